This is an optimization exercise on Yosys and OpenROAD, whose aim is small area, not a production implementation. RTL that was checked went through simulation tests only; none was proved equivalent to the original. The runs stand in the order in which they began. Some may have run side by side, so a run need not build on the results above it, and the first need not be the original design. Not every run is shown, and edits may drop behaviour that the tests do not exercise. Only the layout flow was run in runs 11 and 12; the RTL was not checked for function there. The flow treats the clock pin as an ideal source, which a real chip does not have.

## design/flow/design.v

```verilog
module sd_block_writer #(
  parameter logic [31:0] START_ADR = 32'h0010_0000,
  parameter logic [31:0] STOP_ADR  = 32'h0010_4000,
  parameter logic [7:0]  PAD_BYTE  = 8'h80
) (
  input  logic        clk,
  input  logic        reset,
  input  logic        start,
  input  logic        flush,
  input  logic [7:0]  in_data,
  input  logic        in_valid,
  output logic        in_ready,
  input  logic        sd_ready,
  input  logic        sd_ready_for_next_byte,
  output logic        sd_wr,
  output logic [7:0]  sd_din,
  output logic [31:0] sd_adr,
  output logic        busy,
  output logic        done,
  output logic [15:0] blocks_written,
  output logic        overflow
);
  typedef enum logic [3:0] {
    S_IDLE, S_FILL, S_PAD, S_WAIT_READY, S_ISSUE, S_STREAM, S_WAIT_DONE, S_NEXT, S_DONE
  } state_t;
  state_t      r_state;
  state_t      w_state_nxt;
  logic [7:0]  r_mem [0:511];
  logic [9:0]  r_cnt;
  logic [8:0]  r_idx;
  logic [7:0]  r_dout;
  logic [31:0] r_adr;
  logic [15:0] r_blocks;
  logic        r_ovf;
  logic        r_flushed;
  logic        r_rfnb_prev;
  logic        w_accept;
  logic [9:0]  w_cnt_acc;
  logic        w_edge;
  logic [8:0]  w_idx_nxt;
  logic [31:0] w_adr_inc;
  logic        w_we;
  logic [7:0]  w_wdata;
  logic        w_rd_en;
  assign w_accept  = in_ready && in_valid;
  assign w_cnt_acc = r_cnt + {9'd0, w_accept};
  assign w_edge    = (r_state == S_STREAM) && sd_ready_for_next_byte && !r_rfnb_prev;
  assign w_idx_nxt = r_idx + {8'd0, w_edge};
  assign w_adr_inc = r_adr + 32'h0000_0200;
  always_comb begin
    w_state_nxt = r_state;
    in_ready    = 1'b0;
    sd_wr       = 1'b0;
    busy        = 1'b1;
    done        = 1'b0;
    w_we        = 1'b0;
    w_wdata     = in_data;
    w_rd_en     = 1'b0;
    case (r_state)
      S_IDLE: begin
        busy = 1'b0;
        if (start) w_state_nxt = S_FILL;
      end
      S_FILL: begin
        in_ready = (r_cnt < 10'd512);
        w_we     = w_accept;
        if (flush) begin
          if (w_cnt_acc == 10'd0)        w_state_nxt = S_DONE;
          else if (w_cnt_acc == 10'd512) w_state_nxt = S_WAIT_READY;
          else                           w_state_nxt = S_PAD;
        end else if (w_cnt_acc == 10'd512) begin
          w_state_nxt = S_WAIT_READY;
        end
      end
      S_PAD: begin
        w_we    = 1'b1;
        w_wdata = PAD_BYTE;
        if (r_cnt == 10'd511) w_state_nxt = S_WAIT_READY;
      end
      S_WAIT_READY: begin
        w_rd_en = 1'b1;
        if (sd_ready) w_state_nxt = S_ISSUE;
      end
      S_ISSUE: begin
        w_rd_en = 1'b1;
        sd_wr   = 1'b1;
        if (!sd_ready) w_state_nxt = S_STREAM;
      end
      S_STREAM: begin
        w_rd_en = 1'b1;
        if (w_edge && r_idx == 9'd511) w_state_nxt = S_WAIT_DONE;
      end
      S_WAIT_DONE: begin
        if (sd_ready) w_state_nxt = S_NEXT;
      end
      S_NEXT: begin
        if (r_flushed || w_adr_inc >= STOP_ADR) w_state_nxt = S_DONE;
        else                                    w_state_nxt = S_FILL;
      end
      S_DONE: begin
        busy        = 1'b0;
        done        = 1'b1;
        w_state_nxt = S_IDLE;
      end
      default: begin
        busy        = 1'b0;
        w_state_nxt = S_IDLE;
      end
    endcase
  end
  always_ff @(posedge clk) begin
    if (w_we && !reset) r_mem[r_cnt[8:0]] <= w_wdata;
  end
  always_ff @(posedge clk) begin
    if (reset)        r_dout <= 8'h00;
    else if (w_rd_en) r_dout <= r_mem[w_idx_nxt];
  end
  always_ff @(posedge clk) begin
    if (reset) begin
      r_state     <= S_IDLE;
      r_cnt       <= 10'd0;
      r_idx       <= 9'd0;
      r_adr       <= 32'd0;
      r_blocks    <= 16'd0;
      r_ovf       <= 1'b0;
      r_flushed   <= 1'b0;
      r_rfnb_prev <= 1'b0;
    end else begin
      r_state     <= w_state_nxt;
      r_rfnb_prev <= sd_ready_for_next_byte;
      if (busy && in_valid && !in_ready) r_ovf <= 1'b1;
      case (r_state)
        S_IDLE: begin
          if (start) begin
            r_adr     <= START_ADR;
            r_blocks  <= 16'd0;
            r_ovf     <= 1'b0;
            r_flushed <= 1'b0;
            r_cnt     <= 10'd0;
            r_idx     <= 9'd0;
          end
        end
        S_FILL: begin
          r_cnt <= w_cnt_acc;
          if (flush && w_cnt_acc != 10'd0) r_flushed <= 1'b1;
        end
        S_PAD:    r_cnt <= r_cnt + 10'd1;
        S_STREAM: r_idx <= w_idx_nxt;
        S_NEXT: begin
          r_blocks <= r_blocks + 16'd1;
          r_adr    <= w_adr_inc;
          r_cnt    <= 10'd0;
        end
        default: ;
      endcase
    end
  end
  assign sd_din         = r_dout;
  assign sd_adr         = r_adr;
  assign blocks_written = r_blocks;
  assign overflow       = r_ovf;
endmodule
```

## design/flow/run.sh

```bash
#!/bin/bash
# synth_recipe.tcl (not shown) runs the flow's synth.tcl, then flattens the netlist and writes it again
# the make line also repeats each setting of config.mk as NAME=value (left out here)
make -C /OpenROAD-flow-scripts/flow DESIGN_CONFIG=/design/flow/config.mk WORK_HOME=/design/flow/orfs CLKGATE_MAP_FILE= SYNTH_SCRIPT=/design/flow/synth_recipe.tcl finish
```

## design/flow/config.mk

```make
export PLATFORM = sky130hd
export DESIGN_NAME = sd_block_writer
export DESIGN_NICKNAME = sd_block_writer
export VERILOG_FILES = /design/flow/design.v
export SDC_FILE = /design/flow/constraint.sdc
export NUM_CORES = 4
export LEC_CHECK = 0
export CAP_MARGIN = 20
export CORE_MARGIN = 2
export CORE_UTILIZATION = 40
export SLEW_MARGIN = 20
export SYNTH_MEMORY_MAX_BITS = 8192
```

## design/flow/constraint.sdc

```tcl
create_clock -name core_clock -period 10.0 [get_ports {clk}]
set_input_delay 2.0000 -clock core_clock [delete_from_list [all_inputs] [get_ports {clk}]]
set_output_delay 2.0000 -clock core_clock [all_outputs]
set_load 0.01 [all_outputs]
```

==> flow_summary.toml, run 1 <==
[global_routing]
grt_max_degree = 221
antenna_found_initial = 20
grt.total_usage_pct = 19.93
grt_pass1_vias = 80259
grt_pass1_wl_um = 599600
grt_remaining_overflow = 0

[worst_hold_path]
hold_path.class = "flip-flop to flip-flop"

[sta]
clock_skew_ps = 72.29
hold_violations = 0
layout_setup_ws_ps = 3087
worst_pin_slew_ps = 1212
grt_setup_unrepaired = "false"
finalMaxSlewViolations = 0
fmax_mhz = 144.7
fin_crit_ps = 6913
relSlewSlack_pct = 18.78
setup_viol = 0
timing.final.crit_share_pct = 69.13
fin_setup_tns_ps = 0

[die]
design.core.area_um2 = 405800
die_area_um2 = 412100
start_util_pct = 40.11
num_rows = 234
ios = 76
die_y_um = 641.9
fp.dieW_um = 641.9

[final_layout]
drive_gt1_share_pct = 24.07
layout_commonest_cell = "edfxtp_1"
layout_common_cells = "edfxtp_1 (4096), mux4_2 (1126), nor2_1 (598)"
nets = 7962
n_fill_cell = 33745
final_core_util_pct = 45.33
area_delta_synth_final_pct = 13.00

[synth]
ys_ff_latch = 4169
yosys_warnings = 1
yosys_most_used_dff = "edfxtp_1"
synthesis.instances = 7745
synth_edf_count = 4096
netlist_area_um2 = 162800
synth_seq_area_share_pct = 76.46
synthArstFlopShare_pct = 0
syn_area_per_cell_um2 = 21.02
ys_types = 71

[place]
portBuffers = 66
dp_hpwl_um = 243700
gp_congestion = 0.8094
dp_slack_ps = 2031

[clock_tree]
cts_root_buf = "clkbuf_16"
clock_sinks = 4169
clkTransAtPathRegs_ps = 60
cts_resized = 0
cts_buffers = 424
cts_hold_buf = 0
clk-insertion-delay-late_ps = 990
cts_max_path_buffers = 4
htree_levels = 5
cts_setup_buffers = 0
cts_tree = "built"

[flow_run]
cap_violations = 0

[route]
via_count = 80332
viasPerCell = 5.850
drt-initial-drc-count = 10091
drt_wl_total_um = 419400
drc = 0
dr.pass1.iters = 5
wl_per_cell_um = 30.54
final_antenna_net_count = 0

[critical_path]
worstPathRequired_ps = 10850
critPathArrivalTime_ps = 7770
critPathKind = "input pin to flip-flop"
critPathMaxFanout = 46
cp-start-kind = "input pin"
endpoint_kind = "flip-flop"
rrSetupSlack_ps = 3640

[status]
status = "no timing/DRC/antenna violations"
==> synth_stat cells (12+ instances only) <==
cell,instances,area [um^2]
o22ai_1,17,106.4
a32oi_1,50,437.9
dfxtp_1,73,1461
xnor2_1,12,105.1
nor3_1,45,225.2
buf_4,69,518.0
o21ai_0,53,265.3
buf_1,22,82.58
a21oi_1,87,435.4
nand3_1,138,690.7
a22o_1,15,131.4
nand2_1,420,1577
buf_6,39,439.2
a22oi_1,40,300.3
nor4_1,16,100.1
a311oi_1,17,148.9
nand4_1,21,131.4
a221oi_1,24,210.2
and2_1,14,87.58
and3_1,40,250.2
a31oi_1,41,256.5
clkbuf_1,229,859.6
inv_1,15,56.30
nor2_1,616,2312
a211oi_1,16,120.1
mux2i_1,119,1191
buf_2,124,620.6
mux4_2,1126,25360
edfxtp_1,4096,123000
==> sequential cells by signal (all words and copies together), names as in the netlist <==
| name | cells |
|---|---|
| r_flushed | 1 |
| r_blocks | 16 |
| r_cnt | 10 |
| r_dout | 8 |
| r_state | 4 |
| r_rfnb_prev | 1 |
| r_idx | 9 |
| r_adr | 23 |
| r_mem | 4096 |
| r_ovf | 1 |
==> area by class of cell <==
type                       instances  area, um^2  share of cell area (%)
clock inverter                   262        2628                   1.428
multi-input combinational       3085       36300                   19.74
sequential                      4169      124500                   67.66
tap                             5428        6792                   3.692
timing repair buffer             241        2481                   1.349
clock buffer                     520       11180                   6.079
antenna                           11       27.53                 0.01497
inverter                          16       65.06                 0.03537
==> cells by family (layout without fill, tap and decap cells) <==
group	count (synthesis)	after routing	share of synthesized area [%]
AO/OA/AOI/OAI	435	435	1.872
adder cells (fa/ha/maj)	10	10	0.07686
XOR/XNOR	23	23	0.1422
AND/OR/NAND/NOR	1360	1360	3.532
buffers and inverters	499	1039	1.585
multiplexers	1248	1248	16.33
other	1	20	0.002304
flip-flops	4169	4169	76.46
==> stage by stage <==
stage | cells | area [um^2] | hold WS [ps]
global placement | 12932 | 169900 | 495.9
detailed placement | 12934 | 170000 | 510.2
CTS | 13716 | 183800 | 519.3
finish | 13732 | 183900 | 519.0
global route | 13722 | 183900 | 540.7
floorplan | 7753 | 162800 | 465.7
==> critical path: stages <==
cell	delay (ps)
clkdlybuf4s50_1	430
nand2b_1	240
nor2_1	120
ha_4	190
ha_4	790
buf_4	590
buf_4	550
mux4_2	400
mux4_2	460
mux2i_1	390
o221ai_1	400
nor3_2	810
and4b_1	280
==> metal layers <==
metal	global-route usage (%)	vias up	share of wire (%)
met5	0	-	0.0064
met4	6.342	4	3.0
met3	3.047	649	8.2
met2	32.22	3799	49
met1	27.94	43268	40
li1	-	32612	-
==> path summary, 6_finish.rpt <==
check,startpoint,endpoint,cells after the start
worst max-delay path,sd_ready_for_next_byte,r_dout[4],13
worst min-delay path,r_blocks[1],r_blocks[1],2
worst max register to register,r_state[2],r_dout[5],15
worst min register to register,r_blocks[1],r_blocks[1],2
Power of run 1 is not shown: the default activity estimate is doubtful for this run.
==> run 2, diff against run 1 <==
==> design/flow/design.v (replaced) <==
module sd_block_writer #(
  parameter logic [31:0] START_ADR = 32'h0010_0000,
  parameter logic [31:0] STOP_ADR  = 32'h0010_4000,
  parameter logic [7:0]  PAD_BYTE  = 8'h80
) (
  input  logic        clk,
  input  logic        reset,
  input  logic        start,
  input  logic        flush,
  input  logic [7:0]  in_data,
  input  logic        in_valid,
  output logic        in_ready,
  input  logic        sd_ready,
  input  logic        sd_ready_for_next_byte,
  output logic        sd_wr,
  output logic [7:0]  sd_din,
  output logic [31:0] sd_adr,
  output logic        busy,
  output logic        done,
  output logic [15:0] blocks_written,
  output logic        overflow
);
  localparam int NBLK = (STOP_ADR - START_ADR + 32'd511) / 32'd512;
  localparam int KW   = (NBLK < 2)    ? 1  : (NBLK < 4)    ? 2  : (NBLK < 8)     ? 3  : (NBLK < 16)    ? 4  :
                        (NBLK < 32)   ? 5  : (NBLK < 64)   ? 6  : (NBLK < 128)   ? 7  : (NBLK < 256)   ? 8  :
                        (NBLK < 512)  ? 9  : (NBLK < 1024) ? 10 : (NBLK < 2048)  ? 11 : (NBLK < 4096)  ? 12 :
                        (NBLK < 8192) ? 13 : (NBLK < 16384) ? 14 : (NBLK < 32768) ? 15 : 16;
  localparam logic [3:0] S_IDLE       = 4'd0;
  localparam logic [3:0] S_FILL       = 4'd1;
  localparam logic [3:0] S_PAD        = 4'd2;
  localparam logic [3:0] S_WAIT_READY = 4'd3;
  localparam logic [3:0] S_ISSUE      = 4'd4;
  localparam logic [3:0] S_STREAM     = 4'd5;
  localparam logic [3:0] S_WAIT_DONE  = 4'd6;
  localparam logic [3:0] S_NEXT       = 4'd7;
  localparam logic [3:0] S_DONE       = 4'd8;
  logic [3:0]    r_state;
  logic [3:0]    w_state_nxt;
  logic [7:0]    r_buf [0:511];    
  logic [8:0]    r_cnt;            
  logic [7:0]    r_dout;
  logic [KW-1:0] r_blk;            
  logic          r_started;        
  logic          r_ovf;
  logic          r_flushed;
  logic          r_rfnb_prev;
  logic          w_accept;
  logic          w_edge;
  logic          w_shift;
  logic [7:0]    w_tail;
  logic          w_last;
  assign w_accept = (r_state == S_FILL) && in_valid;
  assign w_edge   = (r_state == S_STREAM) && sd_ready_for_next_byte && !r_rfnb_prev;
  assign w_last   = (r_cnt == 9'd511);
  always_comb begin
    w_state_nxt = r_state;
    in_ready    = 1'b0;
    sd_wr       = 1'b0;
    busy        = 1'b1;
    done        = 1'b0;
    w_shift     = 1'b0;
    w_tail      = in_data;
    case (r_state)
      S_IDLE: begin
        busy = 1'b0;
        if (start) w_state_nxt = S_FILL;
      end
      S_FILL: begin
        in_ready = 1'b1;
        w_shift  = in_valid;
        if (w_accept && w_last)       w_state_nxt = S_WAIT_READY;
        else if (flush) begin
          if (r_cnt == 9'd0 && !w_accept) w_state_nxt = S_DONE;
          else                            w_state_nxt = S_PAD;
        end
      end
      S_PAD: begin
        w_shift = 1'b1;
        w_tail  = PAD_BYTE;
        if (w_last) w_state_nxt = S_WAIT_READY;
      end
      S_WAIT_READY: begin
        if (sd_ready) w_state_nxt = S_ISSUE;
      end
      S_ISSUE: begin
        sd_wr = 1'b1;
        if (!sd_ready) w_state_nxt = S_STREAM;
      end
      S_STREAM: begin
        w_shift = w_edge;
        w_tail  = r_buf[511];
        if (w_edge && w_last) w_state_nxt = S_WAIT_DONE;
      end
      S_WAIT_DONE: begin
        if (sd_ready) w_state_nxt = S_NEXT;
      end
      S_NEXT: begin
        if (r_flushed || r_blk >= KW'(NBLK - 1)) w_state_nxt = S_DONE;
        else                                     w_state_nxt = S_FILL;
      end
      S_DONE: begin
        busy        = 1'b0;
        done        = 1'b1;
        w_state_nxt = S_IDLE;
      end
      default: begin
        busy        = 1'b0;
        w_state_nxt = S_IDLE;
      end
    endcase
  end
  always_ff @(posedge clk) begin
    if (w_shift) begin
      for (int i = 511; i > 0; i--) r_buf[i] <= r_buf[i-1];
      r_buf[0] <= w_tail;
    end
  end
  always_ff @(posedge clk) begin
    if (reset)
      r_dout <= 8'h00;
    else if (r_state == S_WAIT_READY || r_state == S_ISSUE)
      r_dout <= r_buf[511];
    else if (r_state == S_STREAM)
      r_dout <= w_edge ? r_buf[510] : r_buf[511];
  end
  always_ff @(posedge clk) begin
    if (reset) begin
      r_state     <= S_IDLE;
      r_cnt       <= 9'd0;
      r_blk       <= '0;
      r_started   <= 1'b0;
      r_ovf       <= 1'b0;
      r_flushed   <= 1'b0;
      r_rfnb_prev <= 1'b0;
    end else begin
      r_state     <= w_state_nxt;
      r_rfnb_prev <= sd_ready_for_next_byte;
      if (busy && in_valid && !in_ready) r_ovf <= 1'b1;
      case (r_state)
        S_IDLE: begin
          if (start) begin
            r_started <= 1'b1;
            r_blk     <= '0;
            r_ovf     <= 1'b0;
            r_flushed <= 1'b0;
          end
        end
        S_FILL: begin
          r_cnt <= r_cnt + {8'd0, w_accept};
          if (flush && (w_accept || r_cnt != 9'd0)) r_flushed <= 1'b1;
        end
        S_PAD:    r_cnt <= r_cnt + 9'd1;
        S_STREAM: r_cnt <= r_cnt + {8'd0, w_edge};
        S_NEXT:   r_blk <= r_blk + 1'b1;
        default: ;
      endcase
    end
  end
  assign sd_din         = r_dout;
  assign sd_adr         = r_started ? START_ADR + {r_blk, 9'd0} : 32'd0;
  assign blocks_written = 16'(r_blk);
  assign overflow       = r_ovf;
endmodule
==> flow_summary.toml, run 2 <==
[die]
ios = 76
design.core.area_um2 = 311600
die_y_um = 563.2
start_util_pct = 40.14
num_rows = 205
die_area_um2 = 317200
fp.dieW_um = 563.2

[final_layout]
layout_common_cells = "edfxtp_1 (4096), clkbuf_16 (401), clkinv_1 (99)"
stdcell_count = 9299
largest_reg_flops = 4096
layout_commonest_cell = "edfxtp_1"
nets = 4846
drive_gt1_share_pct = 11.57
final_cell_area_um2 = 143500
area_delta_synth_final_pct = 14.74

[clock_tree]
cts_tree = "built"
cts_hold_buf = 0
htree_levels = 5
cts_resized = 0
cts_max_path_buffers = 4
cts_root_buf = "clkbuf_16"
cts_buffers = 394
clock_sinks = 4127
clkTransAtPathRegs_ps = 60
cts_setup_buffers = 0
clk-insertion-delay-late_ps = 900

[critical_path]
critPathSlowestCell = "buf_12"
critPathTopFamily = "buffers and inverters"
critPathMaxFanout = 197
timing.rr.start = "r_state[2]"
cp.depth = 6
critPathArrivalTime_ps = 5550
endpoint_kind = "flip-flop"
ff2ff_path_depth = 6
crit_chain = "clkdlybuf4s50_1, nor2b_1, nand2_4, nand3_4, buf_4, buf_12"
max_stage_delay_ps = 660
cp_num_buf_inv = 3
cp-start-kind = "input pin"
rrSetupSlack_ps = 5640
worstPathRequired_ps = 10490
regToRegEndpoint = "r_buf[297][7]"
critPathKind = "input pin to flip-flop"

[synth]
synthesis.instances = 4363
netlist_area_um2 = 125100
yosys_warnings = 2
ys_top_cells_by_area = "edfxtp_1 (98%), dfxtp_1 (0.50%), buf_4 (0.22%)"
synth_edf_count = 4096
synth_commonest_cells = "edfxtp_1 (4096), buf_4 (36), nor2_1 (34)"
yosys_most_used_dff = "edfxtp_1"
ys_ff_latch = 4127
synth_most_common_cell = "edfxtp_1"
synth_seq_area_share_pct = 98.82
yosysTopAreaCellShare_pct = 98.32
yosysTopAreaCell = "edfxtp_1"
synthArstFlopShare_pct = 0
syn_area_per_cell_um2 = 28.67
ys_types = 43

[route]
drt_wl_total_um = 148600
final_antenna_net_count = 0
via_count = 41451
drt-initial-drc-count = 4405
wl_per_cell_um = 15.98
viasPerCell = 4.458
drc = 0
dr.pass1.iters = 6

[sta]
fin_setup_tns_ps = 0
relSlewSlack_pct = 27.21
hold_violations = 0
grt_setup_unrepaired = "false"
clock_skew_ps = 51.13
fmax_mhz = 197.7
fin_crit_ps = 5058
worst_pin_slew_ps = 1092
setup_viol = 0
timing.final.crit_share_pct = 50.58
finalMaxSlewViolations = 0

[flow_run]
cap_violations = 0

[global_routing]
antenna_found_initial = 3
grt.total_usage_pct = 8.881
grt_pass1_wl_um = 228800
grt_pass1_vias = 39626
grt_max_degree = 206
grt_remaining_overflow = 0

[status]
status = "no timing/DRC/antenna violations"

[worst_hold_path]
whs_path_depth = 0
whs_endpoint = "r_buf[260][3]"
hold_path.class = "flip-flop to flip-flop"
hp-start = "r_buf[259][3]"

[place]
gp_congestion = 0.7111
dp_hpwl_um = 60230
dp_cells = 8572
place_area_um2 = 131100
portBuffers = 40
run 2: kinds of logic after synthesis:
logic type	Yosys count	share of synthesized area (%)
adders and majority gates	3	0.03001
muxes	4	0.03201
xor gates and xnor gates	9	0.06302
DFF	4127	98.82
AOI/OAI and AO/OA	45	0.2711
buffers and inverters	54	0.2881
other	1	0.002998
and+or+nand+nor	120	0.4931
run 2: how the worst max path moves through the flow:
stage	slack [ps]	end	startpoint
6_report	4940	r_buf[297][7]	sd_ready_for_next_byte
5_1_grt	4680	r_buf[333][1]	sd_ready_for_next_byte
4_1_cts	5030	r_buf[150][3]	sd_ready_for_next_byte
3_5_place_dp	4030	r_buf[155][3]	sd_ready_for_next_byte
3_3_place_gp	4130	r_buf[157][3]	sd_ready_for_next_byte
2_1_floorplan	-33180	r_buf[0][0]	sd_ready_for_next_byte
run 2: per-stage QoR:
step	utilization, %	setup WS [ps]	hold WS (ps)
after global routing	46.06	4682	384.1
after global placement	42.05	4135	400.5
after floorplan	-	-33180	400.3
after CTS	46.05	5032	378.2
after detailed placement	42.05	4033	404.5
final	46.06	4942	385.2
run 2: worst register-to-register path, cell delays in order, from the launching register on:
cell and delay (ps):
dfxtp_1 600, nand2b_1 230, nor3b_4 670, nand2_4 210
nand3_4 650, buf_4 680, buf_12 670
run 2: cell type report:
type                       count  area [um^2]
fill                       24942       168100
sequential                  4127       123600
clock buffer                 478        10320
tap                         4140         5180
clock inverter               243         2147
multi-input combinational    216         1264
timing repair buffer          85        975.9
inverter                       4        15.01
antenna                        6        15.01
run 2: routing by layer:
layer | GRT usage [%] | vias up | routed length (um)
met5 | 0 | - | 0
met4 | 3.128 | 0 | 3828
met3 | 2.239 | 328 | 7210
met2 | 10.77 | 735 | 57110
met1 | 15.02 | 21727 | 80400
li1 | - | 18661 | -
Power of run 2 is not shown: the default activity estimate is doubtful for this run.
==> run 3, diff against run 2 <==
--- a/design/flow/config.mk
+++ b/design/flow/config.mk
@@ -7,6 +7,9 @@
 export LEC_CHECK = 0
 export CAP_MARGIN = 20
 export CORE_MARGIN = 2
-export CORE_UTILIZATION = 40
+export CORE_UTILIZATION = 70
+export CTS_BUF_LIST = sky130_fd_sc_hd__clkbuf_16
+export CTS_CLUSTER_DIAMETER = 60
+export CTS_CLUSTER_SIZE = 30
 export SLEW_MARGIN = 20
 export SYNTH_MEMORY_MAX_BITS = 8192
==> flow_summary.toml, run 3 <==
[status]
status = "no timing/DRC/antenna violations"

[route]
drc = 0
drt-initial-drc-count = 4022
viasPerCell = 5.517
drt_wl_total_um = 139600
final_antenna_net_count = 0
dr.pass1.iters = 5
via_count = 39228
wl_per_cell_um = 19.63

[clock_tree]
clkTransAtPathRegs_ps = 100
cts_tree = "built"
cts_hold_buf = 0
clock_sinks = 4127
cts_setup_buffers = 0
cts_buffers = 185
clk-insertion-delay-late_ps = 830
cts_root_buf = "clkbuf_16"
cts_max_path_buffers = 3
htree_levels = 4
cts_resized = 0

[critical_path]
endpoint_kind = "flip-flop"
cp_num_buf_inv = 4
max_stage_delay_ps = 690
critPathSlowestCell = "nand3_4"
critPathKind = "input pin to flip-flop"
worstPathRequired_ps = 10440
critPathMaxFanout = 204
crit_chain = "clkdlybuf4s50_1, nor2b_1, buf_4, nand2_4, nand3_4, buf_4, buf_12"
critPathArrivalTime_ps = 5270
cpMostUsedCell = "buf_4"
cp-start-kind = "input pin"
critPathTopFamily = "buffers and inverters"

[synth]
synth_most_common_cell = "edfxtp_1"
synth_seq_area_share_pct = 98.82
synthesis.instances = 4363
yosys_most_used_dff = "edfxtp_1"
yosysTopAreaCell = "edfxtp_1"
synth_commonest_cells = "edfxtp_1 (4096), buf_4 (36), nor2_1 (34)"
synthArstFlopShare_pct = 0
netlist_area_um2 = 125100
yosys_warnings = 2
ys_ff_latch = 4127
ys_top_cells_by_area = "edfxtp_1 (98%), dfxtp_1 (0.50%), buf_4 (0.22%)"
ys_types = 43
synth_edf_count = 4096
syn_area_per_cell_um2 = 28.67
yosysTopAreaCellShare_pct = 98.32

[flow_run]
cap_violations = 0

[final_layout]
area_delta_synth_final_pct = 7.942
largest_reg_flops = 4096
drive_gt1_share_pct = 7.487
nets = 4642
layout_commonest_cell = "edfxtp_1"
layout_common_cells = "edfxtp_1 (4096), clkbuf_16 (189), clkdlybuf4s50_1 (40)"

[die]
ios = 76
die_area_um2 = 182100
num_rows = 155
design.core.area_um2 = 178000
die_y_um = 426.7
fp.dieW_um = 426.7
start_util_pct = 70.26

[place]
dp_hpwl_um = 61730
gp_congestion = 0.7879
portBuffers = 40

[sta]
hold_violations = 0
grt_setup_unrepaired = "false"
fmax_mhz = 206.8
worst_pin_slew_ps = 1095
clock_skew_ps = 36.92
relSlewSlack_pct = 27.01
fin_crit_ps = 4835
fin_setup_tns_ps = 0
holdWs_ps = 399.7
finalMaxSlewViolations = 0
setup_viol = 0
timing.final.crit_share_pct = 48.35

[global_routing]
grt.total_usage_pct = 15.05
antenna_found_initial = 0
grt_pass1_wl_um = 209500
grt_max_degree = 212
grt_remaining_overflow = 0
grt_pass1_vias = 35967

[worst_hold_path]
hold_path.class = "flip-flop to flip-flop"
run 3: cell counts after synthesis:
No cell type changed its count.
run 3: area by class of cell:
type / instances / area, um^2
Inverter: 4 / 15.01
Fill cell: 9049 / 43000
Clock inverter: 129 / 1395
Timing Repair Buffer: 90 / 1059
Tap cell: 2355 / 2947
Multi-Input combinational cell: 216 / 1264
Antenna cell: 1 / 2.502
Sequential cell: 4127 / 123600
Clock buffer: 189 / 4730
run 3: worst paths after layout:
kind,startpoint,end,slack [ps],depth (start not counted)
setup / recovery,sd_ready_for_next_byte,r_buf[429][2],5170,7
setup reg to reg,r_state[2],r_buf[429][2],5900,7
hold / removal,r_buf[205][7],r_buf[206][7],400,0
hold reg to reg,r_buf[205][7],r_buf[206][7],400,0
run 3: metal layers:
metal | wire length (um) | track usage (%) | share of wire (%) | vias up
met2 | 56050 | 18.96 | 40 | 556
met1 | 74840 | 27.16 | 54 | 20423
met4 | 3885 | 4.930 | 2.8 | 0
met3 | 4804 | 2.614 | 3.4 | 203
li1 | - | - | - | 18046
met5 | 0 | 0 | 0 | -
run 3: cells by family after synthesis:
kind of cell	synth area share, %
compound gates	0.2711
other cells	0.002998
fa+ha+maj	0.03001
mux	0.03201
simple gates	0.4931
buf+inv	0.2881
flops	98.82
xor+xnor	0.06302
run 3: per-stage QoR:
| step | utilization, % | std cells | setup slack (ps) | cell area (um^2) |
|---|---|---|---|---|
| after CTS | 75.83 | 7109 | 5187 | 135000 |
| after floorplan | - | 4397 | -33180 | 125200 |
| after global routing | 75.84 | 7110 | 5040 | 135000 |
| after global placement | 72.39 | 6791 | 4334 | 128900 |
| after detailed placement | 72.39 | 6791 | 4254 | 128900 |
| final | 75.85 | 7111 | 5165 | 135000 |
Power of run 3 is not shown: the default activity estimate is doubtful for this run.
==> run 4, diff against run 3 <==
==> design/flow/config.mk (replaced) <==
export PLATFORM = sky130hd
export DESIGN_NAME = sd_block_writer
export DESIGN_NICKNAME = sd_block_writer
export VERILOG_FILES = /design/flow/design.v
export SDC_FILE = /design/flow/constraint.sdc
export NUM_CORES = 4
export LEC_CHECK = 0
export CAP_MARGIN = 0
export CORE_MARGIN = 2
export CORE_UTILIZATION = 70
export CTS_BUF_LIST = sky130_fd_sc_hd__clkbuf_16
export CTS_CLUSTER_DIAMETER = 60
export CTS_CLUSTER_SIZE = 36
export SLEW_MARGIN = 0
export SYNTH_MEMORY_MAX_BITS = 8192
==> flow_summary.toml, run 4 <==
[synth]
netlist_area_um2 = 125100
yosys_warnings = 2
ys_top_cells_by_area = "edfxtp_1 (98%), dfxtp_1 (0.50%), buf_4 (0.22%)"
synth_commonest_cells = "edfxtp_1 (4096), buf_4 (36), nor2_1 (34)"
synth_adder_area_share_pct = 0.03001
ys_ff_latch = 4127
yosysTopAreaCell = "edfxtp_1"
syn_area_per_cell_um2 = 28.67
yosys_most_used_dff = "edfxtp_1"
synth_compound_area_share_pct = 0.2711
synthMuxAreaShare_pct = 0.03201
synthesis.instances = 4363
ys_types = 43
synth_comb_area_leader = "simple AND/OR/NAND/NOR gates"
synthXorXnorAreaFrac_pct = 0.06301
synthArstFlopShare_pct = 0
synth_edf_count = 4096
yosys.area_share.simple_pct = 0.4931
synth_most_common_cell = "edfxtp_1"
yosysTopAreaCellShare_pct = 98.32
synth_seq_area_share_pct = 98.82

[global_routing]
top_usage_layer = "met1"
use_met3_pct = 2.692
grt_pass1_wl_um = 211400
grtUsageMet2_pct = 19.36
grt_remaining_overflow = 0
antenna_found_initial = 1
grt_max_degree = 212
grt.total_usage_pct = 15.20
grt_pass1_vias = 36077
met1_usage_pct = 27.21

[final_layout]
multi_input_area_um2 = 1264
layout_common_cells = "edfxtp_1 (4096), clkbuf_16 (187), clkdlybuf4s50_1 (40)"
n_fill_cell = 8945
largest_reg_flops = 4096
area_delta_synth_final_pct = 8.444
seqCellArea_um2 = 123600
nets = 4634
drive_gt1_share_pct = 7.886
layout_commonest_cell = "edfxtp_1"

[clock_tree]
cts_tree = "built"
cts_max_path_buffers = 3
htree_levels = 4
cts_resized = 0
clk-insertion-delay-late_ps = 830
clock_sinks = 4127
cts_buffers = 178
cts_root_buf = "clkbuf_16"
cts_hold_buf = 0
clkTransAtPathRegs_ps = 110
cts_setup_buffers = 0

[route]
drt_wl_total_um = 140400
viasPerCell = 5.507
final_antenna_net_count = 0
dr.pass1.iters = 5
via_count = 39229
drt-initial-drc-count = 4274
wl_per_cell_um = 19.71
drc = 0

[critical_path]
worstPathRequired_ps = 10440
critPathMaxFanout = 90
endpoint_kind = "flip-flop"
setup.worst_path.start = "sd_ready_for_next_byte"
critPathKind = "input pin to flip-flop"
timing.rr.start = "r_state[2]"
crit_chain = "clkdlybuf4s50_1, nor2b_1, buf_4, nand2_4, nand3_4, buf_4, buf_4"
critPathSlowestCell = "buf_4"
cpMostUsedCell = "buf_4"
endpoint = "r_buf[451][6]"
critPathArrivalTime_ps = 5300
cp-start-kind = "input pin"
rrSetupSlack_ps = 5840
max_stage_delay_ps = 860
ff2ff_path_depth = 7
regToRegEndpoint = "r_buf[451][6]"

[die]
num_rows = 155
die_y_um = 426.7
ios = 76
design.core.area_um2 = 178000
fp.dieW_um = 426.7
die_area_um2 = 182100
start_util_pct = 70.26

[sta]
grt_setup_unrepaired = "false"
worst_pin_slew_ps = 1077
setup_viol = 0
timing.final.crit_share_pct = 48.59
hold_violations = 0
clock_skew_ps = 27.94
relSlewSlack_pct = 28.23
fmax_mhz = 205.8
fin_setup_tns_ps = 0
fin_crit_ps = 4859
finalMaxSlewViolations = 0

[place]
dp_hpwl_um = 61730
gp_congestion = 0.7879
portBuffers = 40

[worst_hold_path]
hold_path.class = "flip-flop to flip-flop"

[status]
status = "no timing/DRC/antenna violations"

[flow_run]
cap_violations = 0
[run 4: area by class of cell]
cell class	count	area share [%]
inverter	4	0.01107
sequential	4127	91.13
clock buffer	187	3.449
multi-input combinational	216	0.9315
antenna	1	0.001845
clock inverter	145	1.549
timing repair buffer	89	0.7600
tap	2355	2.172
[run 4: how the worst min path moves through the flow]
stage	startpoint	depth (start not counted)	endpoint	slack [ps]
2_1_floorplan	r_buf[99][0]	0	r_buf[100][0]	400
3_3_place_gp	r_buf[238][4]	0	r_buf[239][4]	400
3_5_place_dp	r_buf[107][0]	0	r_buf[108][0]	400
4_1_cts	r_buf[149][5]	0	r_buf[150][5]	410
5_1_grt	r_buf[368][0]	0	r_buf[369][0]	400
6_report	r_buf[368][0]	0	r_buf[369][0]	410
[run 4: cell families after synthesis]
| family | count (synthesis) |
|---|---|
| flip-flops | 4127 |
| AO/OA/AOI/OAI | 45 |
| XOR/XNOR | 9 |
| multiplexers | 4 |
| AND/OR/NAND/NOR | 120 |
| adder cells (fa/ha/maj) | 3 |
| buffers and inverters | 54 |
| other | 1 |
[run 4: worst max-delay path, delay by kind of cell]
| family | cells | cell delay, ps |
|---|---|---|
| simple gates | 3 | 1020 |
| buf+inv | 4 | 2140 |
[run 4: metal layers]
layer  wire [um]  share of wire (%)
met5           0                  0
met4        3929                2.8
met3        5033                3.6
met2       56730                 40
met1       74690                 53
[run 4: stage by stage]
step           hold WS [ps]  instance area (um^2)  cells  utilization, %  setup WS [ps]
2_1_floorplan         400.3                125200   4397               -         -33180
3_3_place_gp          400.4                128900   6791           72.39           4334
3_5_place_dp          404.5                128900   6791           72.39           4254
4_1_cts               405.7                135700   7123           76.20           5181
5_1_grt               398.9                135700   7124           76.20           5010
6_report              405.1                135700   7124           76.20           5141
Power of run 4 is not shown: the default activity estimate is doubtful for this run.
==> run 5, diff against run 4 <==
==> design/flow/flow/run.sh (new file) <==
#!/bin/bash
# Standard layout, with clock tree synthesis told not to add dummy loads.
set -euo pipefail
bash standard.sh "CTS_ARGS=-sink_clustering_enable -repair_clock_nets -dont_use_dummy_load -buf_list sky130_fd_sc_hd__clkbuf_16 -sink_clustering_size 36 -sink_clustering_max_diameter 60" finish > standard_flow.log 2>&1
==> design/flow/standard.sh (new file) <==
#!/bin/bash
# synth_recipe.tcl (not shown) runs the flow's synth.tcl, then flattens the netlist and writes it again
# the make line also repeats each setting of config.mk as NAME=value (left out here)
make -C /OpenROAD-flow-scripts/flow DESIGN_CONFIG=/design/flow/config.mk WORK_HOME=/design/flow/orfs CLKGATE_MAP_FILE= SYNTH_SCRIPT=/design/flow/synth_recipe.tcl "${@:-finish}"
removed: design/flow/run.sh
==> flow_summary.toml, run 5 <==
[status]
status = "no timing/DRC/antenna violations"

[critical_path]
cpMostUsedCell = "buf_4"
cp.depth = 7
endpoint_kind = "flip-flop"
cp-start-kind = "input pin"
max_stage_delay_ps = 690
critPathArrivalTime_ps = 5270
worstPathRequired_ps = 10410
rrSetupSlack_ps = 5900
cp_num_buf_inv = 4
critPathTopFamily = "buffers and inverters"
critPathMaxFanout = 204
crit_chain = "clkdlybuf4s50_1, nor2b_1, buf_4, nand2_4, nand3_4, buf_4, buf_12"
critPathSlowestCell = "nand3_4"
ff2ff_path_depth = 7
critPathKind = "input pin to flip-flop"

[global_routing]
grt_pass1_wl_um = 207200
antenna_found_initial = 1
grt_pass1_vias = 35771
grt.total_usage_pct = 14.88
grt_remaining_overflow = 0
grt_max_degree = 212

[final_layout]
area_delta_synth_final_pct = 6.582
largest_reg_flops = 4096
layout_common_cells = "edfxtp_1 (4096), clkbuf_16 (178), clkdlybuf4s50_1 (40)"
layout_commonest_cell = "edfxtp_1"
final_cell_area_um2 = 133300
drive_gt1_share_pct = 5.050
nets = 4634
n_antenna_cell = 0
n_fill_cell = 9221

[synth]
synth_commonest_cells = "edfxtp_1 (4096), buf_4 (36), nor2_1 (34)"
synthMuxAreaShare_pct = 0.03201
yosysTopAreaCellShare_pct = 98.32
yosys_warnings = 2
ys_ff_latch = 4127
synth_most_common_cell = "edfxtp_1"
syn_area_per_cell_um2 = 28.67
synth_adder_area_share_pct = 0.03001
ys_types = 43
yosys_most_used_dff = "edfxtp_1"
synthXorXnorAreaFrac_pct = 0.06301
synthArstFlopShare_pct = 0
synth_comb_area_leader = "simple AND/OR/NAND/NOR gates"
yosysTopAreaCell = "edfxtp_1"
yosys.area_share.simple_pct = 0.4931
synth_compound_area_share_pct = 0.2711
synth_seq_area_share_pct = 98.82
ys_top_cells_by_area = "edfxtp_1 (98%), dfxtp_1 (0.50%), buf_4 (0.22%)"
synth_edf_count = 4096
netlist_area_um2 = 125100
synthesis.instances = 4363

[clock_tree]
cts_tree = "built"
cts_root_buf = "clkbuf_16"
clk-insertion-delay-late_ps = 820
clkTransAtPathRegs_ps = 110
clock_sinks = 4127
cts_buffers = 178
cts_max_path_buffers = 3
htree_levels = 4
cts_setup_buffers = 0
cts_resized = 0
cts_hold_buf = 0

[sta]
fmax_mhz = 205.9
clock_skew_ps = 66.21
worst_pin_slew_ps = 1081
holdWs_ps = 359.5
fin_setup_tns_ps = 0
fin_crit_ps = 4857
hold_violations = 0
grt_setup_unrepaired = "false"
finalMaxSlewViolations = 0
timing.final.crit_share_pct = 48.57
setup_viol = 0
relSlewSlack_pct = 27.91

[route]
wl_per_cell_um = 19.77
final_antenna_net_count = 0
drc = 0
via_count = 39027
drt-initial-drc-count = 4275
viasPerCell = 5.600
dr.pass1.iters = 5
drt_wl_total_um = 137800

[die]
die_y_um = 426.7
start_util_pct = 70.26
fp.dieW_um = 426.7
die_area_um2 = 182100
ios = 76
design.core.area_um2 = 178000
num_rows = 155

[place]
dp_hpwl_um = 61730
portBuffers = 40
place_area_um2 = 128900
gp_congestion = 0.7879

[worst_hold_path]
hold_path.class = "flip-flop to flip-flop"
whs_path_depth = 0

[flow_run]
cap_violations = 0
## run 5: layout make-up
cell class	instances	area (um^2)	area share [%]
well taps	2355	2947	2.210
inverters	4	15.01	0.01126
clock buffers	178	4454	3.341
multi-input cells	216	1264	0.9478
flip-flops and latches	4127	123600	92.72
repair buffers	89	1031	0.7733
## run 5: routing by layer
| metal | part of all wire [%] | GRT usage (%) | vias up | wire, um |
|---|---|---|---|---|
| li1 | - | - | 17862 | - |
| met2 | 40 | 18.67 | 530 | 55210 |
| met4 | 2.7 | 4.759 | 0 | 3758 |
| met1 | 54 | 27.04 | 20421 | 74000 |
| met3 | 3.5 | 2.532 | 214 | 4788 |
| met5 | 0 | 0 | - | 0 |
## run 5: metrics by stage
step	std cells	worst slack [ps]	utilization (%)
floorplan	4397	-33180	-
global placement	6791	4334	72.39
detailed placement	6791	4254	72.39
CTS	6969	5182	74.89
global route	6969	4996	74.89
finish	6969	5143	74.89
## run 5: final timing paths
check	to	startpoint
worst max-delay path	r_buf[429][2]	sd_ready_for_next_byte
worst min-delay path	r_buf[298][2]	r_buf[297][2]
worst max register to register	r_buf[429][2]	r_state[2]
worst min register to register	r_buf[298][2]	r_buf[297][2]
## run 5: cells by family (layout without fill, tap and decap cells)
kind of cell,after synthesis,in the layout
fa+ha+maj,3,3
flops,4127,4127
xor+xnor,9,9
other cells,1,35
simple gates,120,120
compound gates,45,45
mux,4,4
buf+inv,54,271
Power of run 5 is not shown: the default activity estimate is doubtful for this run.
==> run 6, diff against run 5 <==
--- a/design/flow/design.v
+++ b/design/flow/design.v
@@ -135,6 +135,7 @@
     end else begin
       r_state     <= w_state_nxt;
       r_rfnb_prev <= sd_ready_for_next_byte;
+      r_cnt       <= r_cnt + {8'd0, w_shift};
       if (busy && in_valid && !in_ready) r_ovf <= 1'b1;
       case (r_state)
         S_IDLE: begin
@@ -146,18 +147,15 @@
           end
         end
         S_FILL: begin
-          r_cnt <= r_cnt + {8'd0, w_accept};
           if (flush && (w_accept || r_cnt != 9'd0)) r_flushed <= 1'b1;
         end
-        S_PAD:    r_cnt <= r_cnt + 9'd1;
-        S_STREAM: r_cnt <= r_cnt + {8'd0, w_edge};
         S_NEXT:   r_blk <= r_blk + 1'b1;
         default: ;
       endcase
     end
   end
   assign sd_din         = r_dout;
-  assign sd_adr         = r_started ? START_ADR + {r_blk, 9'd0} : 32'd0;
+  assign sd_adr         = (r_started ? START_ADR : 32'd0) + {r_blk, 9'd0};
   assign blocks_written = 16'(r_blk);
   assign overflow       = r_ovf;
 endmodule
==> design/flow/flow/run.sh (replaced) <==
#!/bin/bash
# Standard layout, with clock tree synthesis given its buffer and clustering settings and told
# not to add dummy loads.
set -euo pipefail
bash standard.sh "CTS_ARGS=-sink_clustering_enable -repair_clock_nets -dont_use_dummy_load -buf_list sky130_fd_sc_hd__clkbuf_16 -sink_clustering_size 36 -sink_clustering_max_diameter 60" finish > standard_flow.log 2>&1
==> design/flow/config.mk (replaced) <==
export PLATFORM = sky130hd
export DESIGN_NAME = sd_block_writer
export DESIGN_NICKNAME = sd_block_writer
export VERILOG_FILES = /design/flow/design.v
export SDC_FILE = /design/flow/constraint.sdc
export NUM_CORES = 4
export LEC_CHECK = 0
export CAP_MARGIN = 0
export CORE_MARGIN = 2
export CORE_UTILIZATION = 78
export SLEW_MARGIN = 0
export SYNTH_MEMORY_MAX_BITS = 8192
==> flow_summary.toml, run 6 <==
[synth]
ys_top_cells_by_area = "edfxtp_1 (98%), dfxtp_1 (0.50%), buf_4 (0.26%)"
syn_area_per_cell_um2 = 28.75
synth_edf_count = 4096
synth_most_common_cell = "edfxtp_1"
yosys_warnings = 2
synthArstFlopShare_pct = 0
netlist_area_um2 = 125100
synth_seq_area_share_pct = 98.83
yosys_most_used_dff = "edfxtp_1"
synth_commonest_cells = "edfxtp_1 (4096), buf_4 (43), dfxtp_1 (31), nor2_1 (31), nand3_1 (11)"
yosysTopAreaCellShare_pct = 98.34
ys_types = 48
ys_ff_latch = 4127
synthesis.instances = 4350
yosysTopAreaCell = "edfxtp_1"

[die]
num_rows = 146
ios = 76
start_util_pct = 78.79
die_y_um = 404.5
fp.dieW_um = 404.5

[place]
dp_hpwl_um = 61600
portBuffers = 40
gp_congestion = 0.7435

[status]
haltStage = "3_5_place_dp"
status = "aborted with a tool error"
error = "[ERROR DPL-0033] detailed placement checks failed during check placement."
==> run 6: through the flow <==
step / instances / hold slack [ps]
floorplan: 4384 / 400.3
global placement: 6469 / 400.3
==> run 6: cell families after synthesis <==
logic type               after synthesis  share of synthesized area (%)
XOR/XNOR                               7                        0.04902
flip-flops                          4127                          98.83
buffers and inverters                 63                         0.3381
other                                  1                       0.002998
adder cells (fa/ha/maj)                3                        0.03001
AND/OR/NAND/NOR                       88                         0.3541
multiplexers                          12                        0.09803
AO/OA/AOI/OAI                         49                         0.2961
==> run 6: how the worst min path moves through the flow <==
| stage | cells past startpoint | end | startpoint |
|---|---|---|---|
| global placement | 0 | r_buf[49][4] | r_buf[48][4] |
| floorplan | 0 | r_buf[100][0] | r_buf[99][0] |
==> run 7, diff against run 6 <==
==> design/flow/flow/run.sh (replaced) <==
#!/bin/bash
# Standard layout, except the clock tree: flow/cts_tree.tcl builds it before ORFS's CTS step
# (by recursive bisection of the registers into compact groups, one buffer per group), and
# TritonCTS, limited to the clock port's net, then finds nothing left to do.
set -euo pipefail
bash standard.sh "PRE_CTS_TCL=$PWD/flow/cts_tree.tcl" \
  "CTS_ARGS=-clk_nets clk -sink_clustering_enable -dont_use_dummy_load -buf_list sky130_fd_sc_hd__clkbuf_16" \
  finish > standard_flow.log 2>&1
==> design/flow/flow/cts_tree.tcl (new file) <==
# Clock tree built by recursive bisection: the clock sinks are split into compact groups of at most
# N sinks, each driven by one buffer at the group's centre; the buffers are grouped the same way,
# level by level, until one root buffer remains, which the clock port drives.
proc ct_bisect {items maxn} {
  set n [llength $items]
  if {$n <= $maxn} { return [list $items] }
  set xs [lsort -integer [lmap s $items {lindex $s 1}]]
  set ys [lsort -integer [lmap s $items {lindex $s 2}]]
  set k [expr {([lindex $xs end] - [lindex $xs 0]) >= ([lindex $ys end] - [lindex $ys 0]) ? 1 : 2}]
  set sorted [lsort -integer -index $k $items]
  set ng [expr {($n + $maxn - 1) / $maxn}]
  set nl [expr {(($ng / 2) * $n + $ng / 2) / $ng}]
  return [concat [ct_bisect [lrange $sorted 0 [expr {$nl-1}]] $maxn] [ct_bisect [lrange $sorted $nl end] $maxn]]
}
# items: {iterm x y}; drives each group from a new buffer; returns the buffers' inputs as items
proc ct_level {items bufname maxn lvl} {
  set block [ord::get_db_block]
  set master [[ord::get_db] findMaster $bufname]
  set out {}
  set i 0
  foreach g [ct_bisect $items $maxn] {
    set sx 0; set sy 0
    foreach s $g { incr sx [lindex $s 1]; incr sy [lindex $s 2] }
    set cx [expr {$sx / [llength $g]}]; set cy [expr {$sy / [llength $g]}]
    set inst [odb::dbInst_create $block $master "ctb_${lvl}_$i"]
    $inst setLocation [expr {$cx - [$master getWidth] / 2}] [expr {$cy - [$master getHeight] / 2}]
    $inst setPlacementStatus PLACED
    set net [odb::dbNet_create $block "ctn_${lvl}_$i"]
    $net setSigType CLOCK
    foreach s $g { set it [lindex $s 0]; $it disconnect; $it connect $net }
    [$inst findITerm X] connect $net
    lappend out [list [$inst findITerm A] $cx $cy]
    incr i
  }
  puts "clock tree level $lvl: [llength $items] loads, $i $bufname"
  return $out
}
proc ct_build {clkname leafbuf leafn treebuf treen} {
  set block [ord::get_db_block]
  set clk [$block findNet $clkname]
  set items {}
  foreach it [$clk getITerms] {
    set b [[$it getInst] getBBox]
    lappend items [list $it [expr {([$b xMin] + [$b xMax]) / 2}] [expr {([$b yMin] + [$b yMax]) / 2}]]
  }
  set items [ct_level $items $leafbuf $leafn 0]
  set lvl 1
  while {[llength $items] > 1} {
    set items [ct_level $items $treebuf $treen $lvl]
    incr lvl
  }
  set it [lindex $items 0 0]
  $it connect $clk
}
# Resize each leaf buffer of the tree to the smallest of sizes whose sinks' clock slew stays at or
# below target (ns), measured on the placement's estimated parasitics.
proc ct_leaf_slew {inst} {
  set m 0
  foreach it [[[$inst findITerm X] getNet] getITerms] {
    if {[$it getInst] eq $inst} continue
    set p [get_pins [[$it getInst] getName]/[[$it getMTerm] getName]]
    set s [get_property $p slew_max]
    if {$s > $m} { set m $s }
  }
  return $m
}
proc ct_fix_leaves {sizes target} {
  estimate_parasitics -placement
  set block [ord::get_db_block]
  set hist [dict create]
  foreach inst [$block getInsts] {
    if {![string match ctb_0_* [$inst getName]]} continue
    set chosen [lindex $sizes end]
    foreach sz $sizes {
      replace_cell [$inst getName] $sz
      if {[ct_leaf_slew $inst] <= $target} { set chosen $sz; break }
    }
    replace_cell [$inst getName] $chosen
    dict incr hist $chosen
  }
  puts "leaf sizes: $hist"
}

# Run as ORFS's PRE_CTS_TCL hook, on the placed design: build the tree, legalize, size the leaves.
# clock_tree_synthesis then finds the clock port driving a single buffer and leaves the tree alone.
set ct_leaf_n   [expr {[info exists ::env(CT_LEAF_N)] ? $::env(CT_LEAF_N) : 21}]
set ct_tree_n   [expr {[info exists ::env(CT_TREE_N)] ? $::env(CT_TREE_N) : 16}]
set ct_target   [expr {[info exists ::env(CT_SLEW)] ? $::env(CT_SLEW) : 0.115}]
ct_build clk sky130_fd_sc_hd__clkbuf_8 $ct_leaf_n sky130_fd_sc_hd__clkbuf_16 $ct_tree_n
set_propagated_clock [all_clocks]
detailed_placement
ct_fix_leaves {sky130_fd_sc_hd__clkbuf_8 sky130_fd_sc_hd__clkbuf_16} $ct_target
--- a/design/flow/config.mk
+++ b/design/flow/config.mk
@@ -7,6 +7,6 @@
 export LEC_CHECK = 0
 export CAP_MARGIN = 0
 export CORE_MARGIN = 2
-export CORE_UTILIZATION = 78
+export CORE_UTILIZATION = 70
 export SLEW_MARGIN = 0
 export SYNTH_MEMORY_MAX_BITS = 8192
==> flow_summary.toml, run 7 <==
[critical_path]
critPathMaxFanout = 88
critPathKind = "input pin to flip-flop"
regToRegEndpoint = "r_buf[451][2]"
worstPathRequired_ps = 10410
endpoint = "r_buf[451][2]"
critPathSlowestCell = "buf_4"
cpMostUsedCell = "buf_4"
timing.rr.start = "r_state[2]"
cp-start-kind = "input pin"
ff2ff_path_depth = 7
critPathTopFamily = "buffers and inverters"
critPathArrivalTime_ps = 5630
max_stage_delay_ps = 910
rrSetupSlack_ps = 5160
endpoint_kind = "flip-flop"
crit_chain = "clkdlybuf4s50_1, nand2b_1, nand2b_1, o31ai_4, buf_4, buf_4, buf_4"
cp.depth = 7
setup.worst_path.start = "sd_ready_for_next_byte"
cp_num_buf_inv = 4

[worst_hold_path]
hold_path.class = "flip-flop to flip-flop"
hp-start = "r_buf[141][2]"

[sta]
setup_viol = 0
worst_pin_slew_ps = 1154
timing.final.crit_share_pct = 52.19
finalMaxSlewViolations = 0
fin_setup_tns_ps = 0
relSlewSlack_pct = 23.06
hold_violations = 0
clock_skew_ps = 51.99
fmax_mhz = 191.6
grt_setup_unrepaired = "false"
fin_crit_ps = 5219

[route]
viasPerCell = 5.557
drt_wl_total_um = 134500
drt-initial-drc-count = 3935
routed.top_layer = "met4"
wl_met1_um = 72710
wl_per_cell_um = 19.30
final_antenna_net_count = 0
via_count = 38744
wl_met2_um = 54000
wl_met3_um = 4603
dr.pass1.iters = 7
drc = 0

[global_routing]
grt_pass1_vias = 34810
grt_max_degree = 217
antenna_found_initial = 1
grt_pass1_wl_um = 201100
grt.total_usage_pct = 14.07
grt_remaining_overflow = 0

[synth]
netlist_area_um2 = 125100
yosysTopAreaCellShare_pct = 98.34
synth_edf_count = 4096
syn_area_per_cell_um2 = 28.75
yosys_warnings = 2
ys_ff_latch = 4127
ys_top_cells_by_area = "edfxtp_1 (98%), dfxtp_1 (0.50%), buf_4 (0.26%)"
yosys_most_used_dff = "edfxtp_1"
synthesis.instances = 4350
synth_most_common_cell = "edfxtp_1"
synth_seq_area_share_pct = 98.83
ys_types = 48
synth_commonest_cells = "edfxtp_1 (4096), buf_4 (43), dfxtp_1 (31), nor2_1 (31), nand3_1 (11)"
yosysTopAreaCell = "edfxtp_1"
synthArstFlopShare_pct = 0

[die]
start_util_pct = 70.26
ios = 76
num_rows = 155
die_y_um = 426.7
design.core.area_um2 = 178000
die_area_um2 = 182100
fp.dieW_um = 426.7

[status]
status = "no timing/DRC/antenna violations"

[final_layout]
layout_commonest_cell = "edfxtp_1"
n_antenna_cell = 0
layout_common_cells = "edfxtp_1 (4096), clkbuf_8 (153), clkbuf_16 (58)"
area_delta_synth_final_pct = 5.734
nets = 4637
drive_gt1_share_pct = 5.631
n_fill_cell = 9298
largest_reg_flops = 4096

[place]
dp_hpwl_um = 61490
gp_congestion = 0.7259
portBuffers = 40

[clock_tree]
clk-insertion-delay-late_ps = 840
cts_resized = 0
clkTransAtPathRegs_ps = 110
cts_hold_buf = 0
cts_setup_buffers = 0

[flow_run]
cap_violations = 0
-- run 7: cell counts after synthesis --
No cell type changed its count.
-- run 7: stage by stage --
stage	hold WS, ps	cells	util (%)	worst slack, ps	instance area, um^2
after floorplan	400.3	4384	-	-99660	125200
final	388.0	6972	74.28	4781	132300
after global routing	391.4	6972	74.28	4542	132300
after CTS	389.9	6972	74.28	4760	132300
after detailed placement	404.5	6761	72.29	3803	128700
after global placement	400.0	6761	72.29	3872	128700
-- run 7: metal layers --
| layer | vias to the layer above | global-route usage (%) |
|---|---|---|
| met1 | 20230 | 26.25 |
| li1 | 17799 | - |
| met4 | 0 | 3.151 |
| met2 | 491 | 18.03 |
| met3 | 224 | 1.838 |
| met5 | - | 0 |
-- run 7: cell type report --
cell class                 instances  area (um^2)  share of cell area (%)
multi-input combinational        194         1206                  0.9120
inverter                           4        15.01                 0.01135
timing repair buffer              81        908.4                  0.6868
buffer                           211         3557                   2.690
sequential                      4127       123600                   93.47
tap                             2355         2947                   2.228
-- run 7: kinds of logic (layout without fill, tap and decap cells) --
group	count (synthesis)	count (layout)	share of synthesized area [%]
flops	4127	4127	98.83
simple gates	88	88	0.3541
buf+inv	63	296	0.3381
compound gates	49	49	0.2961
mux	12	12	0.09803
xor+xnor	7	7	0.04902
fa+ha+maj	3	3	0.03001
other cells	1	35	0.002998
-- run 7: how the worst min path moves through the flow --
stage                                to  depth (start not counted)
after floorplan           r_buf[100][0]                          0
after global placement    r_buf[154][5]                          0
after detailed placement  r_buf[105][2]                          0
after CTS                 r_buf[142][2]                          0
after global routing      r_buf[274][7]                          0
final                     r_buf[142][2]                          0
Power of run 7 is not shown: the default activity estimate is doubtful for this run.
==> run 8, diff against run 7 <==
==> design/flow/flow/run.sh (replaced) <==
#!/bin/bash
# Standard layout, except the clock tree: flow/cts_tree.tcl builds it before ORFS's CTS step
# (by recursive bisection of the registers into compact groups, one buffer per group), and
# the port buffers are the smallest buffer, and TritonCTS, limited to the clock port's net, then finds nothing left to do.
set -euo pipefail
CT_LEAF_N=19 CT_SLEW=0.122 bash standard.sh "BUFFER_PORTS_ARGS=-buffer_cell sky130_fd_sc_hd__buf_1" "PRE_CTS_TCL=$PWD/flow/cts_tree.tcl" \
  "CTS_ARGS=-clk_nets clk -sink_clustering_enable -dont_use_dummy_load -buf_list sky130_fd_sc_hd__clkbuf_16" \
  finish > standard_flow.log 2>&1
==> flow_summary.toml, run 8 <==
[status]
status = "no timing/DRC/antenna violations"

[place]
gp_congestion = 0.7107
dp_hpwl_um = 60820
place_area_um2 = 128400
portBuffers = 40
dp_slack_ps = 4205

[sta]
fin_crit_ps = 5143
layout_setup_ws_ps = 4857
worst_pin_slew_ps = 1206
fmax_mhz = 194.4
finalMaxSlewViolations = 0
hold_violations = 0
setup_viol = 0
timing.final.crit_share_pct = 51.43
relSlewSlack_pct = 19.58
grt_setup_unrepaired = "false"
fin_setup_tns_ps = 0
clock_skew_ps = 19.18

[critical_path]
critPathSlowestCell = "buf_12"
setup.worst_path.start = "r_state[2]"
critPathKind = "flip-flop to flip-flop"
cp_num_buf_inv = 2
critPathMaxFanout = 227
max_stage_delay_ps = 890
cpMostUsedCell = "buf_12"
endpoint_kind = "flip-flop"
crit_chain = "nor4bb_4, nand2b_1, o31ai_4, buf_12, buf_12"
cp-start-kind = "flip-flop"
rrSetupSlack_ps = 4860
critPathArrivalTime_ps = 5610
regToRegEndpoint = "r_buf[266][0]"
ff2ff_path_depth = 5
critPathTopFamily = "buffers and inverters"
worstPathRequired_ps = 10470
timing.rr.start = "r_state[2]"

[synth]
netlist_area_um2 = 125100
ys_ff_latch = 4127
ys_types = 48
synth_most_common_cell = "edfxtp_1"
yosys_warnings = 2
syn_area_per_cell_um2 = 28.75
synth_seq_area_share_pct = 98.83
synthesis.instances = 4350
yosysTopAreaCell = "edfxtp_1"
synth_edf_count = 4096
synth_commonest_cells = "edfxtp_1 (4096), buf_4 (43), dfxtp_1 (31), nor2_1 (31), nand3_1 (11)"
yosysTopAreaCellShare_pct = 98.34
synthArstFlopShare_pct = 0
ys_top_cells_by_area = "edfxtp_1 (98%), dfxtp_1 (0.50%), buf_4 (0.26%)"
yosys_most_used_dff = "edfxtp_1"

[worst_hold_path]
whs_path_depth = 0
whs_endpoint = "r_buf[451][6]"
hp-start = "r_buf[450][6]"
hold_path.class = "flip-flop to flip-flop"

[route]
drc = 0
viasPerCell = 5.539
drt-initial-drc-count = 3920
dr.pass1.iters = 8
via_count = 38716
final_antenna_net_count = 0
drt_wl_total_um = 135500
wl_per_cell_um = 19.39

[clock_tree]
cts_setup_buffers = 0
cts_hold_buf = 0
clkTransAtPathRegs_ps = 100
clk-insertion-delay-late_ps = 840
cts_resized = 0

[final_layout]
n_antenna_cell = 0
layout_common_cells = "edfxtp_1 (4096), clkbuf_8 (218), buf_1 (39)"
final_core_util_pct = 74.04
final_cell_area_um2 = 131800
largest_reg_flops = 4096
nets = 4655
layout_commonest_cell = "edfxtp_1"
area_delta_synth_final_pct = 5.385
drive_gt1_share_pct = 6.019

[die]
num_rows = 155
design.core.area_um2 = 178000
die_area_um2 = 182100
start_util_pct = 70.26
ios = 76
die_y_um = 426.7
fp.dieW_um = 426.7

[global_routing]
grt.total_usage_pct = 14.11
grtUsageMet2_pct = 17.94
grt_max_degree = 228
use_met3_pct = 1.905
antenna_found_initial = 5
grt_remaining_overflow = 0
grt_pass1_vias = 35302
met1_usage_pct = 26.37
top_usage_layer = "met1"
grt_pass1_wl_um = 202000

[flow_run]
cap_violations = 0
[run 8: cell types whose count changed in the layout (fill, tap and decap cells not counted)]
cell and delta:
buf_1 +39, buf_12 +2, buf_4 -6, clkbuf_16 -43, clkbuf_2 +1, clkbuf_8 +65
clkdlybuf4s50_1 -40
[run 8: through the flow]
stage	hold WS, ps	instances
floorplan	400.3	4384
detailed placement	404.5	6757
global placement	400.1	6757
CTS	414.8	6990
global route	418.9	6990
finish	414.9	6990
[run 8: cell type report]
class	count	area [um^2]
repair buffers	77	654.4
multi-input cells	194	1206
inverters	4	15.01
well taps	2355	2947
flip-flops and latches	4127	123600
fillers	9330	46220
plain buffers	233	3376
[run 8: logic make-up after synthesis]
kind of cell	after synthesis	synth area share, %
adder cells (fa/ha/maj)	3	0.03001
buffers and inverters	63	0.3381
AND/OR/NAND/NOR	88	0.3541
other	1	0.002998
multiplexers	12	0.09803
XOR/XNOR	7	0.04902
flip-flops	4127	98.83
AO/OA/AOI/OAI	49	0.2961
[run 8: worst max-delay path by stage]
stage                     to  slack (ps)  depth (start not counted)
2_1_floorplan       r_cnt[0]      -99660                          4
3_3_place_gp   r_buf[468][2]        4280                          5
3_5_place_dp   r_buf[469][2]        4210                          5
4_1_cts        r_buf[470][2]        4730                          5
5_1_grt        r_buf[259][6]        4520                          5
6_report       r_buf[266][0]        4860                          5
[run 8: routing by layer]
layer  wire length [um]  vias up
met5                  0        -
met4               3366        0
met3               5385      235
met2              53230      577
met1              73540    20084
li1                   -    17820
Power of run 8 is not shown: the default activity estimate is doubtful for this run.
==> run 9, diff against run 8 <==
==> design/flow/flow/run.sh (replaced) <==
#!/bin/bash
# Standard layout, except the clock tree: flow/cts_tree.tcl builds it before ORFS's CTS step
# (by recursive bisection of the registers into compact groups, one buffer per group), and
# the port buffers are the smallest buffer, and TritonCTS, limited to the clock port's net, then finds nothing left to do.
set -euo pipefail
CT_LEAF_N=21 CT_SLEW=0.122 bash standard.sh "BUFFER_PORTS_ARGS=-buffer_cell sky130_fd_sc_hd__buf_1" "PRE_CTS_TCL=$PWD/flow/cts_tree.tcl" \
  "CTS_ARGS=-clk_nets clk -sink_clustering_enable -dont_use_dummy_load -buf_list sky130_fd_sc_hd__clkbuf_16" \
  finish > standard_flow.log 2>&1
==> flow_summary.toml, run 9 <==
[final_layout]
largest_reg_flops = 4096
multi_input_area_um2 = 1206
n_fill_cell = 9338
drive_gt1_share_pct = 5.571
n_antenna_cell = 0
area_delta_synth_final_pct = 5.144
nets = 4633
stdcell_count = 6968
seqCellArea_um2 = 123600
layout_common_cells = "edfxtp_1 (4096), clkbuf_8 (196), buf_1 (39)"
layout_commonest_cell = "edfxtp_1"
final_core_util_pct = 73.87

[die]
fp.dieW_um = 426.7
die_area_um2 = 182100
num_rows = 155
design.core.area_um2 = 178000
die_y_um = 426.7
start_util_pct = 70.26
ios = 76

[global_routing]
grt_pass1_wl_um = 201200
met1_usage_pct = 26.24
top_usage_layer = "met1"
grt_max_degree = 228
grtUsageMet2_pct = 17.97
grt.total_usage_pct = 14.05
grt_remaining_overflow = 0
use_met3_pct = 1.880
antenna_found_initial = 5
grt_pass1_vias = 35227

[clock_tree]
cts_setup_buffers = 0
clkTransAtPathRegs_ps = 110
clk-insertion-delay-late_ps = 840
cts_hold_buf = 0
cts_resized = 0

[critical_path]
cpMostUsedCell = "buf_12"
ff2ff_path_depth = 5
timing.rr.start = "r_state[2]"
worstPathRequired_ps = 10450
regToRegEndpoint = "r_buf[188][0]"
cp_num_buf_inv = 2
critPathKind = "flip-flop to flip-flop"
rrSetupSlack_ps = 4810
critPathTopFamily = "simple AND/OR/NAND/NOR gates"
endpoint_kind = "flip-flop"
crit_chain = "nor4bb_4, nand2b_1, o31ai_4, buf_12, buf_12"
critPathSlowestCell = "nor4bb_4"
cp-start-kind = "flip-flop"
critPathArrivalTime_ps = 5640
critPathMaxFanout = 227
max_stage_delay_ps = 870

[synth]
ys_top_cells_by_area = "edfxtp_1 (98%), dfxtp_1 (0.50%), buf_4 (0.26%)"
synthMuxAreaShare_pct = 0.09803
yosys.area_share.simple_pct = 0.3541
synthesis.instances = 4350
synthXorXnorAreaFrac_pct = 0.04902
synth_most_common_cell = "edfxtp_1"
synth_adder_area_share_pct = 0.03001
netlist_area_um2 = 125100
synth_seq_area_share_pct = 98.83
synth_commonest_cells = "edfxtp_1 (4096), buf_4 (43), dfxtp_1 (31), nor2_1 (31), nand3_1 (11)"
synth_compound_area_share_pct = 0.2961
synth_comb_area_leader = "simple AND/OR/NAND/NOR gates"
ys_ff_latch = 4127
syn_area_per_cell_um2 = 28.75
synthArstFlopShare_pct = 0
yosysTopAreaCellShare_pct = 98.34
ys_types = 48
yosys_most_used_dff = "edfxtp_1"
yosysTopAreaCell = "edfxtp_1"
synth_edf_count = 4096
yosys_warnings = 2

[route]
drt_wl_total_um = 134800
drc = 0
drt-initial-drc-count = 3535
dr.pass1.iters = 5
final_antenna_net_count = 0
via_count = 38634
wl_per_cell_um = 19.34
viasPerCell = 5.544

[worst_hold_path]
whs_endpoint = "r_buf[160][4]"
hold_path.class = "flip-flop to flip-flop"
whs_path_depth = 0
hp-start = "r_buf[159][4]"

[status]
status = "no timing/DRC/antenna violations"

[place]
portBuffers = 40
dp_hpwl_um = 60820
dp_cells = 6757
gp_congestion = 0.7107

[sta]
fin_crit_ps = 5187
clock_skew_ps = 29.69
fmax_mhz = 192.8
holdWs_ps = 411.2
setup_viol = 0
grt_setup_unrepaired = "false"
hold_violations = 0
finalMaxSlewViolations = 0
timing.final.crit_share_pct = 51.87
worst_pin_slew_ps = 1224
fin_setup_tns_ps = 0
relSlewSlack_pct = 18.42

[flow_run]
cap_violations = 0
==> run 9: cell counts after synthesis <==
Identical to the previous run, type by type.
==> run 9: cells by family (layout without fill, tap and decap cells) <==
kind of cell | after synthesis | in the layout
compound gates | 49 | 49
xor+xnor | 7 | 7
fa+ha+maj | 3 | 3
buf+inv | 63 | 292
flops | 4127 | 4127
mux | 12 | 12
other cells | 1 | 35
simple gates | 88 | 88
==> run 9: worst max-delay path by stage <==
stage          startpoint            end  slack (ps)  cells after the start
2_1_floorplan    in_valid       r_cnt[0]      -99660                      4
3_3_place_gp     in_valid  r_buf[468][2]        4280                      5
3_5_place_dp     in_valid  r_buf[469][2]        4210                      5
4_1_cts        r_state[2]  r_buf[429][2]        4730                      5
5_1_grt        r_state[2]  r_buf[429][2]        4510                      5
6_report       r_state[2]  r_buf[188][0]        4810                      5
==> run 9: routing by layer <==
layer / part of all wire, % / up-vias
li1: - / 17774
met1: 54 / 20101
met2: 40 / 535
met3: 3.8 / 224
met4: 2.4 / 0
met5: 0 / -
==> run 9: final cells by class <==
type,instances,area share (%)
inverters,4,0.01142
multi-input cells,194,0.9171
plain buffers,211,2.337
flip-flops and latches,4127,94.00
well taps,2355,2.241
repair buffers,77,0.4976
==> run 9: metrics by stage <==
step                setup WS, ps  area (um^2)
floorplan                 -99660       125200
global placement            4280       128400
detailed placement          4205       128400
CTS                         4725       131500
global route                4512       131500
finish                      4813       131500
==> run 9: worst register-to-register path, stage by stage, from the launching register on <==
cell	delay [ps]
dfxtp_1	780
nor4bb_4	870
nand2b_1	650
o31ai_4	520
buf_12	700
buf_12	1070
Power of run 9 is not shown: the default activity estimate is doubtful for this run.
==> run 10, diff against run 9 <==
==> design/flow/flow/run.sh (replaced) <==
#!/bin/bash
# Standard layout, except:
# - the clock tree: flow/cts_tree.tcl builds it before ORFS's CTS step (recursive bisection of the
#   registers into compact groups, one buffer per group, level by level), and TritonCTS, limited
#   to the clock port's net, then finds only the root buffer on it and leaves the tree alone;
# - the port buffers are the smallest buffer, buf_1.
set -euo pipefail
CT_LEAF_N=21 CT_SLEW=0.122 bash standard.sh \
  "BUFFER_PORTS_ARGS=-buffer_cell sky130_fd_sc_hd__buf_1" \
  "PRE_CTS_TCL=$PWD/flow/cts_tree.tcl" \
  "CTS_ARGS=-clk_nets clk -sink_clustering_enable -dont_use_dummy_load -buf_list sky130_fd_sc_hd__clkbuf_16" \
  finish > standard_flow.log 2>&1
==> flow_summary.toml, run 10 <==
[status]
status = "no timing/DRC/antenna violations"

[die]
die_area_um2 = 182100
ios = 76
num_rows = 155
die_y_um = 426.7
design.core.area_um2 = 178000
fp.dieW_um = 426.7
start_util_pct = 70.26

[critical_path]
critPathMaxFanout = 227
rrSetupSlack_ps = 4810
cpMostUsedCell = "buf_12"
critPathSlowestCell = "nor4bb_4"
cp-start-kind = "flip-flop"
regToRegEndpoint = "r_buf[188][0]"
cp_num_buf_inv = 2
max_stage_delay_ps = 870
crit_chain = "nor4bb_4, nand2b_1, o31ai_4, buf_12, buf_12"
worstPathRequired_ps = 10450
critPathArrivalTime_ps = 5640
endpoint_kind = "flip-flop"
ff2ff_path_depth = 5
critPathKind = "flip-flop to flip-flop"
critPathTopFamily = "simple AND/OR/NAND/NOR gates"
timing.rr.start = "r_state[2]"

[synth]
ys_top_cells_by_area = "edfxtp_1 (98%), dfxtp_1 (0.50%), buf_4 (0.26%)"
synth_most_common_cell = "edfxtp_1"
synthesis.instances = 4350
synthArstFlopShare_pct = 0
yosysTopAreaCellShare_pct = 98.34
netlist_area_um2 = 125100
yosys_warnings = 2
ys_types = 48
ys_ff_latch = 4127
yosysTopAreaCell = "edfxtp_1"
syn_area_per_cell_um2 = 28.75
synth_commonest_cells = "edfxtp_1 (4096), buf_4 (43), dfxtp_1 (31), nor2_1 (31), nand3_1 (11)"
synth_seq_area_share_pct = 98.83
synth_edf_count = 4096
yosys_most_used_dff = "edfxtp_1"

[sta]
relSlewSlack_pct = 18.42
fin_crit_ps = 5187
worst_pin_slew_ps = 1224
fmax_mhz = 192.8
timing.final.crit_share_pct = 51.87
fin_setup_tns_ps = 0
finalMaxSlewViolations = 0
grt_setup_unrepaired = "false"
clock_skew_ps = 29.69
setup_viol = 0
hold_violations = 0

[global_routing]
grt_pass1_wl_um = 201200
grt_max_degree = 228
grt_remaining_overflow = 0
antenna_found_initial = 5
grt.total_usage_pct = 14.05
grt_pass1_vias = 35227

[route]
dr.pass1.iters = 5
via_count = 38634
final_antenna_net_count = 0
wl_per_cell_um = 19.34
viasPerCell = 5.544
drc = 0
drt_wl_total_um = 134800
drt-initial-drc-count = 3535

[worst_hold_path]
whs_path_depth = 0
whs_endpoint = "r_buf[160][4]"
hold_path.class = "flip-flop to flip-flop"
hp-start = "r_buf[159][4]"

[place]
gp_congestion = 0.7107
dp_hpwl_um = 60820
portBuffers = 40

[final_layout]
largest_reg_flops = 4096
layout_commonest_cell = "edfxtp_1"
n_antenna_cell = 0
drive_gt1_share_pct = 5.571
layout_common_cells = "edfxtp_1 (4096), clkbuf_8 (196), buf_1 (39)"
nets = 4633
area_delta_synth_final_pct = 5.144

[clock_tree]
cts_hold_buf = 0
cts_setup_buffers = 0
clkTransAtPathRegs_ps = 110
clk-insertion-delay-late_ps = 840
cts_resized = 0

[flow_run]
cap_violations = 0
==> run 10: cell counts after synthesis <==
Identical to the previous run, type by type.
==> run 10: worst max-delay path by stage <==
stage                    start       endpoint  slack, ps  cells after the start
floorplan             in_valid       r_cnt[0]     -99660                      4
global placement      in_valid  r_buf[468][2]       4280                      5
detailed placement    in_valid  r_buf[469][2]       4210                      5
CTS                 r_state[2]  r_buf[429][2]       4730                      5
global route        r_state[2]  r_buf[429][2]       4510                      5
finish              r_state[2]  r_buf[188][0]       4810                      5
==> run 10: kinds of logic after synthesis <==
family / Yosys count / synth area share, %
mux: 12 / 0.09803
flops: 4127 / 98.83
xor+xnor: 7 / 0.04902
compound gates: 49 / 0.2961
buf+inv: 63 / 0.3381
simple gates: 88 / 0.3541
other cells: 1 / 0.002998
fa+ha+maj: 3 / 0.03001
==> run 10: stage by stage <==
| stage | area [um^2] | std cells | util, % | worst slack (ps) | hold slack, ps |
|---|---|---|---|---|---|
| after global routing | 131500 | 6968 | 73.87 | 4512 | 421.9 |
| after global placement | 128400 | 6757 | 72.14 | 4280 | 400.1 |
| final | 131500 | 6968 | 73.87 | 4813 | 411.2 |
| after floorplan | 125200 | 4384 | - | -99660 | 400.3 |
| after detailed placement | 128400 | 6757 | 72.14 | 4205 | 404.5 |
| after CTS | 131500 | 6968 | 73.87 | 4725 | 409.1 |
==> run 10: routing by layer <==
layer,wire (um),GRT usage [%]
met3,5089,1.880
met2,53280,17.97
met4,3180,3.163
met1,73240,26.24
met5,0,0
==> run 10: cell type report <==
class                   instances  area, um^2
plain buffers                 211        3073
well taps                    2355        2947
fillers                      9338       46520
multi-input cells             194        1206
flip-flops and latches       4127      123600
inverters                       4       15.01
repair buffers                 77       654.4
==> run 10: worst register-to-register path, stage by stage (launching register included) <==
cell	delay [ps]
dfxtp_1	780
nor4bb_4	870
nand2b_1	650
o31ai_4	520
buf_12	700
buf_12	1070
Power of run 10 is not shown: the default activity estimate is doubtful for this run.
==> run 11, diff against run 10 <==
--- a/design/flow/design.v
+++ b/design/flow/design.v
@@ -49,9 +49,13 @@
   logic          w_shift;
   logic [7:0]    w_tail;
   logic          w_last;
+  logic          w_zero;
+  logic          w_first;
   assign w_accept = (r_state == S_FILL) && in_valid;
   assign w_edge   = (r_state == S_STREAM) && sd_ready_for_next_byte && !r_rfnb_prev;
   assign w_last   = (r_cnt == 9'd511);
+  assign w_zero   = (r_cnt == 9'd0);
+  assign w_first  = (r_state == S_WAIT_READY) && w_zero;
   always_comb begin
     w_state_nxt = r_state;
     in_ready    = 1'b0;
@@ -80,6 +84,8 @@
         if (w_last) w_state_nxt = S_WAIT_READY;
       end
       S_WAIT_READY: begin
+        w_shift = w_first;
+        w_tail  = r_buf[511];
         if (sd_ready) w_state_nxt = S_ISSUE;
       end
       S_ISSUE: begin
@@ -89,7 +95,7 @@
       S_STREAM: begin
         w_shift = w_edge;
         w_tail  = r_buf[511];
-        if (w_edge && w_last) w_state_nxt = S_WAIT_DONE;
+        if (w_edge && w_zero) w_state_nxt = S_WAIT_DONE;
       end
       S_WAIT_DONE: begin
         if (sd_ready) w_state_nxt = S_NEXT;
@@ -118,10 +124,8 @@
   always_ff @(posedge clk) begin
     if (reset)
       r_dout <= 8'h00;
-    else if (r_state == S_WAIT_READY || r_state == S_ISSUE)
+    else if (w_shift && (r_state == S_WAIT_READY || r_state == S_STREAM))
       r_dout <= r_buf[511];
-    else if (r_state == S_STREAM)
-      r_dout <= w_edge ? r_buf[510] : r_buf[511];
   end
   always_ff @(posedge clk) begin
     if (reset) begin
@@ -135,7 +139,7 @@
     end else begin
       r_state     <= w_state_nxt;
       r_rfnb_prev <= sd_ready_for_next_byte;
-      r_cnt       <= r_cnt + {8'd0, w_shift};
+      r_cnt       <= r_cnt + {8'd0, w_shift && !(w_edge && w_zero)};
       if (busy && in_valid && !in_ready) r_ovf <= 1'b1;
       case (r_state)
         S_IDLE: begin
--- a/design/flow/flow/run.sh
+++ b/design/flow/flow/run.sh
@@ -5,7 +5,7 @@
 #   to the clock port's net, then finds only the root buffer on it and leaves the tree alone;
 # - the port buffers are the smallest buffer, buf_1.
 set -euo pipefail
-CT_LEAF_N=21 CT_SLEW=0.122 bash standard.sh \
+CT_LEAF_N=21 CT_TREE_N=24 CT_SLEW=0.122 bash standard.sh \
   "BUFFER_PORTS_ARGS=-buffer_cell sky130_fd_sc_hd__buf_1" \
   "PRE_CTS_TCL=$PWD/flow/cts_tree.tcl" \
   "CTS_ARGS=-clk_nets clk -sink_clustering_enable -dont_use_dummy_load -buf_list sky130_fd_sc_hd__clkbuf_16" \
==> flow_summary.toml, run 11 <==
[sta]
setup_viol = 0
fin_crit_ps = 4602
clock_skew_ps = 42.86
worst_pin_slew_ps = 1088
finalMaxSlewViolations = 0
relSlewSlack_pct = 27.45
grt_setup_unrepaired = "false"
timing.final.crit_share_pct = 46.02
fmax_mhz = 217.3
hold_violations = 0
fin_setup_tns_ps = 0
layout_setup_ws_ps = 5398

[worst_hold_path]
hold_path.class = "flip-flop to flip-flop"
hp-start = "r_buf[8][0]"
whs_path_depth = 0
whs_endpoint = "r_buf[9][0]"

[final_layout]
seqCellArea_um2 = 123600
area_delta_synth_final_pct = 5.165
largest_reg_flops = 4096
multi_input_area_um2 = 1127
layout_common_cells = "edfxtp_1 (4096), clkbuf_8 (196), buf_1 (40)"
drive_gt1_share_pct = 5.973
layout_commonest_cell = "edfxtp_1"
n_fill_cell = 9342
nets = 4641
stdcell_count = 6977

[synth]
synth_commonest_cells = "edfxtp_1 (4096), buf_4 (42), nor2_1 (37)"
yosys_warnings = 2
synth_most_common_cell = "edfxtp_1"
synthesis.instances = 4336
ys_types = 49
yosysTopAreaCell = "edfxtp_1"
netlist_area_um2 = 125000
synth_seq_area_share_pct = 98.87
ys_top_cells_by_area = "edfxtp_1 (98%), dfxtp_1 (0.50%), buf_4 (0.25%)"
synthArstFlopShare_pct = 0
syn_area_per_cell_um2 = 28.84
synth_edf_count = 4096
ys_ff_latch = 4127
yosys_most_used_dff = "edfxtp_1"
yosysTopAreaCellShare_pct = 98.38

[global_routing]
grt_remaining_overflow = 0
grt_pass1_wl_um = 197000
grt_pass1_vias = 34782
grt_max_degree = 213
grt.total_usage_pct = 13.70
antenna_found_initial = 2

[route]
dr.pass1.iters = 5
drc = 0
drt_wl_total_um = 131400
via_count = 38459
wl_per_cell_um = 18.83
drt-initial-drc-count = 3676
viasPerCell = 5.512
final_antenna_net_count = 0

[clock_tree]
clk-insertion-delay-late_ps = 830
cts_resized = 0
cts_setup_buffers = 0
clkTransAtPathRegs_ps = 110
cts_hold_buf = 0

[critical_path]
critPathSlowestCell = "buf_12"
cp-start-kind = "input pin"
crit_chain = "buf_1, or2b_1, nor2_1, a21oi_1, buf_4, nand2_8, buf_12, buf_12"
timing.rr.start = "r_state[2]"
rrSetupSlack_ps = 5540
critPathArrivalTime_ps = 5030
ff2ff_path_depth = 7
regToRegEndpoint = "r_buf[240][6]"
endpoint_kind = "flip-flop"
critPathTopFamily = "buffers and inverters"
cpMostUsedCell = "buf_12"
max_stage_delay_ps = 750
worstPathRequired_ps = 10430
cp_num_buf_inv = 4
critPathMaxFanout = 209
critPathKind = "input pin to flip-flop"

[place]
portBuffers = 40
gp_congestion = 0.7361
dp_slack_ps = 4595
dp_cells = 6768
dp_hpwl_um = 60020

[flow_run]
cap_violations = 0

[die]
die_y_um = 426.6
ios = 76
die_area_um2 = 182000
design.core.area_um2 = 178000
fp.dieW_um = 426.6
num_rows = 155
start_util_pct = 70.23

[status]
status = "no timing/DRC/antenna violations"
-- run 11: cell count changes in the layout (fill, tap and decap cells not counted), moves of 3 or more --
cell,change
a211oi_1,-9
a21oi_1,+3
a22o_1,+7
and2b_2,+3
buf_4,+17
clkbuf_16,-4
nor2_1,+6
o21a_1,-8
o22a_1,-7
-- run 11: layer usage --
metal  wire [um]  global-route usage, %  share of wire (%)  up-vias
met5           0                      0                  0        -
met4        2990                  2.964                2.3        0
met3        5139                  1.766                3.9      201
met2       50790                  16.84                 39      509
met1       72470                  26.39                 55    19981
li1            -                      -                  -    17768
-- run 11: how the worst max path moves through the flow --
| stage | start | end | slack, ps | cells past startpoint |
|---|---|---|---|---|
| after floorplan | sd_ready_for_next_byte | r_buf[0][0] | -9190 | 5 |
| after global placement | sd_ready_for_next_byte | r_buf[273][3] | 4620 | 8 |
| after detailed placement | sd_ready_for_next_byte | r_buf[184][3] | 4600 | 8 |
| after CTS | r_state[0] | in_ready | 5530 | 3 |
| after global routing | sd_ready_for_next_byte | r_buf[274][3] | 5240 | 8 |
| final | sd_ready_for_next_byte | r_buf[240][6] | 5400 | 8 |
-- run 11: cell type report --
| cell class | count | area share [%] |
|---|---|---|
| antenna | 1 | 0.001903 |
| sequential | 4127 | 94.02 |
| buffer | 207 | 2.261 |
| tap | 2355 | 2.241 |
| timing repair buffer | 95 | 0.6052 |
| inverter | 6 | 0.01713 |
| multi-input combinational | 186 | 0.8574 |
-- run 11: logic make-up after synthesis --
| kind of cell | Yosys count | share of synthesized area (%) |
|---|---|---|
| buffers and inverters | 57 | 0.3412 |
| other | 1 | 0.002999 |
| and+or+nand+nor | 99 | 0.4293 |
| AOI/OAI and AO/OA | 32 | 0.1971 |
| DFF | 4127 | 98.87 |
| xor gates and xnor gates | 9 | 0.06305 |
| muxes | 8 | 0.06405 |
| adders and majority gates | 3 | 0.03003 |
-- run 11: through the flow --
stage,instance area (um^2),hold slack [ps],util [%]
6_report,131500,405.0,73.85
4_1_cts,131500,391.6,73.85
3_3_place_gp,128500,400.2,72.18
5_1_grt,131500,401.0,73.85
3_5_place_dp,128500,404.5,72.18
2_1_floorplan,125200,400.3,-
Power of run 11 is not shown: the default activity estimate is doubtful for this run.
==> run 12, diff against run 11 <==
--- a/design/flow/config.mk
+++ b/design/flow/config.mk
@@ -7,6 +7,6 @@
 export LEC_CHECK = 0
 export CAP_MARGIN = 0
 export CORE_MARGIN = 2
-export CORE_UTILIZATION = 70
+export CORE_UTILIZATION = 74
 export SLEW_MARGIN = 0
 export SYNTH_MEMORY_MAX_BITS = 8192
==> flow_summary.toml, run 12 <==
[status]
status = "no timing/DRC/antenna violations"

[critical_path]
cp-start-kind = "input pin"
cp_num_buf_inv = 4
ff2ff_path_depth = 7
max_stage_delay_ps = 750
critPathMaxFanout = 225
critPathTopFamily = "buffers and inverters"
cp.depth = 8
critPathKind = "input pin to flip-flop"
timing.rr.start = "r_state[2]"
regToRegEndpoint = "r_buf[43][1]"
crit_chain = "buf_1, or2b_1, nor2_1, a21oi_1, buf_4, nand2_8, buf_12, buf_12"
critPathArrivalTime_ps = 4970
setup.worst_path.start = "sd_ready_for_next_byte"
endpoint = "r_buf[43][1]"
critPathSlowestCell = "buf_12"
cpMostUsedCell = "buf_12"
rrSetupSlack_ps = 5620
endpoint_kind = "flip-flop"
worstPathRequired_ps = 10420

[route]
wl_per_cell_um = 19.13
dr.pass1.iters = 6
via_count = 38356
final_antenna_net_count = 0
drt_wl_total_um = 130300
drt-initial-drc-count = 3680
viasPerCell = 5.631
drc = 0

[flow_run]
cap_violations = 0

[synth]
netlist_area_um2 = 125000
synthArstFlopShare_pct = 0
synth_edf_count = 4096
ys_ff_latch = 4127
synth_most_common_cell = "edfxtp_1"
ys_top_cells_by_area = "edfxtp_1 (98%), dfxtp_1 (0.50%), buf_4 (0.25%)"
synth_commonest_cells = "edfxtp_1 (4096), buf_4 (42), nor2_1 (37)"
synthesis.instances = 4336
synth_seq_area_share_pct = 98.87
syn_area_per_cell_um2 = 28.84
ys_types = 49
yosys_most_used_dff = "edfxtp_1"
yosysTopAreaCellShare_pct = 98.38
yosys_warnings = 2
yosysTopAreaCell = "edfxtp_1"

[global_routing]
use_met3_pct = 1.768
grt_pass1_wl_um = 195900
grtUsageMet2_pct = 18.42
grt_remaining_overflow = 0
met1_usage_pct = 27.32
grt_pass1_vias = 34371
grt_max_degree = 226
top_usage_layer = "met1"
antenna_found_initial = 2
grt.total_usage_pct = 14.41

[clock_tree]
cts_setup_buffers = 0
clk-insertion-delay-late_ps = 820
cts_resized = 0
cts_hold_buf = 0
clkTransAtPathRegs_ps = 120

[place]
gp_congestion = 0.7447
dp_hpwl_um = 59130
dp_slack_ps = 4589
portBuffers = 40

[die]
die_area_um2 = 172300
design.core.area_um2 = 167400
die_y_um = 415.0
ios = 76
start_util_pct = 74.68
num_rows = 150
fp.dieW_um = 415.0

[sta]
timing.final.crit_share_pct = 45.44
layout_setup_ws_ps = 5456
fin_crit_ps = 4544
fmax_mhz = 220.1
fin_setup_tns_ps = 0
relSlewSlack_pct = 21.37
worst_pin_slew_ps = 1179
finalMaxSlewViolations = 0
clock_skew_ps = 31.87
grt_setup_unrepaired = "false"
hold_violations = 0
setup_viol = 0
holdWs_ps = 398.0

[final_layout]
layout_commonest_cell = "edfxtp_1"
final_core_util_pct = 78.37
area_delta_synth_final_pct = 4.938
largest_reg_flops = 4096
drive_gt1_share_pct = 5.688
nets = 4626
layout_common_cells = "edfxtp_1 (4096), clkbuf_8 (196), buf_1 (39)"

[worst_hold_path]
hold_path.class = "flip-flop to flip-flop"
[run 12: cell counts after synthesis]
No cell type changed its count.
[run 12: logic make-up (layout without fill, tap and decap cells)]
family | Yosys count | after routing | share of synthesized area, %
AND/OR/NAND/NOR | 99 | 99 | 0.4293
adder cells (fa/ha/maj) | 3 | 3 | 0.03003
buffers and inverters | 57 | 293 | 0.3412
AO/OA/AOI/OAI | 32 | 32 | 0.1971
XOR/XNOR | 9 | 9 | 0.06305
multiplexers | 8 | 8 | 0.06405
flip-flops | 4127 | 4127 | 98.87
other | 1 | 36 | 0.002999
[run 12: metrics by stage]
stage	area, um^2	std cells
after floorplan	125200	4370
after global placement	128200	6603
after detailed placement	128200	6603
after CTS	131200	6810
after global routing	131200	6810
final	131200	6811
[run 12: final cells by class]
| type | instances | area, um^2 |
|---|---|---|
| antenna | 1 | 2.502 |
| buffer | 207 | 2973 |
| fill | 7874 | 36210 |
| inverter | 6 | 22.52 |
| multi-input combinational | 186 | 1127 |
| sequential | 4127 | 123600 |
| tap | 2204 | 2758 |
| timing repair buffer | 80 | 701.9 |
[run 12: worst min path at each step]
stage | startpoint | end | slack [ps] | cells past startpoint
after global placement | r_buf[410][0] | r_buf[411][0] | 400 | 0
after detailed placement | r_buf[100][5] | r_buf[101][5] | 400 | 0
after global routing | r_buf[510][2] | r_buf[511][2] | 410 | 0
after CTS | r_buf[390][5] | r_buf[391][5] | 410 | 0
after floorplan | r_buf[99][0] | r_buf[100][0] | 400 | 0
final | r_buf[66][2] | r_buf[67][2] | 400 | 0
[run 12: per-layer routing]
metal / vias to the layer above / part of all wire [%]
met1: 19863 / 54
met3: 207 / 4.0
met4: 0 / 2.2
met2: 556 / 40
met5: - / 0
li1: 17730 / -
Power of run 12 is not shown: the default activity estimate is doubtful for this run.
==> run 13, diff against run 12 <==
--- a/design/flow/design.v
+++ b/design/flow/design.v
@@ -115,11 +115,21 @@
       end
     endcase
   end
+  logic [4095:0] w_buf_q;
+  logic [4095:0] w_buf_in;
+  logic [4095:0] w_buf_d;
+  logic          w_keep;
+  assign w_keep = !w_shift;
+  always_comb begin
+    for (int i = 0; i < 512; i++) w_buf_q[8*i +: 8] = r_buf[i];
+    w_buf_in[7:0] = w_tail;
+    for (int i = 1; i < 512; i++) w_buf_in[8*i +: 8] = r_buf[i-1];
+  end
+  sd_block_writer_pick #(.W(4096)) u_pick (
+    .a(w_buf_in), .sel_a(w_shift), .b(w_buf_q), .sel_b(w_keep), .y(w_buf_d)
+  );
   always_ff @(posedge clk) begin
-    if (w_shift) begin
-      for (int i = 511; i > 0; i--) r_buf[i] <= r_buf[i-1];
-      r_buf[0] <= w_tail;
-    end
+    for (int i = 0; i < 512; i++) r_buf[i] <= w_buf_d[8*i +: 8];
   end
   always_ff @(posedge clk) begin
     if (reset)
@@ -163,3 +173,14 @@
   assign blocks_written = 16'(r_blk);
   assign overflow       = r_ovf;
 endmodule
+module sd_block_writer_pick #(
+  parameter int W = 8
+) (
+  input  logic [W-1:0] a,
+  input  logic         sel_a,
+  input  logic [W-1:0] b,
+  input  logic         sel_b,
+  output logic [W-1:0] y
+);
+  assign y = (a & {W{sel_a}}) | (b & {W{sel_b}});
+endmodule
--- a/design/flow/config.mk
+++ b/design/flow/config.mk
@@ -7,6 +7,7 @@
 export LEC_CHECK = 0
 export CAP_MARGIN = 0
 export CORE_MARGIN = 2
-export CORE_UTILIZATION = 74
+export CORE_UTILIZATION = 70
 export SLEW_MARGIN = 0
+export SYNTH_HIERARCHICAL = 1
 export SYNTH_MEMORY_MAX_BITS = 8192
==> flow_summary.toml, run 13 <==
[status]
status = "no timing/DRC/antenna violations"

[place]
dp_hpwl_um = 89550
portBuffers = 40
gp_congestion = 0.7534

[synth]
ys_ff_latch = 4127
ys_top_cells_by_area = "dfxtp_1 (64%), a22o_1 (28%), buf_6 (5.9%)"
synthMuxAreaShare_pct = 0.07975
synthXorXnorAreaFrac_pct = 0.04765
yosys.area_share.simple_pct = 0.4094
synth_commonest_cells = "dfxtp_1 (4127), a22o_1 (4103), buf_6 (679)"
synthArstFlopShare_pct = 0
netlist_area_um2 = 128700
synth_compound_area_share_pct = 28.06
yosys_warnings = 8
synthesis.instances = 9344
synth_edf_count = 0
yosysTopAreaCellShare_pct = 64.22
yosysTopAreaCell = "dfxtp_1"
synth_comb_area_leader = "compound AO/OA/AOI/OAI gates"
synth_adder_area_share_pct = 0.02918
synth_seq_area_share_pct = 64.22
yosys_most_used_dff = "dfxtp_1"
syn_area_per_cell_um2 = 13.77
ys_types = 41
synth_most_common_cell = "dfxtp_1"

[clock_tree]
cts_setup_buffers = 0
cts_resized = 0
cts_hold_buf = 0
clk-insertion-delay-late_ps = 830
clkTransAtPathRegs_ps = 120

[route]
via_count = 68717
final_antenna_net_count = 0
drt_wl_total_um = 174600
viasPerCell = 6.139
drc = 0
dr.pass1.iters = 6
drt-initial-drc-count = 4794
wl_per_cell_um = 15.60

[critical_path]
regToRegEndpoint = "r_buf[264][4]"
timing.rr.start = "r_state[2]"
endpoint_kind = "flip-flop"
critPathKind = "input pin to flip-flop"
setup.worst_path.start = "sd_ready_for_next_byte"
rrSetupSlack_ps = 4540
ff2ff_path_depth = 8
endpoint = "r_buf[264][4]"
critPathArrivalTime_ps = 6680
worstPathRequired_ps = 10770
cp-start-kind = "input pin"
critPathMaxFanout = 260

[die]
fp.dieW_um = 432.7
design.core.area_um2 = 182900
ios = 76
start_util_pct = 70.35
die_y_um = 432.7
die_area_um2 = 187200
num_rows = 157

[sta]
hold_violations = 0
fin_setup_tns_ps = 0
grt_setup_unrepaired = "false"
relSlewSlack_pct = 19.05
finalMaxSlewViolations = 0
clock_skew_ps = 37.12
worst_pin_slew_ps = 1214
setup_viol = 0
fmax_mhz = 169.2
timing.final.crit_share_pct = 59.10
fin_crit_ps = 5910

[final_layout]
seqCellArea_um2 = 82620
area_delta_synth_final_pct = -1.531
largest_reg_flops = 4096
nets = 8749
layout_commonest_cell = "dfxtp_1"
layout_common_cells = "dfxtp_1 (4127), a22o_1 (4103), clkbuf_8 (193)"
n_fill_cell = 12994
multi_input_area_um2 = 36980
drive_gt1_share_pct = 3.254

[global_routing]
grt_remaining_overflow = 0
grt_pass1_vias = 65053
grt_pass1_wl_um = 302500
antenna_found_initial = 1
grt.total_usage_pct = 17.57
grt_max_degree = 275

[worst_hold_path]
hold_path.class = "flip-flop to flip-flop"

[flow_run]
cap_violations = 0
## run 13: layout make-up
cell class,count,share of cell area (%)
Inverter,5,0.02074
Sequential cell,4127,65.22
Timing Repair Buffer,106,0.7664
Buffer,207,2.373
Antenna cell,1,0.001975
Tap cell,2464,2.434
Multi-Input combinational cell,4284,29.19
## run 13: worst max-delay path: stages
cell     delay, ps
buf_1           80
nor2b_1        140
nand2_1        100
a21oi_1        340
a21oi_4        870
buf_12         680
buf_12         700
buf_4          920
a22o_1         260
## run 13: worst min-delay path by stage
stage	start	endpoint	slack, ps	depth (start not counted)
CTS	r_buf[168][5]	r_buf[169][5]	460	1
floorplan	r_started	r_started	430	2
global route	r_buf[168][5]	r_buf[169][5]	470	1
global placement	r_flushed	r_flushed	440	2
finish	r_buf[168][5]	r_buf[169][5]	460	1
detailed placement	r_flushed	r_flushed	450	2
## run 13: through the flow
step	utilization, %	hold slack [ps]	std cells	area, um^2	worst slack (ps)
2_1_floorplan	-	425.9	9378	128800	6344
3_5_place_dp	67.62	451.7	10986	123700	3395
3_3_place_gp	67.62	442.7	10986	123700	3559
5_1_grt	69.27	468.1	11194	126700	3855
6_report	69.27	458.5	11194	126700	4090
4_1_cts	69.27	463.3	11193	126700	4294
## run 13: kinds of logic (layout without fill, tap and decap cells)
family / Yosys count / count (layout)
adder cells (fa/ha/maj): 3 / 3
buffers and inverters: 967 / 318
flip-flops: 4127 / 4127
AO/OA/AOI/OAI: 4129 / 4129
multiplexers: 10 / 10
other: 1 / 36
XOR/XNOR: 7 / 7
AND/OR/NAND/NOR: 100 / 100
## run 13: layer usage
layer	global-route usage (%)	share of wire [%]	routed length (um)	vias to the layer above
li1	-	-	-	34413
met1	25.74	53	92180	33647
met2	28.21	42	74050	421
met3	1.840	2.4	4242	236
met4	3.817	2.4	4117	0
met5	0	0	0	-
Power of run 13 is not shown: the default activity estimate is doubtful for this run.
==> run 14, diff against run 13 <==
--- a/design/flow/config.mk
+++ b/design/flow/config.mk
@@ -7,7 +7,7 @@
 export LEC_CHECK = 0
 export CAP_MARGIN = 0
 export CORE_MARGIN = 2
-export CORE_UTILIZATION = 70
+export CORE_UTILIZATION = 74
 export SLEW_MARGIN = 0
 export SYNTH_HIERARCHICAL = 1
 export SYNTH_MEMORY_MAX_BITS = 8192
==> flow_summary.toml, run 14 <==
[status]
status = "no timing/DRC/antenna violations"

[sta]
fin_setup_tns_ps = 0
relSlewSlack_pct = 21.09
fmax_mhz = 197.2
holdWs_ps = 450.1
finalMaxSlewViolations = 0
hold_violations = 0
timing.final.crit_share_pct = 50.70
worst_pin_slew_ps = 1184
fin_crit_ps = 5070
clock_skew_ps = 26.16
grt_setup_unrepaired = "false"
setup_viol = 0

[synth]
netlist_area_um2 = 128700
ys_top_cells_by_area = "dfxtp_1 (64%), a22o_1 (28%), buf_6 (5.9%)"
synthArstFlopShare_pct = 0
yosysTopAreaCellShare_pct = 64.22
synth_most_common_cell = "dfxtp_1"
ys_types = 41
yosys_warnings = 8
synth_edf_count = 0
synth_seq_area_share_pct = 64.22
syn_area_per_cell_um2 = 13.77
yosysTopAreaCell = "dfxtp_1"
synth_commonest_cells = "dfxtp_1 (4127), a22o_1 (4103), buf_6 (679)"
synthesis.instances = 9344
ys_ff_latch = 4127
yosys_most_used_dff = "dfxtp_1"

[final_layout]
area_delta_synth_final_pct = -1.700
seqCellArea_um2 = 82620
multi_input_area_um2 = 36980
layout_common_cells = "dfxtp_1 (4127), a22o_1 (4103), clkbuf_8 (194)"
largest_reg_flops = 4096
nets = 8736
drive_gt1_share_pct = 3.132
n_antenna_cell = 0
layout_commonest_cell = "dfxtp_1"
final_cell_area_um2 = 126500
n_fill_cell = 11619

[critical_path]
regToRegEndpoint = "r_buf[281][5]"
cpMostUsedCell = "buf_4"
rrSetupSlack_ps = 5380
cp_num_buf_inv = 5
worstPathRequired_ps = 10740
critPathTopFamily = "buffers and inverters"
critPathMaxFanout = 193
ff2ff_path_depth = 9
critPathKind = "input pin to flip-flop"
critPathArrivalTime_ps = 5810
cp-start-kind = "input pin"
max_stage_delay_ps = 960
critPathSlowestCell = "buf_4"
endpoint_kind = "flip-flop"
crit_chain = "buf_1, nor2b_1, nand2_1, a21oi_2, buf_4, a21oi_4, buf_12, buf_4, buf_4, a22o_1"
timing.rr.start = "r_state[2]"

[global_routing]
grt_pass1_vias = 65822
grt_remaining_overflow = 0
grt_max_degree = 281
grt_pass1_wl_um = 306100
grt.total_usage_pct = 18.68
antenna_found_initial = 0

[route]
final_antenna_net_count = 0
drt-initial-drc-count = 5075
drt_wl_total_um = 176800
viasPerCell = 6.227
wl_per_cell_um = 16.02
dr.pass1.iters = 5
via_count = 68749
drc = 0

[worst_hold_path]
hp-start = "r_started"
hold_path.class = "flip-flop to flip-flop"
whs_endpoint = "r_started"
whs_path_depth = 2

[place]
portBuffers = 40
place_area_um2 = 123500
dp_hpwl_um = 91240
gp_congestion = 0.7455

[die]
start_util_pct = 74.26
ios = 76
design.core.area_um2 = 173200
fp.dieW_um = 421.0
num_rows = 153
die_area_um2 = 177200
die_y_um = 421.0

[flow_run]
cap_violations = 0

[clock_tree]
cts_hold_buf = 0
cts_setup_buffers = 0
clk-insertion-delay-late_ps = 810
cts_resized = 0
clkTransAtPathRegs_ps = 110
run 14: changes by cell type in the layout (fill, tap and decap cells not counted), sizes merged:
cell,previous run,this run
buf,106,92
clkbuf,207,208
diode,1,0
run 14: cells by family (layout without fill, tap and decap cells):
group,count (synthesis),after routing,share of synthesized area [%]
xor+xnor,7,7,0.04766
flops,4127,4127,64.22
mux,10,10,0.07975
other cells,1,35,0.002915
fa+ha+maj,3,3,0.02918
simple gates,100,100,0.4094
buf+inv,967,305,7.149
compound gates,4129,4129,28.06
run 14: through the flow:
stage	std cells	utilization, %	worst slack (ps)
after detailed placement	10834	71.27	4101
after CTS	11041	73.00	4985
after global routing	11041	73.00	4684
after global placement	10834	71.27	4227
final	11041	73.00	4930
after floorplan	9378	-	6344
run 14: worst max path at each step:
stage                           startpoint            end  cells past startpoint
floorplan           sd_ready_for_next_byte       r_cnt[8]                     11
global placement    sd_ready_for_next_byte  r_buf[278][5]                     10
detailed placement  sd_ready_for_next_byte  r_buf[223][5]                     10
CTS                 sd_ready_for_next_byte  r_buf[223][5]                     10
global route        sd_ready_for_next_byte  r_buf[223][5]                     10
finish              sd_ready_for_next_byte  r_buf[281][5]                     10
run 14: metal layers:
| metal | share of wire (%) | global-route usage [%] | up-vias |
|---|---|---|---|
| met2 | 44 | 30.65 | 460 |
| li1 | - | - | 34390 |
| met4 | 2.2 | 3.969 | 0 |
| met1 | 52 | 27.13 | 33673 |
| met5 | 0 | 0 | - |
| met3 | 2.2 | 1.688 | 226 |
run 14: worst min-delay path: stages (launching register included):
cell and delay, ps:
dfxtp_1 320, inv_1 40, a21oi_1 50
run 14: cell type report:
type	instances	area share [%]
flip-flops and latches	4127	65.33
multi-input cells	4284	29.24
plain buffers	207	2.369
well taps	2325	2.300
repair buffers	93	0.7410
inverters	5	0.02078
Power of run 14 is not shown: the default activity estimate is doubtful for this run.
==> run 15, diff against run 14 <==
--- a/design/flow/config.mk
+++ b/design/flow/config.mk
@@ -8,6 +8,7 @@
 export CAP_MARGIN = 0
 export CORE_MARGIN = 2
 export CORE_UTILIZATION = 74
+export PLACE_DENSITY = 0.88
 export SLEW_MARGIN = 0
 export SYNTH_HIERARCHICAL = 1
 export SYNTH_MEMORY_MAX_BITS = 8192
==> flow_summary.toml, run 15 <==
[synth]
ys_ff_latch = 4127
synthesis.instances = 9344
synthXorXnorAreaFrac_pct = 0.04765
synth_adder_area_share_pct = 0.02918
synth_comb_area_leader = "compound AO/OA/AOI/OAI gates"
synthArstFlopShare_pct = 0
synth_edf_count = 0
synth_most_common_cell = "dfxtp_1"
yosysTopAreaCell = "dfxtp_1"
synth_seq_area_share_pct = 64.22
yosys.area_share.simple_pct = 0.4094
ys_types = 41
netlist_area_um2 = 128700
yosys_warnings = 8
ys_top_cells_by_area = "dfxtp_1 (64%), a22o_1 (28%), buf_6 (5.9%)"
synthMuxAreaShare_pct = 0.07975
yosys_most_used_dff = "dfxtp_1"
synth_compound_area_share_pct = 28.06
yosysTopAreaCellShare_pct = 64.22
syn_area_per_cell_um2 = 13.77
synth_commonest_cells = "dfxtp_1 (4127), a22o_1 (4103), buf_6 (679)"

[sta]
hold_violations = 0
fin_crit_ps = 5789
finalMaxSlewViolations = 0
clock_skew_ps = 32.41
grt_setup_unrepaired = "false"
worst_pin_slew_ps = 1203
fin_setup_tns_ps = 0
timing.final.crit_share_pct = 57.89
relSlewSlack_pct = 19.79
fmax_mhz = 172.7
setup_viol = 0

[place]
portBuffers = 40
gp_congestion = 0.7448
dp_hpwl_um = 97410

[final_layout]
final_core_util_pct = 72.98
layout_commonest_cell = "dfxtp_1"
seqCellArea_um2 = 82620
area_delta_synth_final_pct = -1.722
drive_gt1_share_pct = 3.143
nets = 8739
largest_reg_flops = 4096
n_fill_cell = 10931
multi_input_area_um2 = 36980
layout_common_cells = "dfxtp_1 (4127), a22o_1 (4103), clkbuf_8 (195)"

[global_routing]
met1_usage_pct = 28.05
grtUsageMet2_pct = 31.24
grt_max_degree = 279
antenna_found_initial = 1
grt_pass1_vias = 65945
grt_remaining_overflow = 0
grt_pass1_wl_um = 311600
grt.total_usage_pct = 19.10
use_met3_pct = 1.800
top_usage_layer = "met2"

[die]
design.core.area_um2 = 173200
die_area_um2 = 177200
num_rows = 153
start_util_pct = 74.26
ios = 76
fp.dieW_um = 421.0
die_y_um = 421.0

[critical_path]
critPathArrivalTime_ps = 6550
ff2ff_path_depth = 9
critPathMaxFanout = 241
critPathKind = "input pin to flip-flop"
cp-start-kind = "input pin"
endpoint_kind = "flip-flop"
worstPathRequired_ps = 10760

[route]
drt-initial-drc-count = 5097
dr.pass1.iters = 5
wl_per_cell_um = 16.56
viasPerCell = 6.273
drc = 0
via_count = 69288
drt_wl_total_um = 182900
final_antenna_net_count = 0

[flow_run]
cap_violations = 0

[clock_tree]
cts_resized = 0
clkTransAtPathRegs_ps = 110
cts_setup_buffers = 0
clk-insertion-delay-late_ps = 830
cts_hold_buf = 0

[worst_hold_path]
whs_path_depth = 2
hold_path.class = "flip-flop to flip-flop"

[status]
status = "no timing/DRC/antenna violations"
-- run 15: changes by cell type in the layout (fill, tap and decap cells not counted), sizes merged --
cell | previous run | this run
buf | 92 | 96
clkbuf | 208 | 207
diode | 0 | 1
-- run 15: routing by layer --
layer / share of wire, % / wire length, um
met5: 0 / 0
met4: 1.8 / 3338
met3: 2.3 / 4166
met2: 46 / 84050
met1: 50 / 91380
-- run 15: cell families after synthesis --
family,after synthesis
compound gates,4129
xor+xnor,7
fa+ha+maj,3
buf+inv,967
flops,4127
mux,10
other cells,1
simple gates,100
-- run 15: metrics by stage --
step	setup WS, ps	std cells	hold WS [ps]	cell area (um^2)
2_1_floorplan	6344	9378	425.9	128800
3_3_place_gp	3669	10837	432.2	123500
3_5_place_dp	3485	10837	443.2	123500
4_1_cts	4392	11044	456.2	126400
5_1_grt	3979	11045	480.4	126400
6_report	4211	11045	454.6	126400
-- run 15: layout make-up --
class / instances / share of cell area [%]
tap: 2325 / 2.301
inverter: 5 / 0.02078
sequential: 4127 / 65.34
antenna: 1 / 0.001979
multi-input combinational: 4284 / 29.24
timing repair buffer: 96 / 0.7283
buffer: 207 / 2.360
-- run 15: worst max-delay path, stage by stage --
cell	delay, ps
buf_1	80
nor2b_1	150
nand2_1	80
a21oi_1	330
a21oi_4	220
buf_4	500
buf_4	860
buf_12	610
buf_4	1010
a22o_1	270
-- run 15: path summary, 6_finish.rpt --
check / end / slack [ps] / from
worst min-delay path: r_started / 450 / r_started
worst min register to register: r_started / 450 / r_started
worst max register to register: r_buf[338][6] / 4660 / r_state[2]
worst max-delay path: r_buf[338][6] / 4210 / sd_ready_for_next_byte
Power of run 15 is not shown: the default activity estimate is doubtful for this run.
==> run 16, diff against run 15 <==
--- a/design/flow/config.mk
+++ b/design/flow/config.mk
@@ -7,8 +7,8 @@
 export LEC_CHECK = 0
 export CAP_MARGIN = 0
 export CORE_MARGIN = 2
-export CORE_UTILIZATION = 74
-export PLACE_DENSITY = 0.88
+export CORE_UTILIZATION = 70
+export PLACE_DENSITY = 0.85
 export SLEW_MARGIN = 0
 export SYNTH_HIERARCHICAL = 1
 export SYNTH_MEMORY_MAX_BITS = 8192
==> flow_summary.toml, run 16 <==
[status]
status = "no timing/DRC/antenna violations"

[synth]
synthXorXnorAreaFrac_pct = 0.04765
yosysTopAreaCell = "dfxtp_1"
syn_area_per_cell_um2 = 13.77
netlist_area_um2 = 128700
synthArstFlopShare_pct = 0
yosys.area_share.simple_pct = 0.4094
synth_adder_area_share_pct = 0.02918
synth_edf_count = 0
synth_comb_area_leader = "compound AO/OA/AOI/OAI gates"
yosys_warnings = 8
synthMuxAreaShare_pct = 0.07975
synth_compound_area_share_pct = 28.06
ys_types = 41
ys_ff_latch = 4127
synth_most_common_cell = "dfxtp_1"
synth_commonest_cells = "dfxtp_1 (4127), a22o_1 (4103), buf_6 (679)"
ys_top_cells_by_area = "dfxtp_1 (64%), a22o_1 (28%), buf_6 (5.9%)"
synth_seq_area_share_pct = 64.22
yosys_most_used_dff = "dfxtp_1"
synthesis.instances = 9344
yosysTopAreaCellShare_pct = 64.22

[final_layout]
layout_common_cells = "dfxtp_1 (4127), a22o_1 (4103), clkbuf_8 (194)"
layout_commonest_cell = "dfxtp_1"
n_antenna_cell = 0
drive_gt1_share_pct = 3.199
area_delta_synth_final_pct = -1.658
nets = 8741
final_cell_area_um2 = 126500
largest_reg_flops = 4096

[sta]
timing.final.crit_share_pct = 63.09
fin_crit_ps = 6309
worst_pin_slew_ps = 1237
clock_skew_ps = 42.28
setup_viol = 0
finalMaxSlewViolations = 0
fin_setup_tns_ps = 0
layout_setup_ws_ps = 3691
hold_violations = 0
grt_setup_unrepaired = "false"
fmax_mhz = 158.5
relSlewSlack_pct = 17.54
holdWs_ps = 462.9

[place]
dp_slack_ps = 2877
portBuffers = 40
place_area_um2 = 123500
dp_hpwl_um = 96340
gp_congestion = 0.7423

[flow_run]
cap_violations = 0

[die]
start_util_pct = 70.35
design.core.area_um2 = 182900
die_area_um2 = 187200
fp.dieW_um = 432.7
die_y_um = 432.7
num_rows = 157
ios = 76

[clock_tree]
cts_hold_buf = 0
clkTransAtPathRegs_ps = 110
clk-insertion-delay-late_ps = 840
cts_setup_buffers = 0
cts_resized = 0

[global_routing]
antenna_found_initial = 1
grt_max_degree = 304
grt_pass1_vias = 66970
grt_pass1_wl_um = 309900
grt_remaining_overflow = 0
grt.total_usage_pct = 18.17

[critical_path]
cp-start-kind = "input pin"
worstPathRequired_ps = 10750
endpoint_kind = "flip-flop"
critPathArrivalTime_ps = 7050
critPathMaxFanout = 250
critPathKind = "input pin to flip-flop"

[worst_hold_path]
hold_path.class = "flip-flop to flip-flop"

[route]
dr.pass1.iters = 5
drc = 0
drt_wl_total_um = 180900
drt-initial-drc-count = 5092
via_count = 69102
viasPerCell = 6.178
final_antenna_net_count = 0
wl_per_cell_um = 16.18
[run 16: worst paths after layout]
| kind | startpoint | endpoint | slack (ps) | cells past startpoint |
|---|---|---|---|---|
| max | sd_ready_for_next_byte | r_buf[236][2] | 3690 | 11 |
| min | r_buf[272][4] | r_buf[273][4] | 460 | 1 |
| max reg2reg | r_state[3] | r_buf[236][2] | 3810 | 9 |
| min reg2reg | r_buf[272][4] | r_buf[273][4] | 460 | 1 |
[run 16: layout make-up]
class / instances / area, um^2
Buffer: 207 / 2995
Fill cell: 12304 / 56360
Inverter: 5 / 26.28
Multi-Input combinational cell: 4284 / 36980
Sequential cell: 4127 / 82620
Tap cell: 2464 / 3083
Timing Repair Buffer: 98 / 812.0
[run 16: logic make-up after synthesis]
| kind of cell | count (synthesis) |
|---|---|
| compound gates | 4129 |
| xor+xnor | 7 |
| fa+ha+maj | 3 |
| buf+inv | 967 |
| flops | 4127 |
| mux | 10 |
| other cells | 1 |
| simple gates | 100 |
[run 16: per-layer routing]
layer | vias to the layer above | wire (um) | GRT usage (%)
met4 | 0 | 5376 | 5.027
met1 | 33960 | 90240 | 25.06
li1 | 34332 | - | -
met5 | - | 0 | 0
met3 | 281 | 3633 | 1.529
met2 | 529 | 81670 | 30.80
[run 16: metrics by stage]
| step | util (%) | instances |
|---|---|---|
| 2_1_floorplan | - | 9378 |
| 3_3_place_gp | 67.54 | 10978 |
| 3_5_place_dp | 67.54 | 10978 |
| 4_1_cts | 69.18 | 11185 |
| 5_1_grt | 69.18 | 11185 |
| 6_report | 69.18 | 11185 |
[run 16: critical path, cell delays in order]
cell and delay [ps]:
buf_1 80, nor2b_1 150, nand2_1 100, a21oi_2 60, buf_4 260, a21oi_4 380, buf_4 770, buf_12 740
buf_4 1020, buf_4 1010, a22o_1 250
Power of run 16 is not shown: the default activity estimate is doubtful for this run.
==> run 17, diff against run 16 <==
--- a/design/flow/design.v
+++ b/design/flow/design.v
@@ -48,6 +48,8 @@
   logic          w_edge;
   logic          w_shift;
   logic [7:0]    w_tail;
+  logic          w_rot;
+  logic          r_phase;          
   logic          w_last;
   logic          w_zero;
   logic          w_first;
@@ -64,6 +66,7 @@
     done        = 1'b0;
     w_shift     = 1'b0;
     w_tail      = in_data;
+    w_rot       = 1'b0;
     case (r_state)
       S_IDLE: begin
         busy = 1'b0;
@@ -85,7 +88,7 @@
       end
       S_WAIT_READY: begin
         w_shift = w_first;
-        w_tail  = r_buf[511];
+        w_rot   = 1'b1;
         if (sd_ready) w_state_nxt = S_ISSUE;
       end
       S_ISSUE: begin
@@ -94,7 +97,7 @@
       end
       S_STREAM: begin
         w_shift = w_edge;
-        w_tail  = r_buf[511];
+        w_rot   = 1'b1;
         if (w_edge && w_zero) w_state_nxt = S_WAIT_DONE;
       end
       S_WAIT_DONE: begin
@@ -122,20 +125,21 @@
   assign w_keep = !w_shift;
   always_comb begin
     for (int i = 0; i < 512; i++) w_buf_q[8*i +: 8] = r_buf[i];
-    w_buf_in[7:0] = w_tail;
+    w_buf_in[7:0] = w_rot ? r_buf[511] : (w_tail ^ {8{r_phase}});
     for (int i = 1; i < 512; i++) w_buf_in[8*i +: 8] = r_buf[i-1];
   end
   sd_block_writer_pick #(.W(4096)) u_pick (
-    .a(w_buf_in), .sel_a(w_shift), .b(w_buf_q), .sel_b(w_keep), .y(w_buf_d)
+    .a(w_buf_in), .not_a(w_keep), .b(w_buf_q), .not_b(w_shift), .y_n(w_buf_d)
   );
   always_ff @(posedge clk) begin
     for (int i = 0; i < 512; i++) r_buf[i] <= w_buf_d[8*i +: 8];
+    r_phase <= !r_phase;
   end
   always_ff @(posedge clk) begin
     if (reset)
       r_dout <= 8'h00;
     else if (w_shift && (r_state == S_WAIT_READY || r_state == S_STREAM))
-      r_dout <= r_buf[511];
+      r_dout <= r_buf[511] ^ {8{r_phase}};
   end
   always_ff @(posedge clk) begin
     if (reset) begin
@@ -177,10 +181,10 @@
   parameter int W = 8
 ) (
   input  logic [W-1:0] a,
-  input  logic         sel_a,
+  input  logic         not_a,
   input  logic [W-1:0] b,
-  input  logic         sel_b,
-  output logic [W-1:0] y
+  input  logic         not_b,
+  output logic [W-1:0] y_n
 );
-  assign y = (a & {W{sel_a}}) | (b & {W{sel_b}});
+  assign y_n = ~((a | {W{not_a}}) & (b | {W{not_b}}));
 endmodule
==> flow_summary.toml, run 17 <==
[final_layout]
layout_common_cells = "dfxtp_1 (4128), o22ai_1 (4097), clkbuf_8 (196)"
area_delta_synth_final_pct = -0.5576
drive_gt1_share_pct = 3.135
largest_reg_flops = 4096
layout_commonest_cell = "dfxtp_1"
nets = 8759

[route]
wl_per_cell_um = 15.36
via_count = 67556
final_antenna_net_count = 0
viasPerCell = 6.181
drt_wl_total_um = 167800
dr.pass1.iters = 5
drt-initial-drc-count = 4507
drc = 0

[sta]
timing.final.crit_share_pct = 52.42
hold_violations = 0
fin_crit_ps = 5242
holdWs_ps = 422.0
relSlewSlack_pct = 18.43
worst_pin_slew_ps = 1224
setup_viol = 0
grt_setup_unrepaired = "false"
fin_setup_tns_ps = 0
fmax_mhz = 190.8
clock_skew_ps = 35.26
finalMaxSlewViolations = 0

[worst_hold_path]
hold_path.class = "flip-flop to flip-flop"
hp-start = "r_buf[48][2]"

[clock_tree]
clkTransAtPathRegs_ps = 110
cts_resized = 0
clk-insertion-delay-late_ps = 820
cts_hold_buf = 0
cts_setup_buffers = 0

[place]
gp_congestion = 0.7770
portBuffers = 40
dp_hpwl_um = 90440

[synth]
synth_edf_count = 0
synth_seq_area_share_pct = 70.78
ys_top_cells_by_area = "dfxtp_1 (71%), o22ai_1 (22%), buf_6 (3.8%)"
synth_most_common_cell = "dfxtp_1"
yosys_most_used_dff = "dfxtp_1"
netlist_area_um2 = 116800
synth_commonest_cells = "dfxtp_1 (4128), o22ai_1 (4097), buf_2 (507)"
syn_area_per_cell_um2 = 12.46
synthArstFlopShare_pct = 0
yosysTopAreaCell = "dfxtp_1"
ys_ff_latch = 4128
yosysTopAreaCellShare_pct = 70.78
ys_types = 46
synthesis.instances = 9369
yosys_warnings = 8

[die]
design.core.area_um2 = 165400
die_area_um2 = 170100
fp.dieW_um = 412.4
ios = 76
start_util_pct = 70.61
num_rows = 149
die_y_um = 412.4

[critical_path]
max_stage_delay_ps = 970
worstPathRequired_ps = 10640
critPathSlowestCell = "buf_4"
cp-start-kind = "input pin"
critPathTopFamily = "buffers and inverters"
critPathArrivalTime_ps = 5880
endpoint_kind = "flip-flop"
timing.rr.start = "r_state[3]"
critPathMaxFanout = 255
cp_num_buf_inv = 4
critPathKind = "input pin to flip-flop"
crit_chain = "buf_1, nand3b_1, o41ai_4, nor2_4, buf_12, buf_4, buf_4, o22ai_1"
cpMostUsedCell = "buf_4"
setup.worst_path.start = "sd_ready_for_next_byte"

[global_routing]
grt_remaining_overflow = 0
grt_pass1_vias = 64504
grt.total_usage_pct = 18.48
antenna_found_initial = 1
grt_max_degree = 295
grt_pass1_wl_um = 288500

[flow_run]
cap_violations = 0

[status]
status = "no timing/DRC/antenna violations"
run 17: cell count changes in the layout (fill, tap and decap cells not counted), moves of 7 or more:
| cell | before | now |
|---|---|---|
| a22o_1 | 4103 | 0 |
| o22ai_1 | 0 | 4097 |
| xnor2_1 | 3 | 19 |
| buf_4 | 40 | 27 |
| a211oi_1 | 0 | 8 |
| mux2i_1 | 8 | 0 |
| buf_12 | 18 | 25 |
run 17: area by class of cell:
cell class	count	area [um^2]
fill	10935	49260
sequential	4128	82640
antenna	1	2.502
buffer	207	2973
inverter	4	22.52
multi-input combinational	4308	26880
tap	2189	2739
timing repair buffer	92	853.3
run 17: worst paths after layout:
check        slack [ps]           end  cells after the start
max                4760  r_buf[54][7]                      8
min                 420  r_buf[49][2]                      1
max reg2reg        5070  r_buf[54][7]                      8
min reg2reg         420  r_buf[49][2]                      1
run 17: cells by family (layout without fill, tap and decap cells):
group / count (synthesis) / in the layout / share of synthesized area (%)
adder cells (fa/ha/maj): 3 / 3 / 0.03215
buffers and inverters: 967 / 303 / 6.317
flip-flops: 4128 / 4128 / 70.78
multiplexers: 2 / 2 / 0.01929
AO/OA/AOI/OAI: 4141 / 4141 / 22.22
AND/OR/NAND/NOR: 104 / 104 / 0.4522
XOR/XNOR: 23 / 23 / 0.1725
other: 1 / 36 / 0.003212
run 17: per-layer routing:
metal | vias to the layer above | GRT usage (%) | share of wire, % | wire length [um]
li1 | 34870 | - | - | -
met1 | 31914 | 25.30 | 50 | 83230
met2 | 546 | 32.21 | 46 | 77640
met3 | 226 | 1.884 | 2.5 | 4148
met4 | 0 | 3.360 | 1.7 | 2806
met5 | - | 0 | 0 | 0
run 17: through the flow:
step	setup WS (ps)	std cells	cell area, um^2	utilization, %
3_5_place_dp	3942	10721	113100	68.41
3_3_place_gp	4154	10721	113100	68.41
2_1_floorplan	6493	9403	116900	-
6_report	4758	10929	116100	70.21
5_1_grt	4431	10929	116100	70.21
4_1_cts	4870	10928	116100	70.21
Power of run 17 is not shown: the default activity estimate is doubtful for this run.
==> run 18, diff against run 17 <==
--- a/design/flow/design.v
+++ b/design/flow/design.v
@@ -133,7 +133,10 @@
   );
   always_ff @(posedge clk) begin
     for (int i = 0; i < 512; i++) r_buf[i] <= w_buf_d[8*i +: 8];
-    r_phase <= !r_phase;
+  end
+  always_ff @(posedge clk) begin
+    if (reset) r_phase <= 1'b0;
+    else       r_phase <= !r_phase;
   end
   always_ff @(posedge clk) begin
     if (reset)
==> flow_summary.toml, run 18 <==
[critical_path]
endpoint_kind = "flip-flop"
ff2ff_path_depth = 9
max_stage_delay_ps = 960
regToRegEndpoint = "r_buf[210][5]"
critPathArrivalTime_ps = 6180
critPathMaxFanout = 125
critPathKind = "input pin to flip-flop"
cp-start-kind = "input pin"
rrSetupSlack_ps = 4890
worstPathRequired_ps = 10640
critPathSlowestCell = "buf_4"
timing.rr.start = "r_state[1]"
crit_chain = "buf_1, nand3b_1, o21ai_4, a211oi_4, buf_4, buf_4, buf_4, buf_4, o22ai_1"
cpMostUsedCell = "buf_4"

[final_layout]
layout_commonest_cell = "dfxtp_1"
drive_gt1_share_pct = 3.102
nets = 8755
layout_common_cells = "dfxtp_1 (4128), o22ai_1 (4096), clkbuf_8 (196)"
largest_reg_flops = 4096
area_delta_synth_final_pct = -0.5943

[synth]
yosysTopAreaCellShare_pct = 70.77
yosysTopAreaCell = "dfxtp_1"
yosys_warnings = 8
synth_edf_count = 0
yosys_most_used_dff = "dfxtp_1"
ys_ff_latch = 4128
synthesis.instances = 9370
netlist_area_um2 = 116800
ys_top_cells_by_area = "dfxtp_1 (71%), o22ai_1 (22%), buf_6 (3.8%)"
synthArstFlopShare_pct = 0
synth_seq_area_share_pct = 70.77
ys_types = 47
synth_most_common_cell = "dfxtp_1"
synth_commonest_cells = "dfxtp_1 (4128), o22ai_1 (4096), buf_2 (507)"
syn_area_per_cell_um2 = 12.46

[sta]
worst_pin_slew_ps = 1192
finalMaxSlewViolations = 0
clock_skew_ps = 22.90
setup_viol = 0
fmax_mhz = 180.5
hold_violations = 0
fin_crit_ps = 5540
timing.final.crit_share_pct = 55.40
fin_setup_tns_ps = 0
relSlewSlack_pct = 20.56
grt_setup_unrepaired = "false"
holdWs_ps = 441.0

[die]
die_y_um = 412.4
num_rows = 149
design.core.area_um2 = 165400
start_util_pct = 70.62
die_area_um2 = 170100
fp.dieW_um = 412.4
ios = 76

[route]
wl_per_cell_um = 15.19
dr.pass1.iters = 6
drt_wl_total_um = 165900
drc = 0
drt-initial-drc-count = 4276
viasPerCell = 6.162
via_count = 67317
final_antenna_net_count = 0

[clock_tree]
cts_setup_buffers = 0
clk-insertion-delay-late_ps = 820
cts_hold_buf = 0
clkTransAtPathRegs_ps = 110
cts_resized = 0

[global_routing]
grt_pass1_vias = 64978
grt_remaining_overflow = 0
antenna_found_initial = 1
met1_usage_pct = 24.99
grtUsageMet2_pct = 32.42
use_met3_pct = 1.877
grt_pass1_wl_um = 288400
top_usage_layer = "met2"
grt_max_degree = 303
grt.total_usage_pct = 18.48

[place]
portBuffers = 40
dp_hpwl_um = 89040
gp_congestion = 0.7502

[worst_hold_path]
hp-start = "r_buf[120][1]"
hold_path.class = "flip-flop to flip-flop"
whs_endpoint = "r_buf[121][1]"
whs_path_depth = 1

[flow_run]
cap_violations = 0

[status]
status = "no timing/DRC/antenna violations"
-- run 18: metrics by stage --
step                instance area (um^2)  std cells  util (%)  worst slack (ps)
floorplan                         116900       9404         -              6451
global placement                  113100      10717     68.40              3797
detailed placement                113100      10717     68.40              3650
CTS                               116100      10924     70.19              4556
global route                      116100      10925     70.20              4075
finish                            116100      10925     70.20              4460
-- run 18: worst max-delay path: cells and delay by family --
kind | cells | cell delay [ps]
buf+inv | 5 | 3250
compound gates | 3 | 590
simple gates | 1 | 180
-- run 18: worst max path at each step --
stage	startpoint	to	slack [ps]	cells past startpoint
after floorplan	sd_ready_for_next_byte	r_cnt[8]	6450	11
after global placement	sd_ready_for_next_byte	r_buf[255][4]	3800	9
after detailed placement	sd_ready_for_next_byte	r_buf[210][5]	3650	9
after CTS	sd_ready_for_next_byte	r_buf[210][5]	4560	9
after global routing	sd_ready_for_next_byte	r_buf[279][3]	4070	9
final	sd_ready_for_next_byte	r_buf[210][5]	4460	9
-- run 18: kinds of logic (layout without fill, tap and decap cells) --
kind of cell | Yosys count | count (layout) | synth area share [%]
adder cells (fa/ha/maj) | 3 | 3 | 0.03215
multiplexers | 4 | 4 | 0.03643
XOR/XNOR | 23 | 23 | 0.1725
AO/OA/AOI/OAI | 4137 | 4137 | 22.19
other | 1 | 36 | 0.003211
AND/OR/NAND/NOR | 107 | 107 | 0.4682
flip-flops | 4128 | 4128 | 70.77
buffers and inverters | 967 | 298 | 6.329
-- run 18: layout make-up --
type,instances,area [um^2]
repair buffers,88,823.3
fillers,10982,49280
flip-flops and latches,4128,82640
inverters,3,18.77
diodes,1,2.502
multi-input cells,4309,26880
well taps,2189,2739
plain buffers,207,2973
-- run 18: per-layer routing --
layer / routed length (um) / share of wire, %
met3: 3909 / 2.4
met4: 2880 / 1.7
met5: 0 / 0
met2: 77490 / 47
met1: 81650 / 49
Power of run 18 is not shown: the default activity estimate is doubtful for this run.
==> run 19, diff against run 18 <==
--- a/design/flow/flow/run.sh
+++ b/design/flow/flow/run.sh
@@ -5,7 +5,7 @@
 #   to the clock port's net, then finds only the root buffer on it and leaves the tree alone;
 # - the port buffers are the smallest buffer, buf_1.
 set -euo pipefail
-CT_LEAF_N=21 CT_TREE_N=24 CT_SLEW=0.122 bash standard.sh \
+CT_LEAF_N=22 CT_TREE_N=24 CT_SLEW=0.122 bash standard.sh \
   "BUFFER_PORTS_ARGS=-buffer_cell sky130_fd_sc_hd__buf_1" \
   "PRE_CTS_TCL=$PWD/flow/cts_tree.tcl" \
   "CTS_ARGS=-clk_nets clk -sink_clustering_enable -dont_use_dummy_load -buf_list sky130_fd_sc_hd__clkbuf_16" \
==> flow_summary.toml, run 19 <==
[synth]
synth_commonest_cells = "dfxtp_1 (4128), o22ai_1 (4096), buf_2 (507)"
syn_area_per_cell_um2 = 12.46
synth_most_common_cell = "dfxtp_1"
synthArstFlopShare_pct = 0
yosys_most_used_dff = "dfxtp_1"
synthesis.instances = 9370
synth_seq_area_share_pct = 70.77
synth_edf_count = 0
yosys_warnings = 8
yosysTopAreaCellShare_pct = 70.77
ys_top_cells_by_area = "dfxtp_1 (71%), o22ai_1 (22%), buf_6 (3.8%)"
ys_types = 47
ys_ff_latch = 4128
netlist_area_um2 = 116800
yosysTopAreaCell = "dfxtp_1"

[final_layout]
nets = 8745
multi_input_area_um2 = 26880
layout_common_cells = "dfxtp_1 (4128), o22ai_1 (4096), clkbuf_8 (181)"
layout_commonest_cell = "dfxtp_1"
seqCellArea_um2 = 82640
area_delta_synth_final_pct = -0.6645
largest_reg_flops = 4096
n_fill_cell = 10991
drive_gt1_share_pct = 2.991

[route]
via_count = 67247
wl_per_cell_um = 15.16
drt_wl_total_um = 165500
viasPerCell = 6.161
drc = 0
drt-initial-drc-count = 4262
dr.pass1.iters = 5
final_antenna_net_count = 0

[critical_path]
critPathArrivalTime_ps = 6220
critPathMaxFanout = 125
endpoint_kind = "flip-flop"
rrSetupSlack_ps = 4810
cp-start-kind = "input pin"
regToRegEndpoint = "r_buf[210][5]"
worstPathRequired_ps = 10600
timing.rr.start = "r_state[1]"
ff2ff_path_depth = 9
critPathKind = "input pin to flip-flop"

[global_routing]
grt.total_usage_pct = 18.37
grt_pass1_wl_um = 287200
antenna_found_initial = 1
grt_max_degree = 303
grt_pass1_vias = 64613
grt_remaining_overflow = 0

[sta]
finalMaxSlewViolations = 0
grt_setup_unrepaired = "false"
fin_setup_tns_ps = 0
fin_crit_ps = 5623
timing.final.crit_share_pct = 56.23
hold_violations = 0
clock_skew_ps = 40.33
relSlewSlack_pct = 20.84
setup_viol = 0
worst_pin_slew_ps = 1187
fmax_mhz = 177.8

[die]
num_rows = 149
start_util_pct = 70.62
ios = 76
fp.dieW_um = 412.4
design.core.area_um2 = 165400
die_y_um = 412.4
die_area_um2 = 170100

[worst_hold_path]
hp-start = "r_buf[219][5]"
hold_path.class = "flip-flop to flip-flop"
whs_path_depth = 1
whs_endpoint = "r_buf[220][5]"

[clock_tree]
cts_hold_buf = 0
clkTransAtPathRegs_ps = 120
cts_setup_buffers = 0
clk-insertion-delay-late_ps = 800
cts_resized = 0

[place]
portBuffers = 40
gp_congestion = 0.7502
dp_hpwl_um = 89040

[flow_run]
cap_violations = 0

[status]
status = "no timing/DRC/antenna violations"
## run 19: cell counts after synthesis
Identical to the previous run, type by type.
## run 19: cell families (layout without fill, tap and decap cells)
family	count (synthesis)	in the layout	synth area share, %
AND/OR/NAND/NOR	107	107	0.4682
adder cells (fa/ha/maj)	3	3	0.03215
AO/OA/AOI/OAI	4137	4137	22.19
XOR/XNOR	23	23	0.1725
other	1	36	0.003211
flip-flops	4128	4128	70.77
multiplexers	4	4	0.03643
buffers and inverters	967	288	6.329
## run 19: layout make-up
type	count	share of cell area (%)
Multi-Input combinational cell	4309	23.17
Sequential cell	4128	71.24
Tap cell	2189	2.361
Timing Repair Buffer	88	0.7098
Inverter	3	0.01618
Antenna cell	1	0.002157
Buffer	197	2.493
## run 19: worst max-delay path by stage
stage                      startpoint       endpoint  depth (start not counted)
2_1_floorplan  sd_ready_for_next_byte       r_cnt[8]                         11
3_3_place_gp   sd_ready_for_next_byte  r_buf[255][4]                          9
3_5_place_dp   sd_ready_for_next_byte  r_buf[210][5]                          9
4_1_cts        sd_ready_for_next_byte  r_buf[210][5]                          9
5_1_grt        sd_ready_for_next_byte  r_buf[214][5]                          9
6_report       sd_ready_for_next_byte  r_buf[210][5]                          9
## run 19: through the flow
| stage | hold slack, ps | cell area [um^2] | setup slack (ps) | cells | utilization [%] |
|---|---|---|---|---|---|
| 2_1_floorplan | 422.7 | 116900 | 6451 | 9404 | - |
| 3_3_place_gp | 429.0 | 113100 | 3797 | 10717 | 68.40 |
| 3_5_place_dp | 431.2 | 113100 | 3650 | 10717 | 68.40 |
| 4_1_cts | 417.3 | 116000 | 4514 | 10914 | 70.15 |
| 5_1_grt | 429.7 | 116000 | 4041 | 10915 | 70.15 |
| 6_report | 419.0 | 116000 | 4377 | 10915 | 70.15 |
## run 19: critical path, cell delays in order
cell and delay [ps]:
buf_1 90, nand3b_1 180, o21ai_4 180, a211oi_4 180
buf_4 650, buf_4 800, buf_4 730, buf_4 940
o22ai_1 230
## run 19: metal layers
| layer | GRT usage, % | vias to the layer above | share of wire [%] |
|---|---|---|---|
| met5 | 0 | - | 0 |
| met4 | 3.392 | 0 | 1.7 |
| met3 | 1.655 | 213 | 2.1 |
| met2 | 32.23 | 489 | 47 |
| met1 | 25.07 | 31748 | 50 |
| li1 | - | 34797 | - |
Power of run 19 is not shown: the default activity estimate is doubtful for this run.

what the ideal ports hide:
The flow's constraints put no driver on any port. The routed layouts listed below were extracted and timed again, unchanged, in two steps.
Step 1 sets driving cells, clkbuf_16 on the clock port and buf_2 on the other inputs (assumed; they add their load-dependent delay and slew).
Step 2, shift: input delay + t, output delay - t, t = (earliest + latest rising clock arrival at the registers) / 2. This alone moves slack from input paths to output paths.
Three values: no drivers, after step 1, after step 2; two values: the first two.
run	shift t [ns]	setup slack, ns	cell pins on the clock port's net
run 1	1.058	3.087 / 3.140 / 2.082	1
run 2	0.968	4.942 / 5.002 / 4.033	1
run 3	0.897	5.165 / 5.193 / 4.331	1
run 4	0.891	5.141 / 5.181 / 4.300	1
run 5	0.873	5.143 / 5.197 / 4.324	1
run 7	0.885	4.781 / 4.635 / 3.749	1
run 8	0.920	4.857 / 4.857 / 4.248	1
run 9	0.905	4.813 / 4.813 / 4.222	1
run 10	0.905	4.813 / 4.813 / 4.222	1
run 11	0.892	5.398 / 5.451 / 4.559	1
run 12	0.891	5.456 / 5.517 / 4.627	1
run 13	0.899	4.090 / 4.156 / 3.256	1
run 14	0.883	4.930 / 4.990 / 4.106	1
run 15	0.890	4.211 / 4.267 / 3.377	1
run 16	0.891	3.691 / 3.750 / 2.859	1
run 17	0.882	4.758 / 4.817 / 3.935	1
run 18	0.889	4.460 / 4.522 / 3.634	1
run 19	0.872	4.377 / 4.438 / 3.566	1
After both steps setup and hold are still met in every run listed. For run 7, which loses most, drivers alone change the setup slack by -0.146 ns; drivers and shift together by -1.032 ns.
